Source: an optimization exercise on an open RTL-to-GDS flow (aim: small area). Production flows keep margins and buffers that such runs may drop. Where RTL was checked, it was by simulation tests only, not by an equivalence proof against the original. Runs are listed by start time; runs that overlapped did not see each other's results, and the first one shown may already differ from the original design. The series may have gaps, and a smaller design here may also do less where the tests do not look. Only the layout flow was run in run 3; the RTL was not checked for function there. The clock port is modelled as an ideal driver; clocking choices that lean on that would not hold on a real chip. No activity file was given, so power comes from the tool's default toggle rates.

<file path="flow/config.mk">
export PLATFORM = sky130hd
export DESIGN_NAME = dkong3_obj_linebuf
export DESIGN_NICKNAME = dkong3_obj_linebuf
export VERILOG_FILES = /design/flow/design.v
export SDC_FILE = /design/flow/constraint.sdc
export NUM_CORES = 4
export LEC_CHECK = 0
export CAP_MARGIN = 20
export CORE_MARGIN = 2
export CORE_UTILIZATION = 30
export PLACE_DENSITY = 0.45
export SLEW_MARGIN = 20
</file>
<file path="flow/constraint.sdc">
create_clock -name core_clock -period 10.0 [get_ports {I_CLK_6M}]
set_input_delay 2.0000 -clock core_clock [delete_from_list [all_inputs] [get_ports {I_CLK_6M}]]
set_output_delay 2.0000 -clock core_clock [all_outputs]
set_load 0.01 [all_outputs]
</file>
<file path="flow/design.v">
module dkong3_obj_linebuf #(
    parameter int ADDR_W     = 8,
    parameter int DATA_W     = 6,
    parameter int FIRST_WINS = 1
) (
    input  logic              I_CLK_6M,
    input  logic              W_1B2C_RST,
    input  logic              I_LINE_STB,
    input  logic              I_WR_EN,
    input  logic [ADDR_W-1:0] I_WR_X,
    input  logic [DATA_W-1:0] I_WR_D,
    input  logic [ADDR_W-1:0] I_H,
    input  logic              I_BLANKn,
    input  logic              I_FLIP,
    output logic [DATA_W-1:0] O_OBJ_D,
    output logic              O_BANK
);
    logic [DATA_W-1:0] mem [2**(ADDR_W+1)];
    logic              sel;
    logic [ADDR_W-1:0] rd_x;
    logic [ADDR_W:0]   wa;
    logic [ADDR_W:0]   ra;
    logic [DATA_W-1:0] rd_d;
    logic              wr_ok;
    always_comb begin
        rd_x  = I_FLIP ? ~I_H : I_H;
        wa    = {~sel, I_WR_X};
        ra    = {sel, rd_x};
        rd_d  = mem[ra];
        wr_ok = W_1B2C_RST && I_WR_EN && (I_WR_D[1:0] != 2'b00)
                && (FIRST_WINS == 0 || mem[wa][1:0] == 2'b00);
    end
    always_ff @(posedge I_CLK_6M) begin
        if (wr_ok) mem[wa] <= I_WR_D;
        if (W_1B2C_RST && I_BLANKn) mem[ra] <= '0;
    end
    always_ff @(posedge I_CLK_6M or negedge W_1B2C_RST) begin
        if (!W_1B2C_RST) begin
            sel     <= 1'b0;
            O_OBJ_D <= '0;
        end else begin
            O_OBJ_D <= I_BLANKn ? rd_d : '0;
            if (I_LINE_STB) sel <= ~sel;
        end
    end
    assign O_BANK = sel;
endmodule
</file>
<file path="flow/run.sh">
#!/bin/bash
# synth_recipe.tcl (not shown) runs the flow's synth.tcl, then flattens the netlist and writes it again
# the make line also repeats each setting of config.mk as NAME=value (left out here)
make -C /OpenROAD-flow-scripts/flow DESIGN_CONFIG=/design/flow/config.mk WORK_HOME=/design/flow/orfs CLKGATE_MAP_FILE= SYNTH_SCRIPT=/design/flow/synth_recipe.tcl finish
</file>
==> results of run 1 <==
[cells in the final DEF, fill, tap and decap left out, types with 86 or more instances in the layout]
| cell | instances |
|---|---|
| dfxtp_1 | 3072 |
| nor2_1 | 1908 |
| a21oi_1 | 1904 |
| o21ai_0 | 1427 |
| nand4_1 | 1333 |
| mux4_2 | 899 |
| nand3_1 | 816 |
| o31ai_1 | 742 |
| a31oi_1 | 551 |
| mux2i_1 | 397 |
| o22ai_1 | 382 |
| buf_4 | 380 |
| clkbuf_16 | 370 |
| nand2_1 | 283 |
| a41oi_1 | 219 |
| and3_1 | 185 |
| clkbuf_8 | 98 |
| nor3_1 | 86 |
[routing by layer]
| layer | routed length [um] | vias to the layer above | track usage, % |
|---|---|---|---|
| li1 | - | 62171 | - |
| met1 | 320700 | 76099 | 39.86 |
| met2 | 343500 | 9706 | 44.16 |
| met3 | 90270 | 2155 | 8.462 |
| met4 | 54450 | 48 | 17.75 |
| met5 | 341 | - | 0 |
[stage by stage]
step	hold slack, ps	area, um^2	std cells	util [%]	power, W
after floorplan	431.6	150700	16875	-	0.01487
after global placement	442.4	156600	21991	31.25	0.01658
after CTS	461.9	169000	22651	33.74	0.03066
after global routing	475.1	169100	22659	33.76	0.03133
after detailed placement	453.1	156600	21992	31.25	0.01657
final	461.8	169200	22687	33.77	0.03075
[registers in the layout, indices dropped and copies added (netlist names)]
register	flops
mem	3072
sel	1
O_OBJ_D	6
[cell families (layout without fill, tap and decap cells)]
family                 after synthesis  after routing  synth area share, %
AND/OR/NAND/NOR                   4920           4920                15.95
other                                0             32                    0
XOR/XNOR                             9              9              0.05229
buffers and inverters             2072           1171                5.594
AO/OA/AOI/OAI                     5481           5481                21.29
flip-flops                        3079           3079                40.91
multiplexers                      1314           1314                16.20
[worst min path at each step]
stage,start,endpoint,slack [ps],cells past startpoint
after floorplan,mem[295][5],mem[295][5],430,2
after global placement,mem[312][2],mem[312][2],440,2
after detailed placement,mem[295][5],mem[295][5],450,2
after CTS,mem[295][5],mem[295][5],460,2
after global routing,mem[121][4],mem[121][4],480,2
final,mem[40][2],mem[40][2],460,2
[power breakdown]
group          switching [W]  internal, W  leakage [nW]
clock                0.00601      0.00826          6.15
sequential          0.000124       0.0125          24.8
combinational        0.00299     0.000897          27.5
total                0.00913       0.0216          58.5
[layout make-up]
cell class / instances / area, um^2
diodes: 32 / 80.08
repair buffers: 496 / 4898
fillers: 51395 / 331800
clock buffers: 542 / 10890
flip-flops and latches: 3079 / 61680
inverters: 16 / 61.31
well taps: 6681 / 8359
clock inverters: 117 / 1570
multi-input cells: 11724 / 81650
[tightest hold or removal path: stages (launching register included)]
cell,delay (ps)
dfxtp_1,300
o31ai_1,60
a21oi_1,50
==> results.json, run 1 <==
{
  "ioPinCount": 35,
  "hp-class": "reg2reg",
  "p_leak_nw": 58.53,
  "synthFlopType": "dfxtp_1",
  "post_cts_buffers": 0,
  "routed_wl_um": 809200,
  "vias_per_cell": 6.620,
  "post-synth-top-area-fraction_pct": 40.80,
  "cp_top_family": "buffers and inverters",
  "synth_top_cell_by_area": "dfxtp_1",
  "clock_skew_ps": 88.35,
  "critPathBufInv": 6,
  "dp_hpwl_um": 487200,
  "peakVddDrop_mv": 0.1302,
  "drive_above_1_share_pct": 13.48,
  "synth_most_common_cell": "dfxtp_1",
  "maxSlewViolCount": 0,
  "cp.required_ps": 10840,
  "initial_core_util_pct": 30.09,
  "fmax_ghz": 0.1337,
  "grt_remaining_overflow": 0,
  "criticalPathCategory": "in2reg",
  "cts_root_buf": "clkbuf_16",
  "setup_viol": 0,
  "cts_num_sinks": 3079,
  "reg2reg_from": "sel",
  "rr_worst_depth": 12,
  "final-hold-violation-count": 0,
  "cp-end-kind": "register",
  "numCtsBuffers": 366,
  "h-tree-depth": 5,
  "layout_min_cycle_time_ps": 7480,
  "worst-path-stages": 14,
  "cts_tree": "built",
  "seq_area_frac_synth_pct": 40.91,
  "grt_pass1_vias": 139573,
  "tightest_slew_ps": 1387,
  "clk_path_buf_depth": 4,
  "grt_pass1_wl_um": 1125000,
  "ys_async_sr_fraction_pct": 0.2273,
  "synthesis.nets": 16903,
  "antenna_found_initial": 64,
  "crit_fanout": 77,
  "synth_common_cells": "dfxtp_1, nor2_1, a21oi_1",
  "cp-endpoint": "mem[300][5]",
  "slowest_stage": "o211ai_1",
  "drtPass1Iterations": 9,
  "slowest_delay_ps": 710,
  "finalNetCount": 15711,
  "io_buffers": 34,
  "wl_per_cell_um": 35.67,
  "r2r_slack_ps": 3800,
  "yosys_warnings": 1,
  "clkTransAtPathRegs_ps": 60,
  "gp_congestion": 0.9327,
  "rows": 260,
  "rsz0062_at_grt": "no",
  "r2r-end": "mem[162][0]",
  "worst_ep_arrival_time_ps": 8320,
  "maxSlewHeadroom_pct": 6.569,
  "crit_path_start_kind": "primary input",
  "ctsHoldBuffers": 0,
  "cts.repair.resized": 0,
  "synth_area_mm2": 0.1507,
  "syn_inst": 16875,
  "vias": 150179,
  "synth_enable_flop_cells": 0,
  "syn_avg_cell_area_um2": 8.933,
  "post-place-ws_ps": 1898,
  "area_growth_pct": 12.23,
  "yosys.cell_types.count": 77,
  "crit_chain": "buf_8 -> buf_4 -> buf_4 -> mux4_2 -> o211ai_1 -> nand4_1 -> nor4_1 -> o2111a_1 -> buf_4 -> nand3_4 -> buf_12 -> buf_12 -> o31ai_1 -> a21oi_1",
  "ant_nets": 0,
  "grt_max_degree": 194,
  "worst_slack_ps": 2520,
  "crit_top_cell": "buf_4",
  "power.density_mw_per_mm2": 181.8,
  "die_h_um": 712.9,
  "drc": 0,
  "die_w_um": 712.9,
  "drtIter0Drc": 22290,
  "synth_area_leaders": "dfxtp_1, mux4_2, a21oi_1",
  "period_share_pct": 74.80,
  "grt.total_usage_pct": 30.27,
  "status": "no timing/DRC/antenna violations",
  "fin_tns_setup_ps": 0,
  "insertion_delay_ps": 1070,
  "dieArea_mm2": 0.5082,
  "drv_cap": 0,
  "core_area_mm2": 0.5010,
  "ys_seq_elements": 3079,
  "crit_path_start": "I_WR_X[2]"
}
==> run 2, diff against run 1 <==
==> flow/design.v (replaced) <==
module dkong3_obj_linebuf #(
    parameter int ADDR_W     = 8,
    parameter int DATA_W     = 6,
    parameter int FIRST_WINS = 1
) (
    input  logic              I_CLK_6M,
    input  logic              W_1B2C_RST,
    input  logic              I_LINE_STB,
    input  logic              I_WR_EN,
    input  logic [ADDR_W-1:0] I_WR_X,
    input  logic [DATA_W-1:0] I_WR_D,
    input  logic [ADDR_W-1:0] I_H,
    input  logic              I_BLANKn,
    input  logic              I_FLIP,
    output logic [DATA_W-1:0] O_OBJ_D,
    output logic              O_BANK
);
    localparam int N  = 2**ADDR_W;
    localparam int LW = ADDR_W / 2;
    localparam int HW = ADDR_W - LW;
    localparam int NL = 2**LW;
    localparam int NH = 2**HW;
    logic              sel;
    logic [ADDR_W-1:0] rd_x;
    assign rd_x = I_FLIP ? ~I_H : I_H;
    logic [DATA_W-1:0] bval [2];    
    for (genvar b = 0; b < 2; b++) begin : g_bank
        logic              is_rd;       
        logic [ADDR_W-1:0] a;
        logic              en;
        logic [NL-1:0]     lo;
        logic [NH-1:0]     hi;
        logic [DATA_W-1:0] col;         
        logic              wen;
        logic [N-1:0]      keep;        
        logic [DATA_W-1:0] ch [NH];     
        logic [DATA_W-1:0] rv;
        assign is_rd = (sel == b[0]);
        assign a     = is_rd ? rd_x : I_WR_X;
        assign en    = ~is_rd | (I_BLANKn & W_1B2C_RST);
        for (genvar i = 0; i < NL; i++) begin : g_lo
            assign lo[i] = (a[LW-1:0] == i[LW-1:0]) & en;
        end
        for (genvar i = 0; i < NH; i++) begin : g_hi
            assign hi[i] = (a[ADDR_W-1:LW] == i[HW-1:0]);
        end
        for (genvar w = 0; w < N; w++) begin : g_sel
            assign keep[w] = ~(hi[w / NL] & lo[w % NL]);
        end
        logic [DATA_W-1:0] y [N/2];
        for (genvar p = 0; p < N/2; p++) begin : g_p
            lb_pair #(.DATA_W(DATA_W)) u_pair (
                .clk  (I_CLK_6M),
                .keep (keep[2*p +: 2]),
                .lo   (lo[(2*p) % NL +: 2]),
                .ch   (ch[(2*p) / NL]),
                .y    (y[p])
            );
        end
        always_comb begin
            rv = '1;
            for (int p = 0; p < N/2; p++)
                rv = rv & ~y[p];
        end
        assign bval[b] = rv;
        assign wen = W_1B2C_RST && I_WR_EN && (I_WR_D[1:0] != 2'b00)
                     && (FIRST_WINS == 0 || rv[1:0] == 2'b00);
        assign col = is_rd ? '0 : (wen ? I_WR_D : rv);
        for (genvar i = 0; i < NH; i++) begin : g_ch
            assign ch[i] = {DATA_W{hi[i]}} & col;
        end
    end
    always_ff @(posedge I_CLK_6M or negedge W_1B2C_RST) begin
        if (!W_1B2C_RST) begin
            sel     <= 1'b0;
            O_OBJ_D <= '0;
        end else begin
            O_OBJ_D <= I_BLANKn ? (sel ? bval[1] : bval[0]) : '0;
            if (I_LINE_STB) sel <= ~sel;
        end
    end
    assign O_BANK = sel;
endmodule
module lb_pair #(
    parameter int DATA_W = 6
) (
    input  logic              clk,
    input  logic [1:0]        keep,
    input  logic [1:0]        lo,
    input  logic [DATA_W-1:0] ch,
    output logic [DATA_W-1:0] y
);
    for (genvar k = 0; k < DATA_W; k++) begin : g_b
        lb_bit u_bit (.clk(clk), .keep(keep), .lo(lo), .c(ch[k]), .y(y[k]));
    end
endmodule
module lb_bit (
    input  logic       clk,
    input  logic [1:0] keep,
    input  logic [1:0] lo,
    input  logic       c,
    output logic       y
);
    logic [1:0] q;
    always_ff @(posedge clk) q <= (keep & q) | (lo & {2{c}});
    assign y = ~((keep[0] | q[0]) & (keep[1] | q[1]));
endmodule
--- a/flow/config.mk
+++ b/flow/config.mk
@@ -9,4 +9,5 @@
 export CORE_MARGIN = 2
-export CORE_UTILIZATION = 30
-export PLACE_DENSITY = 0.45
+export CORE_UTILIZATION = 50
+export PLACE_DENSITY = 0.6
 export SLEW_MARGIN = 20
+export SYNTH_HIERARCHICAL = 1
==> results.json, run 2 <==
{
  "status": "no timing/DRC/antenna violations",
  "top_regs": "g_bank.g_p.u_pair.g_b.u_bit.q (3072), O_OBJ_D (6), sel (1)",
  "tightest_slew_ps": 1131,
  "routed_wl_um": 353200,
  "fin_tns_setup_ps": 0,
  "cts_tree": "built",
  "drive_above_1_share_pct": 11.12,
  "numCtsBuffers": 328,
  "h-tree-depth": 5,
  "period_share_pct": 84.59,
  "synth_enable_flop_cells": 0,
  "grt_pass1_wl_um": 534200,
  "layout.cells.non_filler": 13128,
  "slowest_delay_ps": 940,
  "ys_seq_elements": 3079,
  "cp-end-kind": "register",
  "clock_skew_ps": 35.23,
  "die_h_um": 465.9,
  "synthesis.nets": 9315,
  "power.density_mw_per_mm2": 324.5,
  "clkTransAtPathRegs_ps": 60,
  "ioPinCount": 35,
  "wl_per_cell_um": 26.90,
  "antenna_found_initial": 21,
  "ant_nets": 0,
  "rsz0062_at_grt": "no",
  "die_w_um": 465.9,
  "drv_cap": 0,
  "yosys.cell_types.count": 51,
  "cp-endpoint": "g_bank[0].g_p[49].u_pair.g_b[0].u_bit.q[1]",
  "dpl-instance-area_mm2": 0.1149,
  "crit_fanout": 84,
  "p_leak_nw": 48.58,
  "r2r-end": "g_bank[0].g_p[49].u_pair.g_b[0].u_bit.q[1]",
  "syn_inst": 9287,
  "worst_slack_ps": 1541,
  "reg2reg_from": "sel",
  "rows": 169,
  "fmax_ghz": 0.1182,
  "crit_path_start": "I_FLIP",
  "synth_area_leaders": "dfxtp_1, a22o_1, o22ai_1",
  "post_cts_buffers": 0,
  "synth_top_cell_by_area": "dfxtp_1",
  "final-hold-violation-count": 0,
  "criticalPathCategory": "in2reg",
  "crit_path_start_kind": "primary input",
  "maxSlewViolCount": 0,
  "dieArea_mm2": 0.2171,
  "drc": 0,
  "syn_avg_cell_area_um2": 11.49,
  "drtIter0Drc": 8445,
  "timing.hold.ws_ps": 475.3,
  "grt_remaining_overflow": 0,
  "hp-class": "reg2reg",
  "vias": 89718,
  "vias_per_cell": 6.834,
  "maxSlewHeadroom_pct": 24.59,
  "dp_hpwl_um": 233700,
  "drtPass1Iterations": 7,
  "cts_num_sinks": 3079,
  "ctsHoldBuffers": 0,
  "clk_path_buf_depth": 4,
  "ys_async_sr_fraction_pct": 0.2273,
  "grt_pass1_vias": 84202,
  "fillers": 17589,
  "design_area_mm2": 0.1257,
  "crit_chain": "clkdlybuf4s50_1 -> buf_4 -> nand2b_1 -> and2_1 -> o21ai_0 -> nand2_1 -> nor2_4 -> buf_12 -> nand2_1 -> o22ai_1 -> nor4_1 -> nand4_1 -> nor4_1 -> nand2_1 -> a31oi_4 -> buf_4 -> nor2_1 -> buf_4 -> a22o_1",
  "setup_viol": 0,
  "cp.required_ps": 10820,
  "post-synth-top-area-fraction_pct": 57.65,
  "yosys_warnings": 16,
  "place_inst": 12555,
  "initial_core_util_pct": 50.30,
  "largest_reg_flops": 3072,
  "core_area_mm2": 0.2121,
  "synth_common_cells": "a22o_1, dfxtp_1, o22ai_1",
  "insertion_delay_ps": 960,
  "synth_area_mm2": 0.1067,
  "synthFlopType": "dfxtp_1",
  "layout_min_cycle_time_ps": 8459,
  "cts.repair.resized": 0,
  "rr_worst_depth": 17,
  "r2r_slack_ps": 2490,
  "final_cell_mix": "a22o_1, dfxtp_1, o22ai_1",
  "area_growth_pct": 17.79,
  "slowest_stage": "clkdlybuf4s50_1",
  "cts_root_buf": "clkbuf_16",
  "peakVddDrop_mv": 0.3318,
  "top_register": "g_bank.g_p.u_pair.g_b.u_bit.q",
  "gp_congestion": 0.9006,
  "io_buffers": 34,
  "worst_ep_arrival_time_ps": 9270,
  "grt_max_degree": 85,
  "grt.total_usage_pct": 31.35,
  "post-place-ws_ps": 1063,
  "finalNetCount": 10092,
  "seq_area_frac_synth_pct": 57.81
}
==> run 2: changes by cell type in the layout (fill, tap and decap cells not counted), moves of 1156 or more <==
cell     previous run  this run
a21oi_1          1904       116
a22o_1             23      3072
nand4_1          1333        96
nor2_1           1908        52
o21ai_0          1427        13
o22ai_1           382      1538
==> run 2: area by class of cell <==
cell class                 instances  area, um^2  share of cell area (%)
sequential                      3079       61680                   49.09
multi-input combinational       6092       44750                   35.61
clock buffer                     463        9597                   7.637
timing repair buffer             559        4975                   3.959
tap                             2821        3530                   2.809
clock inverter                    95        1076                  0.8563
antenna                           15       37.54                 0.02987
inverter                           4       15.01                 0.01195
==> run 2: report_power, final <==
group | total (W) | switching (W) | internal (W)
logic | 0.0106 | 0.00622 | 0.00436
clock network | 0.0121 | 0.00489 | 0.00724
registers | 0.0181 | 0.00200 | 0.0161
==> run 2: through the flow <==
stage / util (%) / power [W]
3_5_place_dp: 54.19 / 0.02851
6_report: 59.25 / 0.04078
4_1_cts: 59.22 / 0.04066
5_1_grt: 59.24 / 0.04233
3_3_place_gp: 54.13 / 0.02814
2_1_floorplan: - / 0.02399
==> run 2: cells by family (layout without fill, tap and decap cells) <==
group                  after synthesis  after routing  share of synthesized area (%)
AND/OR/NAND/NOR                   1285           1285                          6.131
AO/OA/AOI/OAI                     4795           4795                          35.30
other                                0             15                              0
multiplexers                         9              9                        0.08445
XOR/XNOR                             3              3                        0.02464
flip-flops                        3079           3079                          57.81
buffers and inverters              116           1121                         0.6451
==> run 2: per-module statistics from Yosys (local to each module, per instance), a selection <==
module / area [um^2] / flops+latches / cells inside / times used
lb_bit: 63.81 / 2 / 5 / 1536
dkong3_obj_linebuf: 8662 / 7 / 1607 / 1
==> run 2: metal layers <==
metal  track usage, %  share of wire, %
met1            45.49                45
met3            4.467               7.1
met4            11.82               3.8
met2            47.15                44
met5                0            0.0057
==> run 2: how the worst min path moves through the flow <==
stage	startpoint	end	cells past startpoint
after floorplan	g_bank[0].g_p[0].u_pair.g_b[0].u_bit.q[0]	g_bank[0].g_p[0].u_pair.g_b[0].u_bit.q[0]	1
after global placement	g_bank[1].g_p[90].u_pair.g_b[0].u_bit.q[0]	g_bank[1].g_p[90].u_pair.g_b[0].u_bit.q[0]	1
after detailed placement	g_bank[1].g_p[70].u_pair.g_b[2].u_bit.q[0]	g_bank[1].g_p[70].u_pair.g_b[2].u_bit.q[0]	1
after CTS	g_bank[1].g_p[16].u_pair.g_b[1].u_bit.q[0]	g_bank[1].g_p[16].u_pair.g_b[1].u_bit.q[0]	1
after global routing	g_bank[0].g_p[89].u_pair.g_b[3].u_bit.q[1]	g_bank[0].g_p[89].u_pair.g_b[3].u_bit.q[1]	1
final	g_bank[0].g_p[123].u_pair.g_b[2].u_bit.q[1]	g_bank[0].g_p[123].u_pair.g_b[2].u_bit.q[1]	1
==> run 2: critical path, delay by kind of cell <==
family,cells,cell delay (ps)
buffers and inverters,5,2060
and+or+nand+nor,10,3780
AOI/OAI and AO/OA,4,1310
==> run 3, diff against run 2 <==
--- a/flow/design.v
+++ b/flow/design.v
@@ -18,3 +18,3 @@
     localparam int N  = 2**ADDR_W;
-    localparam int LW = ADDR_W / 2;
+    localparam int LW = ADDR_W / 2 + 1;
     localparam int HW = ADDR_W - LW;
==> flow/flow/run.sh (new file) <==
#!/bin/bash
# Standard layout, except clock tree synthesis: small leaf buffers, no dummy
# loads, and leaf buffers upsized afterwards where flop clock-pin slew is high.
set -euo pipefail
cd "$(dirname "$0")/.."
export CTS_ARGS="-sink_clustering_enable -repair_clock_nets -dont_use_dummy_load -buf_list sky130_fd_sc_hd__clkbuf_8 -root_buf sky130_fd_sc_hd__clkbuf_16 -tree_buf sky130_fd_sc_hd__clkbuf_16 -sink_clustering_size 25 -sink_clustering_max_diameter 80"
export POST_CTS_TCL="$PWD/flow/post_cts.tcl"
bash standard.sh > standard.log 2>&1
==> flow/flow/post_cts.tcl (new file) <==
# Upsize clock buffers whose flip-flop clock pins see a slow edge.
set_propagated_clock [all_clocks]
estimate_parasitics -placement
set limit 0.100
set n 0
foreach inst [get_cells -hierarchical *] {
  set m [get_property $inst ref_name]
  if {![string match sky130_fd_sc_hd__clkbuf_* $m]} continue
  if {$m eq "sky130_fd_sc_hd__clkbuf_16"} continue
  if {![string match *I_CLK_6M* [get_full_name $inst]]} continue
  set opin [get_pins -of_objects $inst -filter "direction==output"]
  set net [get_nets -of_objects $opin]
  set w 0
  foreach l [get_pins -of_objects $net -filter "direction==input"] {
    set s [get_property $l slew_max]
    if {$s > $w} { set w $s }
  }
  if {$w > $limit} {
    replace_cell $inst sky130_fd_sc_hd__clkbuf_16
    incr n
  }
}
puts "post_cts: upsized $n clock buffers"
detailed_placement
estimate_parasitics -placement
==> flow/standard.sh (new file) <==
#!/bin/bash
# synth_recipe.tcl (not shown) runs the flow's synth.tcl, then flattens the netlist and writes it again
# the make line also repeats each setting of config.mk as NAME=value (left out here)
make -C /OpenROAD-flow-scripts/flow DESIGN_CONFIG=/design/flow/config.mk WORK_HOME=/design/flow/orfs CLKGATE_MAP_FILE= SYNTH_SCRIPT=/design/flow/synth_recipe.tcl "${@:-finish}"
--- a/flow/config.mk
+++ b/flow/config.mk
@@ -9,4 +9,5 @@
 export CORE_MARGIN = 2
-export CORE_UTILIZATION = 50
-export PLACE_DENSITY = 0.6
+export CORE_UTILIZATION = 65
+export GPL_TIMING_DRIVEN = 0
+export PLACE_DENSITY = 0.75
 export SLEW_MARGIN = 20
removed: flow/run.sh
==> results.json, run 3 <==
{
  "largest_reg_flops": 3072,
  "yosys.cell_types.count": 53,
  "layout.cells.non_filler": 11804,
  "maxSlewViolCount": 0,
  "synthesis.nets": 9217,
  "final-hold-violation-count": 0,
  "drtPass1Iterations": 8,
  "r2r_slack_ps": 1760,
  "place_inst": 11653,
  "p_seq_share_pct": 52.8,
  "synth_common_cells": "a22o_1, dfxtp_1, o22ai_1",
  "syn_inst": 9189,
  "cts_tree": "built",
  "peakVddDrop_mv": 0.3658,
  "synth_area_leaders": "dfxtp_1, a22o_1, o22ai_1",
  "fmax_ghz": 0.1077,
  "clock_skew_ps": 36.94,
  "yosys_warnings": 16,
  "grt_pass1_wl_um": 503700,
  "die_h_um": 408.3,
  "drive_above_1_share_pct": 6.580,
  "criticalPathCategory": "in2reg",
  "crit_fanout": 13,
  "area_growth_pct": 12.69,
  "layout_min_cycle_time_ps": 9282,
  "synth_area_mm2": 0.1063,
  "dieArea_mm2": 0.1667,
  "gp_congestion": 0.9185,
  "worst_ep_arrival_time_ps": 9980,
  "ys_seq_elements": 3079,
  "synthFlopType": "dfxtp_1",
  "ioPinCount": 35,
  "die_w_um": 408.3,
  "grt.total_usage_pct": 38.06,
  "worst_slack_ps": 718.4,
  "grt_remaining_overflow": 0,
  "seq_area_frac_synth_pct": 58.04,
  "clkPwrFrac_pct": 18.1,
  "wl_per_cell_um": 27.96,
  "p_leak_nw": 44.80,
  "period_share_pct": 92.82,
  "comb_power_share_pct": 29.0,
  "synth_top_cell_by_area": "dfxtp_1",
  "maxSlewHeadroom_pct": 12.92,
  "ant_nets": 0,
  "grt_max_degree": 33,
  "status": "no timing/DRC/antenna violations",
  "vias_per_cell": 7.472,
  "fillers": 11170,
  "rsz0062_at_grt": "no",
  "setup_viol": 0,
  "insertion_delay_ps": 810,
  "io_buffers": 29,
  "top_register": "g_bank.g_p.u_pair.g_b.u_bit.q",
  "timing.hold.ws_ps": 484.5,
  "finalNetCount": 9650,
  "post-synth-top-area-fraction_pct": 57.88,
  "final_cell_mix": "a22o_1, dfxtp_1, o22ai_1",
  "clkTransAtPathRegs_ps": 90,
  "grt_pass1_vias": 83112,
  "top_regs": "g_bank.g_p.u_pair.g_b.u_bit.q (3072), O_OBJ_D (6), sel (1)",
  "drtIter0Drc": 9890,
  "syn_avg_cell_area_um2": 11.56,
  "cp.required_ps": 10690,
  "hp-class": "reg2reg",
  "core_area_mm2": 0.1626,
  "post-place-ws_ps": 627.6,
  "p_sw_w": 0.01139,
  "rows": 148,
  "drc": 0,
  "cp-end-kind": "register",
  "ys_async_sr_fraction_pct": 0.2273,
  "cts_num_sinks": 3079,
  "vias": 88199,
  "power.density_mw_per_mm2": 287.9,
  "synth_enable_flop_cells": 0,
  "drv_cap": 0,
  "tightest_slew_ps": 1294,
  "initial_core_util_pct": 65.36,
  "antenna_found_initial": 23,
  "switching_share_pct": 33.03,
  "internal_power_w": 0.02309,
  "routed_wl_um": 330000,
  "crit_path_start_kind": "primary input",
  "dp_hpwl_um": 233200,
  "finalPower_w": 0.03447
}
==> run 3: changes by cell type after synthesis, sizes merged, moves of 15 or more <==
cell / delta
a21oi: -79
buf: -69
clkbuf: +41
nand4: +16
nor3: -15
o31ai: +21
or3: -15
==> run 3: metal layers <==
metal  up-vias  global-route usage [%]  wire [um]
li1      39379                       -          -
met1     43761                   51.97     137300
met2      4148                   58.57     146000
met3       885                   7.544      29550
met4        26                   17.07      17000
met5         -                       0        155
==> run 3: cell families after synthesis <==
family | synth area share [%]
AOI/OAI and AO/OA | 35.18
DFF | 58.04
and+or+nand+nor | 6.245
buffers and inverters | 0.3685
muxes | 0.1272
xor gates and xnor gates | 0.04004
==> run 3: cell type report <==
cell class	count	area (um^2)	share of cell area, %
multi-input cells	6022	45430	37.94
well taps	2175	2721	2.273
diodes	9	22.52	0.01881
plain buffers	84	376.6	0.3145
flip-flops and latches	3079	61670	51.50
clock buffers	142	3542	2.958
inverters	4	15.01	0.01254
repair buffers	289	5962	4.979
==> run 3: final timing paths <==
| check | startpoint | to | cells after the start |
|---|---|---|---|
| worst max register to register | sel | g_bank[0].g_p[16].u_pair.g_b[2].u_bit.q[1] | 20 |
| min in group asynchronous | W_1B2C_RST | sel | 1 |
| max in group asynchronous | W_1B2C_RST | O_OBJ_D[4] | 1 |
| worst min-delay path | g_bank[1].g_p[67].u_pair.g_b[1].u_bit.q[1] | g_bank[1].g_p[67].u_pair.g_b[1].u_bit.q[1] | 1 |
| worst min register to register | g_bank[1].g_p[67].u_pair.g_b[1].u_bit.q[1] | g_bank[1].g_p[67].u_pair.g_b[1].u_bit.q[1] | 1 |
| worst max-delay path | I_FLIP | g_bank[0].g_p[16].u_pair.g_b[2].u_bit.q[1] | 19 |
==> run 3: stage by stage <==
step / cell area, um^2 / utilization [%] / setup TNS (ps)
3_5_place_dp: 116200 / 71.45 / 0
5_1_grt: 119700 / 73.64 / 0
3_3_place_gp: 109300 / 67.21 / -3981840
2_1_floorplan: 106300 / - / 0
6_report: 119700 / 73.65 / 0
==> run 3: modules after synthesis, one instance, submodules excluded, a selection <==
module	cells	area [um^2]
dkong3_obj_linebuf	1509	8247
lb_bit	5	63.81
==> run 3: power by group through the flow <==
stage               clock network, W  logic, W  registers, W
finish                       0.00626    0.0100        0.0182
global route                 0.00672    0.0104        0.0186
detailed placement                 0   0.00969        0.0184
global placement                   0   0.00800        0.0182
floorplan                          0   0.00578        0.0178
==> run 3: worst max-delay path, stage by stage <==
cell             delay (ps)
clkdlybuf4s50_1         480
buf_4                   230
buf_6                   150
and3_1                  160
o31ai_1                 810
nor2_1                  520
clkbuf_1                430
nand2_1                 440
o22ai_1                 160
nor4_1                  880
nand4_1                 420
nor4_1                  880
nand2_1                 420
clkbuf_1                370
nand2_1                 660
o31ai_4                 290
buf_6                   240
buf_8                   160
a22o_1                  210
==> run 4, diff against run 3 <==
--- a/flow/design.v
+++ b/flow/design.v
@@ -18,3 +18,3 @@
     localparam int N  = 2**ADDR_W;
-    localparam int LW = ADDR_W / 2 + 1;
+    localparam int LW = ADDR_W / 2;
     localparam int HW = ADDR_W - LW;
@@ -29,3 +29,3 @@
         logic [ADDR_W-1:0] a;
-        logic              en;
+        logic              clr;
         logic [NL-1:0]     lo;
@@ -39,5 +39,5 @@
         assign a     = is_rd ? rd_x : I_WR_X;
-        assign en    = ~is_rd | (I_BLANKn & W_1B2C_RST);
+        assign clr   = is_rd & I_BLANKn & W_1B2C_RST;
         for (genvar i = 0; i < NL; i++) begin : g_lo
-            assign lo[i] = (a[LW-1:0] == i[LW-1:0]) & en;
+            assign lo[i] = (a[LW-1:0] == i[LW-1:0]);
         end
@@ -67,3 +67,3 @@
                      && (FIRST_WINS == 0 || rv[1:0] == 2'b00);
-        assign col = is_rd ? '0 : (wen ? I_WR_D : rv);
+        assign col = clr ? '0 : ((wen && !is_rd) ? I_WR_D : rv);
         for (genvar i = 0; i < NH; i++) begin : g_ch
--- a/flow/flow/post_cts.tcl
+++ b/flow/flow/post_cts.tcl
@@ -3,3 +3,3 @@
 estimate_parasitics -placement
-set limit 0.100
+set limit 0.105
 set n 0
--- a/flow/config.mk
+++ b/flow/config.mk
@@ -7,3 +7,3 @@
 export LEC_CHECK = 0
-export CAP_MARGIN = 20
+export CAP_MARGIN = 5
 export CORE_MARGIN = 2
@@ -12,3 +12,3 @@
 export PLACE_DENSITY = 0.75
-export SLEW_MARGIN = 20
+export SLEW_MARGIN = 5
 export SYNTH_HIERARCHICAL = 1
==> results.json, run 4 <==
{
  "grt_pass1_vias": 82213,
  "drc": 0,
  "die_h_um": 408.9,
  "wl_per_cell_um": 28.38,
  "top_regs": "g_bank.g_p.u_pair.g_b.u_bit.q (3072), O_OBJ_D (6), sel (1)",
  "ys_async_sr_fraction_pct": 0.2273,
  "syn_avg_cell_area_um2": 11.45,
  "peakVddDrop_mv": 0.3374,
  "layout.cells.non_filler": 11760,
  "finalPower_w": 0.03784,
  "ioPinCount": 35,
  "p_leak_nw": 43.42,
  "grt_pass1_wl_um": 505300,
  "initial_core_util_pct": 65.47,
  "design_area_mm2": 0.1155,
  "clock_skew_ps": 45.43,
  "tightest_slew_ps": 1419,
  "post-synth-top-area-fraction_pct": 57.71,
  "synth_top_cell_by_area": "dfxtp_1",
  "place_inst": 11603,
  "hp-class": "reg2reg",
  "drive_above_1_share_pct": 5.723,
  "finalNetCount": 9606,
  "cts_tree": "built",
  "clkTransAtPathRegs_ps": 90,
  "cts_num_sinks": 3079,
  "grt.total_usage_pct": 38.26,
  "maxSlewViolCount": 0,
  "layout_min_cycle_time_ps": 9094,
  "drtIter0Drc": 10471,
  "drtPass1Iterations": 6,
  "syn_inst": 9308,
  "dieArea_mm2": 0.1672,
  "crit_path_start_kind": "primary input",
  "vias": 88438,
  "synth_common_cells": "a22o_1, dfxtp_1, o22ai_1",
  "final_cell_mix": "a22o_1, dfxtp_1, o22ai_1",
  "core_area_mm2": 0.1628,
  "io_buffers": 32,
  "drv_cap": 0,
  "routed_wl_um": 333800,
  "ant_nets": 0,
  "die_w_um": 408.9,
  "status": "no timing/DRC/antenna violations",
  "crit_fanout": 53,
  "power.density_mw_per_mm2": 327.5,
  "ys_seq_elements": 3079,
  "yosys_warnings": 16,
  "criticalPathCategory": "in2reg",
  "final-hold-violation-count": 0,
  "grt_max_degree": 86,
  "synth_area_leaders": "dfxtp_1, a22o_1, o22ai_1",
  "yosys.cell_types.count": 45,
  "cp-end-kind": "register",
  "fmax_ghz": 0.1100,
  "grt_remaining_overflow": 0,
  "vias_per_cell": 7.520,
  "timing.hold.ws_ps": 482.8,
  "setup_viol": 0,
  "rsz0062_at_grt": "no",
  "period_share_pct": 90.94,
  "top_register": "g_bank.g_p.u_pair.g_b.u_bit.q",
  "synth_area_mm2": 0.1066,
  "largest_reg_flops": 3072,
  "cp.required_ps": 10740,
  "rows": 148,
  "seq_area_frac_synth_pct": 57.87,
  "gp_congestion": 0.9279,
  "insertion_delay_ps": 830,
  "maxSlewHeadroom_pct": 4.527,
  "synth_enable_flop_cells": 0,
  "synthesis.nets": 9336,
  "antenna_found_initial": 22,
  "worst_ep_arrival_time_ps": 9830,
  "area_growth_pct": 8.420,
  "synthFlopType": "dfxtp_1",
  "dp_hpwl_um": 218300,
  "dpl-instance-area_mm2": 0.1117
}
-- run 4: cell types whose count changed after synthesis, sizes merged, moves of 24 or more --
cell and delta:
buf +87, a21oi +84, nor2 -50, nor2b +46, clkbuf -41, and2 +25
o31ai -24
-- run 4: modules after synthesis (local to each module, per instance), excerpt --
module	copies in the design	flops+latches	cells
lb_bit	1536	2	5
dkong3_obj_linebuf	1	7	1628
-- run 4: worst paths after layout --
check / from / to / slack [ps] / cells past startpoint
max reg2reg: sel / g_bank[0].g_p[40].u_pair.g_b[3].u_bit.q[0] / 1200 / 19
max in group asynchronous: W_1B2C_RST / O_OBJ_D[1] / 7810 / 1
min in group asynchronous: W_1B2C_RST / O_OBJ_D[3] / 1680 / 1
max: I_H[0] / g_bank[1].g_p[41].u_pair.g_b[5].u_bit.q[0] / 910 / 18
min reg2reg: g_bank[1].g_p[38].u_pair.g_b[3].u_bit.q[1] / g_bank[1].g_p[38].u_pair.g_b[3].u_bit.q[1] / 480 / 1
min: g_bank[1].g_p[38].u_pair.g_b[3].u_bit.q[1] / g_bank[1].g_p[38].u_pair.g_b[3].u_bit.q[1] / 480 / 1
-- run 4: kinds of logic (layout without fill, tap and decap cells) --
group	Yosys count	after routing	share of synthesized area [%]
AND/OR/NAND/NOR	1288	1288	6.149
buffers and inverters	131	399	0.6481
AO/OA/AOI/OAI	4805	4805	35.28
flip-flops	3079	3079	57.87
multiplexers	4	4	0.03757
XOR/XNOR	1	1	0.008220
other	0	9	0
-- run 4: cell type report --
cell class | instances | area (um^2)
Timing Repair Buffer | 125 | 1956
Tap cell | 2175 | 2721
Buffer | 130 | 830.8
Antenna cell | 9 | 22.52
Fill cell | 11987 | 47230
Inverter | 1 | 3.754
Multi-Input combinational cell | 6098 | 44760
Clock buffer | 143 | 3567
Sequential cell | 3079 | 61670
-- run 4: power breakdown --
group          total (W)  internal (W)  leakage, nW  switching [W]
combinational     0.0121       0.00504         16.6        0.00709
sequential        0.0194        0.0169         25.0        0.00246
clock            0.00630       0.00256         1.76        0.00374
-- run 4: worst max-delay path, stage by stage --
cell and delay, ps:
clkdlybuf4s50_1 540, nor2_1 60, nand2_1 60, o21ai_0 130, a21oi_1 660, nor2_2 410
buf_4 460, buf_16 320, nand2_1 370, o22ai_1 130, nor4_1 730, nand4_1 410
nor4_1 900, nand2_1 540, a21o_1 520, buf_6 290, a21oi_1 970, a22o_1 250
-- run 4: metal layers --
layer	GRT usage, %	routed length, um	vias to the layer above
li1	-	-	39262
met1	52.35	137200	43774
met2	57.33	145600	4487
met3	8.875	33560	881
met4	17.85	16920	34
met5	0.7471	532	-
-- run 4: through the flow --
| step | worst slack [ps] | TNS [ps] | utilization, % |
|---|---|---|---|
| 6_report | 906.4 | 0 | 70.98 |
| 2_1_floorplan | 3244 | 0 | - |
| 3_3_place_gp | -1779 | -2857970 | 67.34 |
| 5_1_grt | 875.8 | 0 | 70.97 |
| 3_5_place_dp | 374.7 | 0 | 68.63 |
==> run 5, diff against run 4 <==
--- a/flow/config.mk
+++ b/flow/config.mk
@@ -9,5 +9,5 @@
 export CORE_MARGIN = 2
-export CORE_UTILIZATION = 65
+export CORE_UTILIZATION = 80
 export GPL_TIMING_DRIVEN = 0
-export PLACE_DENSITY = 0.75
+export PLACE_DENSITY = 0.88
 export SLEW_MARGIN = 5
==> results.json, run 5 <==
{
  "die_w_um": 369.0,
  "largest_reg_flops": 3072,
  "crit_path_start_kind": "primary input",
  "post-synth-top-area-fraction_pct": 57.71,
  "synthFlopType": "dfxtp_1",
  "hp-class": "reg2reg",
  "tightest_slew_ps": 1655,
  "ioPinCount": 35,
  "drc": 0,
  "die_h_um": 369.0,
  "criticalPathCategory": "in2reg",
  "yosys_warnings": 16,
  "setup_viol": 0,
  "synthesis.nets": 9336,
  "clkPwrFrac_pct": 16.3,
  "finalNetCount": 9605,
  "antenna_found_initial": 19,
  "vias": 93223,
  "syn_inst": 9308,
  "design_area_mm2": 0.1149,
  "vias_per_cell": 8.214,
  "routed_wl_um": 347000,
  "syn_avg_cell_area_um2": 11.45,
  "ys_seq_elements": 3079,
  "insertion_delay_ps": 840,
  "dp_hpwl_um": 219300,
  "final_cell_mix": "a22o_1, dfxtp_1, o22ai_1",
  "fmax_ghz": 0.1046,
  "grt_pass1_wl_um": 526000,
  "clock_skew_ps": 48.84,
  "grt.total_usage_pct": 49.15,
  "maxSlewHeadroom_pct": -10.74,
  "so_faults": "capacitance limit, slew limit",
  "period_share_pct": 95.64,
  "grt_pass1_vias": 88903,
  "io_buffers": 32,
  "slowest_delay_ps": 1260,
  "seq_area_frac_synth_pct": 57.87,
  "wl_per_cell_um": 30.57,
  "drtIter0Drc": 14644,
  "top_regs": "g_bank.g_p.u_pair.g_b.u_bit.q (3072), O_OBJ_D (6), sel (1)",
  "ys_async_sr_fraction_pct": 0.2273,
  "internal_power_w": 0.02449,
  "synth_common_cells": "a22o_1, dfxtp_1, o22ai_1",
  "initial_core_util_pct": 80.86,
  "rsz0062_at_grt": "no",
  "layout_min_cycle_time_ps": 9564,
  "drive_above_1_share_pct": 5.556,
  "multiInputGateArea_mm2": 0.04475,
  "dpl-instance-area_mm2": 0.1110,
  "cts_num_sinks": 3079,
  "p_seq_share_pct": 51.4,
  "grt_remaining_overflow": 0,
  "clkTransAtPathRegs_ps": 90,
  "p_sw_w": 0.01367,
  "fin_tns_setup_ps": 0,
  "power.density_mw_per_mm2": 332.2,
  "gp_congestion": 1.003,
  "ant_nets": 0,
  "final-hold-violation-count": 0,
  "cts_tree": "built",
  "fillers": 6554,
  "rows": 133,
  "yosys.cell_types.count": 45,
  "drtPass1Iterations": 13,
  "synth_top_cell_by_area": "dfxtp_1",
  "r2r_slack_ps": 950,
  "worst_ep_arrival_time_ps": 10320,
  "synth_area_leaders": "dfxtp_1, a22o_1, o22ai_1",
  "slowest_stage": "nor4_1",
  "cp-end-kind": "register",
  "comb_power_share_pct": 32.3,
  "top_register": "g_bank.g_p.u_pair.g_b.u_bit.q",
  "timing.hold.ws_ps": 486.6,
  "core_area_mm2": 0.1318,
  "drv_cap": 4,
  "peakVddDrop_mv": 0.2686,
  "grt_max_degree": 73,
  "regArea_mm2": 0.06167,
  "p_leak_nw": 43.40,
  "dieArea_mm2": 0.1361,
  "crit_fanout": 57,
  "cp.required_ps": 10760,
  "switching_share_pct": 35.83,
  "area_growth_pct": 7.817,
  "finalPower_w": 0.03817,
  "crit_chain": "clkdlybuf4s50_1 -> nand2b_1 -> mux2i_1 -> a21oi_1 -> nor2_2 -> buf_4 -> buf_16 -> nand2_1 -> o22ai_1 -> nor4_1 -> nand4_1 -> nor4_4 -> and2_1 -> o21ai_2 -> buf_2 -> nor2b_1 -> a22o_1",
  "maxSlewViolCount": 20,
  "status": "complete, but fails checks",
  "synth_area_mm2": 0.1066,
  "synth_enable_flop_cells": 0
}
-- run 5: changes by cell type in the layout (fill, tap and decap cells not counted), sizes merged --
cell	previous run	this run
diode	9	19
clkbuf	153	151
buf	213	214
-- run 5: per-layer routing --
metal  vias up  part of all wire [%]  track usage, %
li1      39277                     -               -
met1     44644                    35           60.80
met2      7410                    43           72.69
met3      1878                    13           14.37
met4        14                   9.0           37.03
met5         -                 0.097           1.068
-- run 5: worst paths after layout --
kind	end	cells after the start	start
worst max-delay path	g_bank[1].g_p[43].u_pair.g_b[0].u_bit.q[0]	17	I_H[0]
worst min-delay path	g_bank[0].g_p[53].u_pair.g_b[5].u_bit.q[1]	1	g_bank[0].g_p[53].u_pair.g_b[5].u_bit.q[1]
worst max register to register	g_bank[0].g_p[31].u_pair.g_b[3].u_bit.q[1]	18	sel
worst min register to register	g_bank[0].g_p[53].u_pair.g_b[5].u_bit.q[1]	1	g_bank[0].g_p[53].u_pair.g_b[5].u_bit.q[1]
max in group asynchronous	O_OBJ_D[2]	1	W_1B2C_RST
min in group asynchronous	O_OBJ_D[0]	1	W_1B2C_RST
-- run 5: power groups by stage --
stage / logic (W) / registers, W / clock network [W]
3_3_place_gp: 0.0106 / 0.0193 / 0
6_report: 0.0123 / 0.0196 / 0.00623
3_5_place_dp: 0.0114 / 0.0196 / 0
5_1_grt: 0.0126 / 0.0200 / 0.00659
2_1_floorplan: 0.00748 / 0.0189 / 0
-- run 5: through the flow --
| stage | cells | setup slack (ps) | util (%) |
|---|---|---|---|
| after floorplan | 9308 | 3244 | - |
| after global placement | 11095 | -1352 | 82.77 |
| after detailed placement | 11177 | 456.9 | 84.19 |
| after global routing | 11333 | 780.4 | 87.15 |
| final | 11349 | 435.6 | 87.18 |
-- run 5: cell type report --
type	instances	area share [%]
well taps	1755	1.911
repair buffers	126	1.692
clock buffers	141	3.061
plain buffers	130	0.6675
inverters	1	0.003267
diodes	19	0.04138
flip-flops and latches	3079	53.68
multi-input cells	6098	38.95
-- run 5: logic make-up after synthesis --
group / count (synthesis) / synth area share [%]
compound gates: 4805 / 35.28
xor+xnor: 1 / 0.008220
buf+inv: 131 / 0.6481
flops: 3079 / 57.87
mux: 4 / 0.03757
simple gates: 1288 / 6.149
-- run 5: per-module statistics from Yosys (local to each module, per instance), excerpt --
module              cells  flops+latches
lb_bit                  5              2
dkong3_obj_linebuf   1628              7
-- run 5: critical path, delay by kind of cell --
kind            cells  cell delay, ps
buf+inv             4            1910
simple gates        8            4830
mux                 1             110
compound gates      4            1330
==> run 6, diff against run 5 <==
==> flow/flow/run.sh (replaced) <==
#!/bin/bash
# Standard layout, except: clock tree with clkbuf_16 leaf clusters and no dummy
# loads (leaf buffers upsized afterwards where flop clock-pin slew is high), plain
# buffers on the ports, and power/area recovery after global routing.
set -euo pipefail
cd "$(dirname "$0")/.."
export CTS_ARGS="-sink_clustering_enable -repair_clock_nets -dont_use_dummy_load -buf_list sky130_fd_sc_hd__clkbuf_16 -sink_clustering_size 30 -sink_clustering_max_diameter 100"
export POST_CTS_TCL="$PWD/flow/post_cts.tcl"
export BUFFER_PORTS_ARGS="-buffer_cell sky130_fd_sc_hd__buf_2"
export RECOVER_POWER=100
bash standard.sh > standard.log 2>&1
--- a/flow/config.mk
+++ b/flow/config.mk
@@ -9,5 +9,5 @@
 export CORE_MARGIN = 2
-export CORE_UTILIZATION = 80
+export CORE_UTILIZATION = 65
 export GPL_TIMING_DRIVEN = 0
-export PLACE_DENSITY = 0.88
+export PLACE_DENSITY = 0.75
 export SLEW_MARGIN = 5
==> results.json, run 6 <==
{
  "status": "complete, but fails checks",
  "so_faults": "capacitance limit, slew limit",
  "internal_power_w": 0.02392,
  "rsz0062_at_grt": "no",
  "p_leak_nw": 42.85,
  "layout_min_cycle_time_ps": 9681,
  "grt_pass1_vias": 81897,
  "vias_per_cell": 7.544,
  "layout.cells.non_filler": 11731,
  "slowest_stage": "nor4_1",
  "fin_tns_setup_ps": 0,
  "dp_hpwl_um": 219400,
  "io_buffers": 32,
  "r2r_slack_ps": 540,
  "grt_remaining_overflow": 0,
  "antenna_found_initial": 16,
  "largest_reg_flops": 3072,
  "final_cell_mix": "a22o_1, dfxtp_1, o22ai_1",
  "p_seq_share_pct": 52.5,
  "drv_cap": 32,
  "syn_inst": 9308,
  "syn_avg_cell_area_um2": 11.45,
  "vias": 88500,
  "comb_power_share_pct": 32.3,
  "design_area_mm2": 0.1140,
  "p_sw_w": 0.01303,
  "clkTransAtPathRegs_ps": 100,
  "place_inst": 11610,
  "die_h_um": 408.9,
  "dieArea_mm2": 0.1672,
  "worst_ep_arrival_time_ps": 10400,
  "rows": 148,
  "synth_area_mm2": 0.1066,
  "worst_slack_ps": 318.8,
  "hp-class": "reg2reg",
  "drc": 0,
  "maxSlewViolCount": 494,
  "synth_enable_flop_cells": 0,
  "routed_wl_um": 333900,
  "seq_area_frac_synth_pct": 57.87,
  "finalNetCount": 9581,
  "final-hold-violation-count": 0,
  "drtPass1Iterations": 6,
  "synth_area_leaders": "dfxtp_1, a22o_1, o22ai_1",
  "maxSlewHeadroom_pct": -34.84,
  "drive_above_1_share_pct": 4.073,
  "switching_share_pct": 35.27,
  "grt_pass1_wl_um": 506700,
  "core_area_mm2": 0.1628,
  "cts_tree": "built",
  "grt.total_usage_pct": 38.29,
  "initial_core_util_pct": 65.47,
  "gp_congestion": 0.9660,
  "synthFlopType": "dfxtp_1",
  "synth_common_cells": "a22o_1, dfxtp_1, o22ai_1",
  "cp.required_ps": 10720,
  "cts_num_sinks": 3079,
  "synth_top_cell_by_area": "dfxtp_1",
  "crit_chain": "buf_2 -> clkbuf_1 -> nand2b_1 -> mux2i_1 -> a21oi_1 -> nor2_1 -> buf_6 -> buf_16 -> nand2_1 -> o22ai_1 -> nor4_1 -> nand4_1 -> nor4_1 -> a21boi_2 -> a21o_1 -> buf_6 -> a21oi_1 -> clkbuf_1 -> a22o_1",
  "drtIter0Drc": 10555,
  "fmax_ghz": 0.1033,
  "wl_per_cell_um": 28.46,
  "finalPower_w": 0.03696,
  "power.density_mw_per_mm2": 324.3,
  "insertion_delay_ps": 810,
  "tightest_slew_ps": 2015,
  "cp-end-kind": "register",
  "ioPinCount": 35,
  "slowest_delay_ps": 1190,
  "post-place-ws_ps": 573.6,
  "peakVddDrop_mv": 0.2958,
  "area_growth_pct": 6.929,
  "period_share_pct": 96.81,
  "grt_max_degree": 86,
  "top_register": "g_bank.g_p.u_pair.g_b.u_bit.q",
  "clock_skew_ps": 45.56,
  "ys_seq_elements": 3079,
  "post-synth-top-area-fraction_pct": 57.71,
  "die_w_um": 408.9,
  "yosys_warnings": 16,
  "ys_async_sr_fraction_pct": 0.2273,
  "crit_path_start_kind": "primary input",
  "yosys.cell_types.count": 45,
  "ant_nets": 0,
  "criticalPathCategory": "in2reg",
  "clkPwrFrac_pct": 15.3,
  "dpl-instance-area_mm2": 0.1117,
  "crit_fanout": 65,
  "setup_viol": 0,
  "top_regs": "g_bank.g_p.u_pair.g_b.u_bit.q (3072), O_OBJ_D (6), sel (1)",
  "synthesis.nets": 9336
}
==> run 6: cell counts after synthesis <==
No cell type changed its count.
==> run 6: through the flow <==
step                      hold slack [ps]  utilization, %
final                               488.6           70.01
after global routing                501.0           70.00
after detailed placement            464.2           68.60
after global placement              461.2           67.24
after floorplan                     449.9               -
==> run 6: final timing paths <==
check | start | to | cells after the start
min in group asynchronous | W_1B2C_RST | O_OBJ_D[5] | 1
max in group asynchronous | W_1B2C_RST | sel | 1
worst min-delay path | g_bank[1].g_p[3].u_pair.g_b[2].u_bit.q[1] | g_bank[1].g_p[3].u_pair.g_b[2].u_bit.q[1] | 1
worst min register to register | g_bank[1].g_p[3].u_pair.g_b[2].u_bit.q[1] | g_bank[1].g_p[3].u_pair.g_b[2].u_bit.q[1] | 1
worst max register to register | sel | g_bank[0].g_p[69].u_pair.g_b[4].u_bit.q[1] | 20
worst max-delay path | I_FLIP | g_bank[1].g_p[15].u_pair.g_b[4].u_bit.q[0] | 19
==> run 6: logic make-up after synthesis <==
logic type	count (synthesis)	share of synthesized area [%]
buffers and inverters	131	0.6481
xor gates and xnor gates	1	0.008220
muxes	4	0.03757
and+or+nand+nor	1288	6.149
AOI/OAI and AO/OA	4805	35.28
DFF	3079	57.87
==> run 6: metal layers <==
metal / GRT usage (%) / vias up / wire (um)
met2: 57.61 / 4507 / 145600
met3: 7.543 / 823 / 32660
li1: - / 39238 / -
met1: 53.38 / 43906 / 138100
met4: 17.23 / 26 / 17200
met5: 0 / - / 290
==> run 6: modules after synthesis (local to each module, per instance), a selection <==
module / flip-flops and latches / cell area [um^2] / cells inside / times used
dkong3_obj_linebuf: 7 / 8553 / 1628 / 1
lb_bit: 2 / 63.81 / 5 / 1536
==> run 6: layout make-up <==
cell class / count / area, um^2
clock buffers: 112 / 2803
fillers: 12186 / 48820
flip-flops and latches: 3079 / 61670
well taps: 2175 / 2721
plain buffers: 130 / 833.3
inverters: 1 / 3.754
diodes: 5 / 12.51
repair buffers: 131 / 1546
multi-input cells: 6098 / 44360
==> run 6: critical path, delay by kind of cell <==
kind / cells / cell delay (ps)
AND/OR/NAND/NOR: 6 / 3660
buffers and inverters: 6 / 2280
AO/OA/AOI/OAI: 6 / 2260
multiplexers: 1 / 110
==> run 6: power by group through the flow <==
stage	sequential, W	combinational, W	clock (W)
2_1_floorplan	0.0189	0.00748	0
3_3_place_gp	0.0193	0.0109	0
3_5_place_dp	0.0195	0.0117	0
5_1_grt	0.0199	0.0124	0.00605
6_report	0.0194	0.0119	0.00564
==> run 7, diff against run 6 <==
==> flow/flow/run.sh (replaced) <==
#!/bin/bash
# Standard layout, except: clock tree with clkbuf_16 leaf clusters and no dummy
# loads (leaf buffers upsized afterwards where flop clock-pin slew is high), and
# plain buffers on the ports.
# buffers on the ports.
set -euo pipefail
cd "$(dirname "$0")/.."
export CTS_ARGS="-sink_clustering_enable -repair_clock_nets -dont_use_dummy_load -buf_list sky130_fd_sc_hd__clkbuf_16 -sink_clustering_size 30 -sink_clustering_max_diameter 100"
export POST_CTS_TCL="$PWD/flow/post_cts.tcl"
export BUFFER_PORTS_ARGS="-buffer_cell sky130_fd_sc_hd__buf_2"
bash standard.sh > standard.log 2>&1
==> results.json, run 7 <==
{
  "vias_per_cell": 7.564,
  "peakVddDrop_mv": 0.3225,
  "drtPass1Iterations": 10,
  "area_growth_pct": 7.634,
  "clkTransAtPathRegs_ps": 110,
  "yosys_warnings": 16,
  "drive_above_1_share_pct": 5.811,
  "crit_top_cell": "buf_2",
  "grt_remaining_overflow": 0,
  "maxSlewHeadroom_pct": 10.10,
  "min_path_cells": 1,
  "cts_tree": "built",
  "crit_fanout": 54,
  "p_leak_nw": 43.11,
  "synth_enable_flop_cells": 0,
  "period_share_pct": 89.25,
  "post-synth-top-area-fraction_pct": 57.71,
  "core_area_mm2": 0.1628,
  "worst_ep_arrival_time_ps": 9640,
  "synthFlopType": "dfxtp_1",
  "gp_congestion": 0.9660,
  "wl_per_cell_um": 28.48,
  "routed_wl_um": 334000,
  "crit_path_start_kind": "primary input",
  "fillers": 12025,
  "drc": 0,
  "slowest_stage": "nor2b_1",
  "syn_avg_cell_area_um2": 11.45,
  "rr_worst_depth": 19,
  "setup_viol": 0,
  "cts_num_sinks": 3079,
  "slowest_delay_ps": 1070,
  "layout_min_cycle_time_ps": 8925,
  "top_register": "g_bank.g_p.u_pair.g_b.u_bit.q",
  "timing.hold.ws_ps": 483.3,
  "clock_skew_ps": 39.85,
  "cp-end-kind": "register",
  "grt.total_usage_pct": 38.29,
  "ys_async_sr_fraction_pct": 0.2273,
  "maxSlewViolCount": 0,
  "seq_area_frac_synth_pct": 57.87,
  "top_regs": "g_bank.g_p.u_pair.g_b.u_bit.q (3072), O_OBJ_D (6), sel (1)",
  "synth_top_cell_by_area": "dfxtp_1",
  "crit_chain": "buf_2 -> clkbuf_1 -> nand2b_1 -> mux2i_1 -> a21oi_1 -> nor2_2 -> buf_6 -> buf_16 -> nand2_1 -> o22ai_1 -> nor4_1 -> nand4_1 -> nor4_2 -> and2_1 -> o21ai_2 -> buf_2 -> nor2b_1 -> a22o_1",
  "worst_slack_ps": 1075,
  "die_w_um": 408.9,
  "synth_area_mm2": 0.1066,
  "tightest_slew_ps": 1346,
  "status": "no timing/DRC/antenna violations",
  "dieArea_mm2": 0.1672,
  "insertion_delay_ps": 810,
  "place_inst": 11610,
  "synthesis.nets": 9336,
  "grt_pass1_vias": 81897,
  "fin_tns_setup_ps": 0,
  "ys_seq_elements": 3079,
  "ioPinCount": 35,
  "final-hold-violation-count": 0,
  "syn_inst": 9308,
  "grt_max_degree": 86,
  "vias": 88706,
  "ant_nets": 0,
  "antenna_found_initial": 17,
  "hp-class": "reg2reg",
  "synth_area_leaders": "dfxtp_1, a22o_1, o22ai_1",
  "post-place-ws_ps": 573.6,
  "r2r_slack_ps": 1230,
  "dp_hpwl_um": 219400,
  "drv_cap": 0,
  "io_buffers": 32,
  "initial_core_util_pct": 65.47,
  "synth_common_cells": "a22o_1, dfxtp_1, o22ai_1",
  "grt_pass1_wl_um": 506700,
  "cp.required_ps": 10720,
  "rows": 148,
  "die_h_um": 408.9,
  "layout.cells.non_filler": 11728,
  "finalPower_w": 0.03716,
  "largest_reg_flops": 3072,
  "rsz0062_at_grt": "no",
  "fmax_ghz": 0.1120,
  "finalNetCount": 9581,
  "yosys.cell_types.count": 45,
  "drtIter0Drc": 10913,
  "final_cell_mix": "a22o_1, dfxtp_1, o22ai_1",
  "criticalPathCategory": "in2reg",
  "power.density_mw_per_mm2": 323.9
}
==> run 7: routing by layer <==
metal | global-route usage (%) | wire length (um)
met1 | 53.38 | 137900
met5 | 0 | 181
met2 | 57.61 | 146000
met3 | 7.543 | 33010
met4 | 17.23 | 16860
==> run 7: per-module statistics from Yosys (local to each module, per instance), a selection <==
module	cells inside	flip-flops and latches	times used
dkong3_obj_linebuf	1628	7	1
lb_bit	5	2	1536
==> run 7: path summary, 6_finish.rpt <==
check | from | endpoint
worst max-delay path | I_FLIP | g_bank[1].g_p[20].u_pair.g_b[1].u_bit.q[1]
worst min-delay path | g_bank[1].g_p[4].u_pair.g_b[4].u_bit.q[1] | g_bank[1].g_p[4].u_pair.g_b[4].u_bit.q[1]
worst max register to register | sel | g_bank[0].g_p[30].u_pair.g_b[4].u_bit.q[0]
worst min register to register | g_bank[1].g_p[4].u_pair.g_b[4].u_bit.q[1] | g_bank[1].g_p[4].u_pair.g_b[4].u_bit.q[1]
max in group asynchronous | W_1B2C_RST | O_OBJ_D[2]
min in group asynchronous | W_1B2C_RST | O_OBJ_D[5]
==> run 7: critical path: cells and delay by family <==
kind / cells / cell delay, ps
buffers and inverters: 5 / 1620
AND/OR/NAND/NOR: 8 / 4350
AO/OA/AOI/OAI: 4 / 1440
multiplexers: 1 / 110
==> run 7: cell families after synthesis <==
logic type | count (synthesis) | synth area share, %
multiplexers | 4 | 0.03757
buffers and inverters | 131 | 0.6481
XOR/XNOR | 1 | 0.008220
flip-flops | 3079 | 57.87
AND/OR/NAND/NOR | 1288 | 6.149
AO/OA/AOI/OAI | 4805 | 35.28
==> run 7: report_power, final <==
part | internal, W | switching [W]
clock | 0.00202 | 0.00362
combinational | 0.00504 | 0.00708
sequential | 0.0169 | 0.00247
==> run 7: cell type report <==
type	count	area (um^2)	area share, %
antenna	2	5.005	0.004363
buffer	130	834.6	0.7276
clock buffer	112	2803	2.443
inverter	1	3.754	0.003272
multi-input combinational	6098	44760	39.02
sequential	3079	61670	53.77
tap	2175	2721	2.373
timing repair buffer	131	1902	1.658
==> run 7: metrics by stage <==
step | util, % | area, um^2
after global placement | 67.24 | 109400
after global routing | 70.47 | 114700
after detailed placement | 68.60 | 111700
final | 70.47 | 114700
after floorplan | - | 106600
==> run 8, diff against run 7 <==
--- a/flow/flow/run.sh
+++ b/flow/flow/run.sh
@@ -4,3 +4,2 @@
 # plain buffers on the ports.
-# buffers on the ports.
 set -euo pipefail
==> results.json, run 8 <==
{
  "grt.total_usage_pct": 38.29,
  "r2r_slack_ps": 1230,
  "fillers": 12025,
  "hp-class": "reg2reg",
  "drv_cap": 0,
  "dieArea_mm2": 0.1672,
  "setup_viol": 0,
  "peakVddDrop_mv": 0.3225,
  "rr_worst_depth": 19,
  "clkTransAtPathRegs_ps": 110,
  "layout_min_cycle_time_ps": 8925,
  "r2r-end": "g_bank[0].g_p[30].u_pair.g_b[4].u_bit.q[0]",
  "worst_ep_arrival_time_ps": 9640,
  "rsz0062_at_grt": "no",
  "top_register": "g_bank.g_p.u_pair.g_b.u_bit.q",
  "seq_area_frac_synth_pct": 57.87,
  "drtIter0Drc": 10913,
  "crit_fanout": 54,
  "clock_skew_ps": 39.85,
  "synth_top_cell_by_area": "dfxtp_1",
  "synth_area_leaders": "dfxtp_1, a22o_1, o22ai_1",
  "initial_core_util_pct": 65.47,
  "synth_common_cells": "a22o_1, dfxtp_1, o22ai_1",
  "die_w_um": 408.9,
  "maxSlewViolCount": 0,
  "final-hold-violation-count": 0,
  "period_share_pct": 89.25,
  "largest_reg_flops": 3072,
  "cts_tree": "built",
  "cp.required_ps": 10720,
  "worst-path-stages": 18,
  "tightest_slew_ps": 1346,
  "gp_congestion": 0.9660,
  "routed_wl_um": 334000,
  "crit_path_start": "I_FLIP",
  "ioPinCount": 35,
  "yosys_warnings": 16,
  "slowest_stage": "nor2b_1",
  "yosys.cell_types.count": 45,
  "rows": 148,
  "die_h_um": 408.9,
  "ys_async_sr_fraction_pct": 0.2273,
  "design_area_mm2": 0.1147,
  "insertion_delay_ps": 810,
  "utilization_pct": 70.47,
  "ant_nets": 0,
  "io_buffers": 32,
  "criticalPathCategory": "in2reg",
  "drc": 0,
  "drive_above_1_share_pct": 5.811,
  "critPathBufInv": 5,
  "cp-endpoint": "g_bank[1].g_p[20].u_pair.g_b[1].u_bit.q[1]",
  "synthFlopType": "dfxtp_1",
  "layout.cells.non_filler": 11728,
  "fin_tns_setup_ps": 0,
  "vias_per_cell": 7.564,
  "antenna_found_initial": 17,
  "cts_num_sinks": 3079,
  "status": "no timing/DRC/antenna violations",
  "grt_remaining_overflow": 0,
  "dp_hpwl_um": 219400,
  "finalNetCount": 9581,
  "synth_enable_flop_cells": 0,
  "hp-start": "g_bank[1].g_p[4].u_pair.g_b[4].u_bit.q[1]",
  "crit_top_cell": "buf_2",
  "syn_inst": 9308,
  "grt_pass1_vias": 81897,
  "timing.hold.ws_ps": 483.3,
  "final_cell_mix": "a22o_1, dfxtp_1, o22ai_1",
  "reg2reg_from": "sel",
  "grt_max_degree": 86,
  "power.density_mw_per_mm2": 323.9,
  "area_growth_pct": 7.634,
  "synthesis.nets": 9336,
  "grt_pass1_wl_um": 506700,
  "synth_area_mm2": 0.1066,
  "dpl-instance-area_mm2": 0.1117,
  "crit_chain": "buf_2 -> clkbuf_1 -> nand2b_1 -> mux2i_1 -> a21oi_1 -> nor2_2 -> buf_6 -> buf_16 -> nand2_1 -> o22ai_1 -> nor4_1 -> nand4_1 -> nor4_2 -> and2_1 -> o21ai_2 -> buf_2 -> nor2b_1 -> a22o_1",
  "cp-end-kind": "register",
  "vias": 88706,
  "top_regs": "g_bank.g_p.u_pair.g_b.u_bit.q (3072), O_OBJ_D (6), sel (1)",
  "place_inst": 11610,
  "wl_per_cell_um": 28.48,
  "core_area_mm2": 0.1628,
  "maxSlewHeadroom_pct": 10.10,
  "p_leak_nw": 43.11,
  "syn_avg_cell_area_um2": 11.45,
  "fmax_ghz": 0.1120,
  "ys_seq_elements": 3079,
  "post-synth-top-area-fraction_pct": 57.71,
  "crit_path_start_kind": "primary input",
  "drtPass1Iterations": 10,
  "cp_top_family": "simple AND/OR/NAND/NOR gates",
  "slowest_delay_ps": 1070
}
==> run 8: cell counts after synthesis <==
No cell type changed its count.
==> run 8: final cells by class <==
type / count / area [um^2] / share of cell area (%)
Sequential cell: 3079 / 61670 / 53.77
Timing Repair Buffer: 131 / 1902 / 1.658
Multi-Input combinational cell: 6098 / 44760 / 39.02
Buffer: 130 / 834.6 / 0.7276
Clock buffer: 112 / 2803 / 2.443
Inverter: 1 / 3.754 / 0.003272
Tap cell: 2175 / 2721 / 2.373
Antenna cell: 2 / 5.005 / 0.004363
==> run 8: metrics by stage <==
stage                     total power (W)  setup WS [ps]
after floorplan                   0.02639           3244
after global placement            0.03015          -1547
after detailed placement          0.03118          573.6
after global routing              0.03855           1049
final                             0.03716           1075
==> run 8: worst min-delay path by stage <==
stage | to | slack (ps) | cells after the start
final | g_bank[1].g_p[4].u_pair.g_b[4].u_bit.q[1] | 480 | 1
after global routing | g_bank[1].g_p[3].u_pair.g_b[5].u_bit.q[1] | 500 | 1
after detailed placement | g_bank[1].g_p[37].u_pair.g_b[5].u_bit.q[0] | 460 | 1
after global placement | g_bank[0].g_p[16].u_pair.g_b[2].u_bit.q[0] | 460 | 1
after floorplan | g_bank[0].g_p[100].u_pair.g_b[0].u_bit.q[0] | 450 | 1
==> run 8: worst register-to-register path, delay by kind of cell, from the launching register on <==
| family | cells | cell delay, ps |
|---|---|---|
| simple gates | 7 | 3520 |
| buf+inv | 7 | 2540 |
| compound gates | 5 | 2000 |
| flops | 1 | 650 |
==> run 8: modules after synthesis, one instance, submodules excluded, excerpt <==
module | copies in the design | cells | area (um^2)
dkong3_obj_linebuf | 1 | 1628 | 8553
lb_bit | 1536 | 5 | 63.81
==> run 8: kinds of logic (layout without fill, tap and decap cells) <==
logic type / count (synthesis) / in the layout / share of synthesized area [%]
mux: 4 / 4 / 0.03757
compound gates: 4805 / 4805 / 35.28
buf+inv: 131 / 374 / 0.6481
flops: 3079 / 3079 / 57.87
simple gates: 1288 / 1288 / 6.149
xor+xnor: 1 / 1 / 0.008220
other cells: 0 / 2 / 0
==> run 8: metal layers <==
metal | GRT usage (%) | wire length [um] | up-vias
met1 | 53.38 | 137900 | 44018
met3 | 7.543 | 33010 | 816
li1 | - | - | 39233
met5 | 0 | 181 | -
met4 | 17.23 | 16860 | 28
met2 | 57.61 | 146000 | 4611
==> run 8: power breakdown <==
group	switching [W]	internal, W
combinational	0.00708	0.00504
sequential	0.00247	0.0169
clock	0.00362	0.00202
==> run 9, diff against run 8 <==
--- a/flow/config.mk
+++ b/flow/config.mk
@@ -7,3 +7,3 @@
 export LEC_CHECK = 0
-export CAP_MARGIN = 5
+export CAP_MARGIN = 0
 export CORE_MARGIN = 2
@@ -12,3 +12,3 @@
 export PLACE_DENSITY = 0.75
-export SLEW_MARGIN = 5
+export SLEW_MARGIN = 0
 export SYNTH_HIERARCHICAL = 1
==> results.json, run 9 <==
{
  "status": "complete, but fails checks",
  "so_faults": "capacitance limit, slew limit",
  "grt_max_degree": 86,
  "final-hold-violation-count": 0,
  "ioPinCount": 35,
  "synthesis.nets": 9336,
  "vias": 88138,
  "drtPass1Iterations": 6,
  "grt.total_usage_pct": 38.10,
  "grt_pass1_vias": 81819,
  "routed_wl_um": 332500,
  "fmax_ghz": 0.1098,
  "power.density_mw_per_mm2": 324.2,
  "reg2reg_from": "sel",
  "place_inst": 11585,
  "io_buffers": 32,
  "hp-class": "reg2reg",
  "drv_cap": 2,
  "clock_skew_ps": 53.97,
  "antenna_found_initial": 19,
  "fin_tns_setup_ps": 0,
  "cp-endpoint": "g_bank[1].g_p[126].u_pair.g_b[3].u_bit.q[0]",
  "grt_pass1_wl_um": 504100,
  "regArea_mm2": 0.06167,
  "gp_congestion": 0.9660,
  "tightest_slew_ps": 1610,
  "synth_common_cells": "a22o_1, dfxtp_1, o22ai_1",
  "synthFlopType": "dfxtp_1",
  "p_leak_nw": 42.96,
  "final_cell_mix": "a22o_1, dfxtp_1, o22ai_1",
  "rows": 148,
  "criticalPathCategory": "in2reg",
  "largest_reg_flops": 3072,
  "layout.cells.non_filler": 11715,
  "dieArea_mm2": 0.1672,
  "die_w_um": 408.9,
  "ys_async_sr_fraction_pct": 0.2273,
  "maxSlewViolCount": 18,
  "area_growth_pct": 7.266,
  "yosys_warnings": 16,
  "setup_viol": 0,
  "ys_seq_elements": 3079,
  "top_register": "g_bank.g_p.u_pair.g_b.u_bit.q",
  "synth_top_cell_by_area": "dfxtp_1",
  "drc": 0,
  "timing.hold.ws_ps": 485.8,
  "crit_path_start_kind": "primary input",
  "synth_area_leaders": "dfxtp_1, a22o_1, o22ai_1",
  "multiInputGateArea_mm2": 0.04467,
  "period_share_pct": 91.12,
  "post-synth-top-area-fraction_pct": 57.71,
  "rr_worst_depth": 19,
  "insertion_delay_ps": 810,
  "r2r_slack_ps": 1160,
  "min_path_cells": 1,
  "cp-end-kind": "register",
  "vias_per_cell": 7.524,
  "crit_path_start": "I_FLIP",
  "worst_ep_arrival_time_ps": 9830,
  "wl_per_cell_um": 28.38,
  "drive_above_1_share_pct": 5.288,
  "cts_tree": "built",
  "fillers": 12041,
  "core_area_mm2": 0.1628,
  "dp_hpwl_um": 218400,
  "clkTransAtPathRegs_ps": 110,
  "finalNetCount": 9561,
  "synth_area_mm2": 0.1066,
  "utilization_pct": 70.23,
  "top_regs": "g_bank.g_p.u_pair.g_b.u_bit.q (3072), O_OBJ_D (6), sel (1)",
  "crit_fanout": 54,
  "cts_num_sinks": 3079,
  "r2r-end": "g_bank[0].g_p[40].u_pair.g_b[5].u_bit.q[0]",
  "cp.required_ps": 10720,
  "maxSlewHeadroom_pct": -7.740,
  "ant_nets": 0,
  "grt_remaining_overflow": 0,
  "initial_core_util_pct": 65.47,
  "layout_min_cycle_time_ps": 9112,
  "rsz0062_at_grt": "no",
  "seq_area_frac_synth_pct": 57.87,
  "peakVddDrop_mv": 0.2871,
  "die_h_um": 408.9,
  "yosys.cell_types.count": 45,
  "syn_avg_cell_area_um2": 11.45,
  "synth_enable_flop_cells": 0,
  "drtIter0Drc": 10333,
  "syn_inst": 9308
}
[run 9: cell counts after synthesis]
Identical to the previous run, type by type.
[run 9: worst max-delay path, cell delays in order]
cell and delay [ps]:
buf_2 170, clkbuf_1 330, nand2b_1 190, mux2i_1 100, a21oi_1 580, nor2_1 570, buf_4 490, buf_16 300
nand2_1 380, o22ai_1 160, nor4_1 780, nand4_1 530, nor4_1 730, nand2_1 430, a21o_1 470, buf_6 280
a21oi_1 980, a22o_1 260
[run 9: logic make-up after synthesis]
kind of cell | count (synthesis) | share of synthesized area, %
DFF | 3079 | 57.87
muxes | 4 | 0.03757
and+or+nand+nor | 1288 | 6.149
xor gates and xnor gates | 1 | 0.008220
buffers and inverters | 131 | 0.6481
AOI/OAI and AO/OA | 4805 | 35.28
[run 9: Yosys stat by module, one instance, submodules excluded, a selection]
module / cells / copies in the design / cell area, um^2
dkong3_obj_linebuf: 1628 / 1 / 8553
lb_bit: 5 / 1536 / 63.81
[run 9: through the flow]
stage	setup slack (ps)	power (W)	area (um^2)
6_report	888.4	0.03705	114300
3_3_place_gp	-1547	0.03015	109400
2_1_floorplan	3244	0.02639	106600
5_1_grt	819.0	0.03846	114300
3_5_place_dp	309.6	0.03111	111200
[run 9: layout make-up]
cell class / instances / share of cell area, %
antenna: 9 / 0.01970
buffer: 130 / 0.6841
clock buffer: 112 / 2.452
inverter: 1 / 0.003284
multi-input combinational: 6098 / 39.08
sequential: 3079 / 53.95
tap: 2175 / 2.381
timing repair buffer: 111 / 1.425
[run 9: power breakdown]
group          internal [W]  total, W  switching, W  leakage, nW
clock               0.00202   0.00562       0.00360         1.38
sequential           0.0169    0.0194       0.00246         25.0
combinational       0.00499    0.0120       0.00705         16.6
[run 9: routing by layer]
metal  wire length [um]  vias to the layer above  GRT usage, %
li1                   -                    39163             -
met1             137500                    43680         52.61
met2             144300                     4439         56.91
met3              33270                      830         8.544
met4              17060                       26         17.44
met5                343                        -        0.8046
[run 9: worst min path at each step]
stage	startpoint	to	slack [ps]
2_1_floorplan	g_bank[0].g_p[100].u_pair.g_b[0].u_bit.q[0]	g_bank[0].g_p[100].u_pair.g_b[0].u_bit.q[0]	450
3_3_place_gp	g_bank[0].g_p[16].u_pair.g_b[2].u_bit.q[0]	g_bank[0].g_p[16].u_pair.g_b[2].u_bit.q[0]	460
6_report	g_bank[1].g_p[4].u_pair.g_b[4].u_bit.q[1]	g_bank[1].g_p[4].u_pair.g_b[4].u_bit.q[1]	490
3_5_place_dp	g_bank[0].g_p[19].u_pair.g_b[2].u_bit.q[0]	g_bank[0].g_p[19].u_pair.g_b[2].u_bit.q[0]	460
5_1_grt	g_bank[1].g_p[3].u_pair.g_b[5].u_bit.q[1]	g_bank[1].g_p[3].u_pair.g_b[5].u_bit.q[1]	500

-- separate check: timing with driven ports --
The flow's constraints put no driver on any port. The routed layouts listed below were extracted and timed again, unchanged, in two steps. Step 1 (the two cells are an assumption about what drives the block):
set clk [get_ports {I_CLK_6M}]
set_driving_cell -lib_cell sky130_fd_sc_hd__clkbuf_16 $clk
set_driving_cell -lib_cell sky130_fd_sc_hd__buf_2 [delete_from_list [all_inputs] $clk]
Step 2 times the ports against the registers' clock, not the clock port: input delays grow and output delays shrink by t, the midpoint of the rising clock arrivals with the driver on. Three values: no drivers, after step 1, after step 2; two values: the first two.
run	shift t [ns]	slack for setup (ns)	latest minus earliest clock arrival (ns)	worst register clock-pin slew, ns
run 1	1.143	2.520 / 2.485 / 1.342	0.089 / 0.088	0.07 / 0.07
run 2	1.023	1.541 / 1.579 / 0.556	0.039 / 0.039	0.07 / 0.07
run 3	0.883	0.718 / 0.631 / -0.251	0.039 / 0.039	0.10 / 0.10
run 4	0.887	0.906 / 0.762 / -0.125	0.051 / 0.052	0.10 / 0.10
run 5	0.912	0.436 / 0.347 / -0.565	0.055 / 0.054	0.10 / 0.10
run 6	0.870	0.319 / 0.199 / -0.671	0.046 / 0.046	0.12 / 0.12
run 7	0.871	1.075 / 0.969 / 0.099	0.040 / 0.039	0.12 / 0.12
run 8	0.871	1.075 / 0.969 / 0.099	0.040 / 0.039	0.12 / 0.12
run 9	0.874	0.888 / 0.766 / -0.108	0.054 / 0.054	0.12 / 0.12
For run 1, which loses most, drivers alone change the setup slack by -0.035 ns; drivers and shift together by -1.178 ns.
